From an optimization exercise on the open Yosys and OpenROAD flow, aimed at small area; shortcuts taken in it are not production practice. Function was checked by simulation only, so behaviour that the tests miss may differ from the original. Order is by start time. A run may have started before the one above it ended, and the first run may already hold edits. The series may have gaps, and a smaller design here may also do less where the tests do not look. Power is estimated from default activity; no workload was simulated.

`run.sh`:
```
#!/bin/bash
# synth_recipe.tcl (not shown) runs the flow's synth.tcl, then flattens the netlist and writes it again
# the make line also repeats each setting of config.mk as NAME=value (left out here)
make -C /OpenROAD-flow-scripts/flow DESIGN_CONFIG=/design/flow/config.mk WORK_HOME=/design/flow/orfs CLKGATE_MAP_FILE= SYNTH_SCRIPT=/design/flow/synth_recipe.tcl finish
```
`config.mk`:
```
export PLATFORM = sky130hd
export DESIGN_NAME = multiport_register_file
export DESIGN_NICKNAME = multiport_register_file
export VERILOG_FILES = /design/flow/design.v
export SDC_FILE = /design/flow/constraint.sdc
export NUM_CORES = 4
export LEC_CHECK = 0
export CAP_MARGIN = 20
export CELL_PAD_IN_SITES_DETAIL_PLACEMENT = 2
export CELL_PAD_IN_SITES_GLOBAL_PLACEMENT = 2
export CORE_MARGIN = 2
export CORE_UTILIZATION = 35
export PLACE_DENSITY = 0.55
export SLEW_MARGIN = 20
```
`constraint.sdc`:
```
create_clock -name core_clock -period 10.0 [get_ports {clk}]
set_input_delay 2.0000 -clock core_clock [delete_from_list [all_inputs] [get_ports {clk}]]
set_output_delay 2.0000 -clock core_clock [all_outputs]
set_load 0.01 [all_outputs]
```
`design.v`:
```
module rf_read_lane #(
    parameter int DW    = 32,
    parameter int NREG  = 32,
    parameter int ZERO0 = 1,
    parameter int AW    = 5
) (
    input  logic [NREG-1:0][DW-1:0] mem,
    input  logic [AW-1:0]           rsel,
    input  logic                    fwd_hit,
    input  logic [DW-1:0]           fwd_dat,
    output logic [DW-1:0]           rdat
);
    always_comb begin
        rdat = fwd_hit ? fwd_dat : mem[rsel];
        if (ZERO0 != 0 && rsel == '0)
            rdat = '0;
    end
endmodule
module multiport_register_file #(
    parameter int DW    = 32,
    parameter int NREG  = 32,
    parameter int NRD   = 2,
    parameter int NWR   = 2,
    parameter int ZERO0 = 1,
    localparam int AW   = $clog2(NREG)
) (
    input  logic              clk,
    input  logic              n_rst,
    input  logic [NWR-1:0]    wen,
    input  logic [NWR*AW-1:0] wsel,
    input  logic [NWR*DW-1:0] wdat,
    input  logic [NRD*AW-1:0] rsel,
    output logic [NRD*DW-1:0] rdat,
    output logic [NWR-1:0]    wcoll,
    output logic [15:0]       wcnt
);
    logic [NREG-1:0][DW-1:0] mem;
    logic [NWR-1:0]          win;
    logic [NWR-1:0]          drop;
    logic [NWR-1:0]          commit;
    logic [16:0]             ncommit;
    logic [16:0]             wsum;
    logic [NRD-1:0]          fwd_hit;
    logic [NRD-1:0][DW-1:0]  fwd_dat;
    always_comb begin
        for (int p = 0; p < NWR; p++) begin
            win[p] = wen[p];
            for (int q = 0; q < p; q++) begin
                if (wen[q] && wsel[q*AW +: AW] == wsel[p*AW +: AW])
                    win[p] = 1'b0;
            end
            drop[p]   = wen[p] && !win[p];
            commit[p] = win[p] && !(ZERO0 != 0 && wsel[p*AW +: AW] == '0);
        end
    end
    always_comb begin
        ncommit = '0;
        for (int p = 0; p < NWR; p++)
            ncommit = ncommit + 17'(commit[p]);
        wsum = {1'b0, wcnt} + ncommit;
    end
    always_ff @(posedge clk or posedge n_rst) begin
        if (n_rst) begin
            mem <= '0;
        end else begin
            for (int p = NWR - 1; p >= 0; p--) begin
                if (commit[p])
                    mem[wsel[p*AW +: AW]] <= wdat[p*DW +: DW];
            end
        end
    end
    always_ff @(posedge clk or posedge n_rst) begin
        if (n_rst) begin
            wcoll <= '0;
            wcnt  <= '0;
        end else begin
            wcoll <= drop;
            wcnt  <= wsum[16] ? 16'hFFFF : wsum[15:0];
        end
    end
    genvar r;
    generate
        for (r = 0; r < NRD; r++) begin : g_rd
            assign fwd_hit[r] = 1'b0;
            assign fwd_dat[r] = '0;
            rf_read_lane #(
                .DW    (DW),
                .NREG  (NREG),
                .ZERO0 (ZERO0),
                .AW    (AW)
            ) u_lane (
                .mem     (mem),
                .rsel    (rsel[r*AW +: AW]),
                .fwd_hit (fwd_hit[r]),
                .fwd_dat (fwd_dat[r]),
                .rdat    (rdat[r*DW +: DW])
            );
        end
    endgenerate
endmodule
```
==> flow_summary.ini, run 1 <==
[grt]
use_met2_pct = 63.8
grt_util_met3_pct = 7.00
grt_pass1_vias = 69515
grt_pass1_wl_um = 564000
grt_usage_pct = 40.9
antenna_found_initial = 28
use_met1_pct = 55.3
grt_overflow_total = 0
grt.busiest_layer = met2
grt_max_degree = 188

[finish]
area.growth.synth_to_final_pct = 12.6
final_nets = 6890
final_cells = 9439
multi_input_area_um2 = 36800
final_util_pct = 39.5
design_area_um2 = 74900
regArea_um2 = 26100
fillers = 20081
drive_gt1_share_pct = 16.9

[yosys]
synth-main-ff-cell = dfrtp_1
syn_area_um2 = 66600
async_flop_share_pct = 100
synth_area_per_cell_um2 = 9.20
synth_cell_types = 67
syn-num-nets = 7332
synth_seq_area_share_pct = 39.1
netlist_instances = 7238
synth_edf_count = 0
yosys_register_bits = 1041
yosys_warnings = 2

[worst_hold_path]
hold_depth = 0
holdCritPathClass = flip-flop to flip-flop

[drt]
vias_per_cell = 7.08
post_drt_wl_per_cell_um = 42.1
first_pass_iters = 6
dr_total_vias = 66788
drt-total-wl_um = 398000
drc_errors = 0
detail-route-antenna-nets = 0
dr.first_iter.drc_count = 7714

[floorplanning]
die_h_um = 440
die_width_um = 440
fp.dieArea_um2 = 194000
pin_count = 170
initial_core_util_pct = 35.1
rows = 160
core_region_area_um2 = 190000

[clock_network]
h-tree-depth = 4
cts_setup_buffers = 0
cts_inserted_buffers = 142
clock_latency_ns = 0.82
cts.sinks = 1041
holdBufCountCts = 0
root_buffer = clkbuf_16
cts_tree = built
clock_path_buffers = 3
clkTransAtPathRegs_ns = 0.06
cts_resized = 0

[run_status]
outcome = timing/DRC/antenna clean

[run]
drv_cap = 0

[placed_design]
io_buffer_count = 168
dp_hpwl_um = 216000
gp_congestion = 0.855
dp.cells = 9161
dpl_cell_area_um2 = 70100

[setup_path]
worstPathMaxFanout = 32
worst_setup_path_start_kind = primary input
ff2ff_path_depth = 9
critPathArrivalTime_ns = 6.05
cp.required_ns = 8.00
end_kind = output port
critical_path_class = primary input to output port

[power_and_ir_drop]
power_per_cell_area_nw_per_um2 = 249
ir_worst_vdd_v = 0.000179
cellLeakagePower_uw = 0.0281
p_total_uw = 18700

[sta]
relSlewSlack_pct = 13.1
finClkSkew_ns = 0.00365
fmax_ghz = 0.124
post-route-period-util_pct = 80.5
fin_crit_ns = 8.05
hold_viol_final = 0
worst_slew_pin_slew_ns = 1.30
hold_ws_ns = 0.399
finalSetupViolations = 0
final_max_slew_viol_count = 0
rsz0062_at_grt = no
## metal layers
| layer | wire (µm) | up-vias |
|---|---|---|
| met5 | 84 | - |
| met4 | 20800 | 12 |
| met3 | 29600 | 949 |
| met2 | 182000 | 3243 |
| met1 | 165000 | 36645 |
| li1 | - | 25939 |
## flip-flops by register name, summed over array words and instances (netlist names)
register,count
wcnt,16
wcoll,1
mem,1024
## synthesized netlist by cell type (3+ instances only)
master     instances  share of area, %
buf_2            179               1.3
clkbuf_2          29              0.22
nand3_1          590               4.4
buf_1             42              0.24
nand2_1          557               3.1
or3_1              4             0.038
and4_1             3             0.039
a211o_1            3             0.039
mux2_2            48              0.81
inv_1             53              0.30
nor2_1          1017               5.7
nand4_1           10             0.094
dfrtp_1         1041                39
mux2i_1          111               1.7
xnor2_1            8              0.11
mux4_2           536                18
ha_1               5             0.094
nor3_1            20              0.15
xor2_1            10              0.13
a31oi_1          994               9.3
o221ai_1          25              0.33
nor2b_1           12              0.11
clkbuf_1         711               4.0
nand2b_1           9             0.085
o21ai_0          934               7.0
a2111oi_0          6             0.079
or2_2              3             0.028
o22ai_1           27              0.25
a21oi_2           20              0.26
buf_4             32              0.36
a221oi_1          32              0.42
nor3_2             3             0.045
nor4_1             5             0.047
nor4_4             3             0.096
a21oi_1           46              0.35
a211oi_1          37              0.42
o21ai_1           30              0.23
and3_1             3             0.028
nand3b_1           3             0.034
## cells in the final DEF (no fill, tap or decap), types with 6 or more instances in the layout
cell type	instances
nor3_2	9
clkinv_2	22
xor2_1	10
nand3_4	14
diode_2	23
buf_12	28
mux2i_1	111
dfrtp_1	1041
o21ai_1	32
nand4_1	10
clkbuf_8	36
xnor2_1	8
inv_1	52
nor3_1	12
o21ai_0	932
nor2_4	12
nand3_1	577
mux4_2	536
clkbuf_1	32
a2111oi_0	6
o22ai_1	27
nor2_1	1006
nand2_1	550
a211oi_1	35
buf_6	7
a31oi_1	994
nand2b_1	6
a221oi_1	32
nand2_4	7
a21oi_2	27
mux2_2	48
buf_4	208
clkdlybuf4s50_1	156
a21oi_1	34
o221ai_1	25
nor2b_1	10
clkbuf_16	154
## cells by family (layout without fill, tap and decap cells)
logic type	Yosys count	after routing	synth area share, %
AOI/OAI and AO/OA	2173	2173	19.1
xor gates and xnor gates	18	18	0.237
adders and majority gates	6	6	0.124
buffers and inverters	1046	713	6.47
DFF	1041	1041	39.1
muxes	695	695	20.6
other	1	24	0.00563
and+or+nand+nor	2258	2258	14.3
## path summary, 6_finish.rpt
path,startpoint,end,slack (ns)
min in group asynchronous,n_rst,mem[362],1.60
max reg2reg,wcnt[0],wcnt[4],7.35
max,rsel[7],rdat[49],1.95
max in group asynchronous,n_rst,mem[468],6.25
min,mem[15],mem[15],0.40
min reg2reg,mem[15],mem[15],0.40
## through the flow
| step | setup TNS (ns) | setup slack (ns) |
|---|---|---|
| after floorplan | -6612.14 | -6.35 |
| after global placement | 0 | 1.89 |
| after detailed placement | 0 | 1.84 |
| after CTS | 0 | 1.84 |
| after global routing | 0 | 2.03 |
| final | 0 | 1.95 |
## report_power, final
| part | leakage, µW | internal [µW] | switching (µW) |
|---|---|---|---|
| clock | 0.00237 | 3180 | 2210 |
| combinational | 0.0130 | 2900 | 3000 |
| sequential | 0.0127 | 5890 | 1470 |
| total | 0.0281 | 12000 | 6680 |
## worst max-delay path: stages
cell and delay [ns]:
buf_6 0.47, buf_4 0.55, buf_4 0.68, mux4_2 0.34
mux2_2 0.16, a221oi_1 0.07, a211oi_1 0.81, buf_4 0.27
clkdlybuf4s50_1 0.54
## layout make-up
class,count,area share [%]
multi-input combinational,5151,49.1
clock inverter,31,0.402
clock buffer,222,5.96
antenna,23,0.0768
inverter,53,0.271
timing repair buffer,407,5.19
tap,2511,4.19
sequential,1041,34.8
==> inputs of run 2 (changes only) <==
==> design.v (replaced) <==
module rf_aoi222 (
    input  logic a1, a2, b1, b2, c1, c2,
    output logic y
);
    assign y = ~((a1 & a2) | (b1 & b2) | (c1 & c2));
endmodule
module rf_nand2 (
    input  logic a, b,
    output logic y
);
    assign y = ~(a & b);
endmodule
module multiport_register_file #(
    parameter int DW    = 32,
    parameter int NREG  = 32,
    parameter int NRD   = 2,
    parameter int NWR   = 2,
    parameter int ZERO0 = 1,
    localparam int AW   = $clog2(NREG)
) (
    input  logic              clk,
    input  logic              n_rst,
    input  logic [NWR-1:0]    wen,
    input  logic [NWR*AW-1:0] wsel,
    input  logic [NWR*DW-1:0] wdat,
    input  logic [NRD*AW-1:0] rsel,
    output logic [NRD*DW-1:0] rdat,
    output logic [NWR-1:0]    wcoll,
    output logic [15:0]       wcnt
);
    localparam int R0 = (ZERO0 != 0) ? 1 : 0;    
    logic [NWR-1:0]          win;
    logic [NWR-1:0]          drop;
    logic [NWR-1:0]          commit;
    logic [16:0]             ncommit;
    logic [16:0]             wsum;
    logic                    phase;
    logic [NREG-1:0]         valid;
    logic [NREG*DW-1:0]      s;
    logic [NWR*DW-1:0]       wenc;
    logic [NREG*NWR-1:0]     we;
    logic [NREG-1:0]         hold;
    always_comb begin
        for (int p = 0; p < NWR; p++) begin
            win[p] = wen[p];
            for (int q = 0; q < p; q++) begin
                if (wen[q] && wsel[q*AW +: AW] == wsel[p*AW +: AW])
                    win[p] = 1'b0;
            end
            drop[p]   = wen[p] && !win[p];
            commit[p] = win[p] && !(ZERO0 != 0 && wsel[p*AW +: AW] == '0);
        end
    end
    always_comb begin
        ncommit = '0;
        for (int p = 0; p < NWR; p++)
            ncommit = ncommit + 17'(commit[p]);
        wsum = {1'b0, wcnt} + ncommit;
    end
    assign wenc = wdat ^ {(NWR*DW){phase}};
    always_ff @(posedge clk or posedge n_rst) begin
        if (n_rst) begin
            phase <= 1'b0;
            wcoll <= '0;
            wcnt  <= '0;
        end else begin
            phase <= ~phase;
            wcoll <= drop;
            wcnt  <= wsum[16] ? 16'hFFFF : wsum[15:0];
        end
    end
    genvar r, p;
    generate
        if (R0 != 0) begin : g_r0
            assign valid[0]     = 1'b0;
            assign s[0 +: DW]   = '0;
            assign we[0 +: NWR] = '0;
            assign hold[0]      = 1'b1;
        end
        for (r = R0; r < NREG; r++) begin : g_reg
            for (p = 0; p < NWR; p++) begin : g_we
                assign we[r*NWR + p] = win[p] && wsel[p*AW +: AW] == AW'(r);
            end
            assign hold[r] = ~|we[r*NWR +: NWR];
            logic          vld;
            logic [DW-1:0] st;
            always_ff @(posedge clk or posedge n_rst) begin
                if (n_rst)
                    vld <= 1'b0;
                else if (!hold[r])
                    vld <= 1'b1;
            end
            logic [DW-1:0] nxt;
            for (genvar b = 0; b < DW; b++) begin : g_bit
                rf_aoi222 u_w (
                    .a1(we[r*NWR + 0]), .a2(wenc[0*DW + b]),
                    .b1(we[r*NWR + 1]), .b2(wenc[1*DW + b]),
                    .c1(hold[r]),       .c2(st[b]),
                    .y (nxt[b])
                );
            end
            always_ff @(posedge clk)
                st <= nxt;
            assign valid[r]      = vld;
            assign s[r*DW +: DW] = st;
        end
    endgenerate
    localparam int NST = NREG - R0;             
    localparam int NG3 = NST / 3;               
    localparam int NT  = NG3 + ((NST % 3) != 0 ? 1 : 0);
    generate
        for (genvar rp = 0; rp < NRD; rp++) begin : g_rd
            logic [NREG-1:0] sel;
            logic            any;
            for (genvar k = 0; k < NREG; k++) begin : g_sel
                assign sel[k] = valid[k] && rsel[rp*AW +: AW] == AW'(k);
            end
            assign any = |sel;
            for (genvar b = 0; b < DW; b++) begin : g_bit
                logic [NT-1:0] t;
                for (genvar g = 0; g < NG3; g++) begin : g_g3
                    localparam int K = R0 + 3*g;
                    rf_aoi222 u_a (
                        .a1(sel[K]),   .a2(s[K*DW + b]),
                        .b1(sel[K+1]), .b2(s[(K+1)*DW + b]),
                        .c1(sel[K+2]), .c2(s[(K+2)*DW + b]),
                        .y (t[g])
                    );
                end
                if (NST % 3 == 1) begin : g_t1
                    localparam int K = R0 + 3*NG3;
                    rf_nand2 u_n (.a(sel[K]), .b(s[K*DW + b]), .y(t[NG3]));
                end
                if (NST % 3 == 2) begin : g_t2
                    localparam int K = R0 + 3*NG3;
                    rf_aoi222 u_a (
                        .a1(sel[K]),   .a2(s[K*DW + b]),
                        .b1(sel[K+1]), .b2(s[(K+1)*DW + b]),
                        .c1(1'b0),     .c2(1'b0),
                        .y (t[NG3])
                    );
                end
                assign rdat[rp*DW + b] = (~&t) ^ (any & phase);
            end
        end
    endgenerate
endmodule
--- a/config.mk
+++ b/config.mk
@@ -12,3 +12,4 @@
 export CORE_UTILIZATION = 35
 export PLACE_DENSITY = 0.55
 export SLEW_MARGIN = 20
+export SYNTH_HIERARCHICAL = 1
==> run 2 against run 1 <==
Compared with the run above:
- sequential cell count unchanged
- synthesized area down 36%
- synthesized cell count down 51%
- fmax down 6.9%
- utilization up 4.5 points
- via count down 25%
==> flow_summary.ini, run 2 <==
[drt]
dr_total_vias = 49885
post_drt_wl_per_cell_um = 48.2
top_layer = met5
vias_per_cell = 8.73
drc_errors = 0
dr.first_iter.drc_count = 15191
met1_length_um = 101000
wl_met3_um = 40400
met2_length_um = 120000
detail-route-antenna-nets = 0
first_pass_iters = 15
drt-total-wl_um = 275000

[sta]
relSlewSlack_pct = 13.8
finalSetupViolations = 0
fin_setup_tns_ns = 0
post-route-period-util_pct = 86.5
rsz0062_at_grt = no
fin_crit_ns = 8.65
final_max_slew_viol_count = 0
fmax_ghz = 0.116
finClkSkew_ns = 0.0296
worst_slew_pin_slew_ns = 1.29
hold_viol_final = 0

[floorplanning]
fp.dieArea_um2 = 125000
initial_core_util_pct = 35.1
die_width_um = 353
die_h_um = 353
pin_count = 170
core_region_area_um2 = 121000
rows = 128

[setup_path]
cp.required_ns = 8.00
critPathArrivalTime_ns = 6.65
cp_num_cells = 10
worst_setup_path_start_kind = primary input
end_kind = output port
rrSetupSlack_ns = 7.20
worstPathMaxFanout = 23
timing.rr.end = g_reg[1].st[9]
rr_startpoint = phase
slowest_stage = clkdlybuf4s50_1
cp_cell_sequence = clkdlybuf4s50_1 -> and3b_1 -> and3_2 -> buf_4 -> nor4_1 -> nand4_1 -> o21ai_4 -> buf_4 -> xor2_1 -> clkdlybuf4s50_1
cpPeakStageDelay_ns = 0.69
path_buf_inv = 4
critical_path_class = primary input to output port
ff2ff_path_depth = 4
path_delay_family = buffers and inverters

[yosys]
yosysTopAreaCell = dfxtp_1
netlist_instances = 3546
synth.most_common_cell = a222oi_1
yosys_warnings = 7
synth-main-ff-cell = dfxtp_1
syn-num-nets = 3636
yosys_register_bits = 1041
synth_seq_area_share_pct = 49.5
synth_cell_types = 55
synth_edf_count = 0
syn_area_um2 = 42600
synth_area_per_cell_um2 = 12.0
ys_top_cells_by_count = 1,632 x a222oi_1, 992 x dfxtp_1, 135 x xor2_1
async_flop_share_pct = 4.71
yosys-top-cells-area = dfxtp_1 47%, a222oi_1 38%, dfrtp_1 2.9%
synth_top_cell_area_share_pct = 46.6

[finish]
final_cells = 5714
final_cell_mix = 1,632 x a222oi_1, 992 x dfxtp_1, 181 x buf_4
largest_registers = g.st x992, g.vld x31, wcnt x16
top_register = g.st
drive_gt1_share_pct = 15.3
final_util_pct = 44.0
area.growth.synth_to_final_pct = 25.4
final_nets = 4080
fillers = 12186
final_common_cell = a222oi_1
largest_reg_flops = 992
design_area_um2 = 53500

[worst_hold_path]
min_from = g_reg[4].st[23]
hold_depth = 1
holdCritPathClass = flip-flop to flip-flop
holdPathEnd = g_reg[4].st[23]

[clock_network]
cts_setup_buffers = 0
cts.sinks = 1041
h-tree-depth = 3
cts_tree = built
clkTransAtPathRegs_ns = 0.06
root_buffer = clkbuf_16
clock_path_buffers = 3
cts_inserted_buffers = 116
holdBufCountCts = 0
cts_resized = 0
clock_latency_ns = 0.75

[grt]
grt_pass1_vias = 50146
grt_pass1_wl_um = 385000
grt_overflow_total = 0
grt_usage_pct = 41.9
grt_max_degree = 50
antenna_found_initial = 11

[power_and_ir_drop]
p_total_uw = 14100
ir_worst_vdd_v = 0.000153
power_per_cell_area_nw_per_um2 = 264
cellLeakagePower_uw = 0.0182

[placed_design]
dp.cells = 5485
dp_hpwl_um = 164000
io_buffer_count = 168
gp_congestion = 0.960
dpl_cell_area_um2 = 49100

[run]
drv_cap = 0

[run_status]
outcome = timing/DRC/antenna clean
## run 2: changes by cell type after synthesis, sizes merged, moves of 125 or more
| cell | change |
|---|---|
| a222oi | +1632 |
| dfrtp | -992 |
| dfxtp | +992 |
| a31oi | -991 |
| o21ai | -956 |
| nor2 | -924 |
| clkbuf | -717 |
| mux4 | -536 |
| nand3 | -513 |
| nand2 | -460 |
| buf | -236 |
| xor2 | +125 |
## run 2: metal layers
layer,GRT usage [%],vias up
met5,0,-
met4,19.8,14
li1,-,18815
met2,63.7,4348
met1,54.5,25837
met3,12.3,871
## run 2: cell families (layout without fill, tap and decap cells)
family                     count (synthesis)  in the layout  synth area share, %
AOI/OAI and AO/OA                       1682           1682                 39.1
xor gates and xnor gates                 140            140                 2.88
adders and majority gates                  2              2               0.0763
buffers and inverters                     46            587                0.587
DFF                                     1041           1041                 49.5
muxes                                      3              3               0.0734
other                                      1              3              0.00880
and+or+nand+nor                          631            631                 7.83
## run 2: through the flow
stage,setup WS [ns],hold WS (ns)
global placement,1.64,0.463
CTS,1.46,0.486
detailed placement,1.48,0.478
finish,1.35,0.489
floorplan,2.65,0.440
global route,1.30,0.498
## run 2: where the power goes
part	internal, µW	switching (µW)	leakage, µW
clock network	2750	1920	0.00202
registers	5480	1150	0.00896
logic	1370	1430	0.00719
total	9600	4490	0.0182
## run 2: how the worst max path moves through the flow
stage / to / slack, ns / from
3_3_place_gp: rdat[17] / 1.64 / rsel[4]
2_1_floorplan: rdat[0] / 2.65 / rsel[4]
4_1_cts: rdat[14] / 1.46 / rsel[4]
3_5_place_dp: rdat[14] / 1.48 / rsel[4]
5_1_grt: rdat[3] / 1.30 / rsel[4]
6_report: rdat[11] / 1.35 / rsel[2]
## run 2: per-module statistics from Yosys, one instance, submodules excluded
module | cell area, µm² | times used
rf_aoi222 | 10.0 | 1632
rf_nand2 | 3.75 | 64
multiport_register_file | 26100 | 1
## run 2: final cells by class
class / instances / area, µm² / area share (%)
Clock buffer: 162 / 3400 / 6.36
Sequential cell: 1041 / 21100 / 39.4
Timing Repair Buffer: 366 / 3430 / 6.42
Antenna cell: 2 / 5.00 / 0.00936
Inverter: 6 / 22.5 / 0.0421
Tap cell: 1625 / 2030 / 3.80
Multi-Input combinational cell: 2459 / 22800 / 42.6
Clock inverter: 53 / 689 / 1.29
## run 2: worst register-to-register path, stage by stage (launching register included)
cell      delay (ns)
dfrtp_4         0.95
buf_12          0.54
xor2_4          0.74
buf_16          0.26
a222oi_1        0.16
==> inputs of run 3 (changes only) <==
==> flow/run.sh (new file) <==
#!/bin/bash
# Standard layout, with two changes: ports are buffered with the smallest
# buffer (buf_1) instead of the default choice, and CTS skips dummy loads.
set -euo pipefail
export BUFFER_PORTS_ARGS="-buffer_cell sky130_fd_sc_hd__buf_1"
export CTS_ARGS="-sink_clustering_enable -repair_clock_nets -dont_use_dummy_load -buf_list sky130_fd_sc_hd__clkbuf_8 -sink_clustering_size 16 -sink_clustering_max_diameter 50"
bash standard.sh > standard_flow.log 2>&1
==> standard.sh (new file) <==
#!/bin/bash
# synth_recipe.tcl (not shown) runs the flow's synth.tcl, then flattens the netlist and writes it again
# the make line also repeats each setting of config.mk as NAME=value (left out here)
make -C /OpenROAD-flow-scripts/flow DESIGN_CONFIG=/design/flow/config.mk WORK_HOME=/design/flow/orfs CLKGATE_MAP_FILE= SYNTH_SCRIPT=/design/flow/synth_recipe.tcl "${@:-finish}"
==> config.mk (replaced) <==
export PLATFORM = sky130hd
export DESIGN_NAME = multiport_register_file
export DESIGN_NICKNAME = multiport_register_file
export VERILOG_FILES = /design/flow/design.v
export SDC_FILE = /design/flow/constraint.sdc
export NUM_CORES = 4
export LEC_CHECK = 0
export CAP_MARGIN = 20
export CELL_PAD_IN_SITES_DETAIL_PLACEMENT = 1
export CELL_PAD_IN_SITES_GLOBAL_PLACEMENT = 1
export CORE_MARGIN = 2
export CORE_UTILIZATION = 40
export CTS_BUF_LIST = sky130_fd_sc_hd__clkbuf_8
export CTS_CLUSTER_DIAMETER = 50
export CTS_CLUSTER_SIZE = 16
export PLACE_DENSITY = 0.6
export SLEW_MARGIN = 20
export SYNTH_HIERARCHICAL = 1
removed: run.sh
==> run 3 against run 2 <==
Compared with the run above:
- register-to-register slack got worse by 0.91 ns
- non-clock buffer count fell by 11
- synthesized area did not move
- sequential share of layout area rose by 3.1 points
- highest routed layer unchanged
- fmax rose by 7.1%
- count of clock-buffer cells in the layout fell by 31
==> flow_summary.ini, run 3 <==
[run_status]
outcome = timing/DRC/antenna clean

[worst_hold_path]
min_from = g_reg[20].st[26]
holdCritPathClass = flip-flop to flip-flop
hold_depth = 1
holdPathEnd = g_reg[20].st[26]

[setup_path]
cp.required_ns = 8.00
worstPathMaxFanout = 33
slowest_stage = a31o_2
rr_startpoint = phase
ff2ff_path_depth = 5
cpPeakStageDelay_ns = 0.76
timing.rr.end = g_reg[10].st[3]
path_buf_inv = 3
critPathMostFrequentCell = buf_1
critical_path_class = primary input to output port
path_delay_family = simple AND/OR/NAND/NOR gates
worst_setup_path_start_kind = primary input
rrSetupSlack_ns = 6.29
cp_num_cells = 9
end_kind = output port
cp_cell_sequence = buf_1 -> and3b_1 -> and3_2 -> or4_1 -> a2111oi_1 -> a31o_2 -> buf_4 -> xor2_1 -> buf_1
critPathArrivalTime_ns = 6.07

[drt]
detail-route-antenna-nets = 0
drt-total-wl_um = 261000
dr.first_iter.drc_count = 15415
dr_total_vias = 49877
post_drt_wl_per_cell_um = 48.5
drc_errors = 0
vias_per_cell = 9.26
first_pass_iters = 17

[finish]
final_common_cell = a222oi_1
top_register = g.st
largest_registers = g.st x992, g.vld x31, wcnt x16
drive_gt1_share_pct = 13.9
final_nets = 4084
area.growth.synth_to_final_pct = 16.4
design_area_um2 = 49600
fillers = 10982
multi_input_area_um2 = 22700
final_util_pct = 47.0
largest_reg_flops = 992
regArea_um2 = 21100
final_cell_mix = 1,632 x a222oi_1, 992 x dfxtp_1, 171 x buf_4

[clock_network]
cts_inserted_buffers = 131
clock_latency_ns = 0.88
root_buffer = clkbuf_8
h-tree-depth = 4
cts_setup_buffers = 0
cts.sinks = 1041
clock_path_buffers = 3
clkTransAtPathRegs_ns = 0.06
holdBufCountCts = 0
cts_resized = 0
cts_tree = built

[yosys]
syn_area_um2 = 42600
synth-compound-area-share_pct = 39.1
synth_area_per_cell_um2 = 12.0
syn-num-nets = 3636
synth_cell_types = 55
yosys_register_bits = 1041
synth-main-ff-cell = dfxtp_1
synth_edf_count = 0
synth_comb_area_leader = compound AO/OA/AOI/OAI gates
synth_seq_area_share_pct = 49.5
muxShareOfSynthArea_pct = 0.0734
async_flop_share_pct = 4.71
synth.most_common_cell = a222oi_1
netlist_instances = 3546
synth_top_cell_area_share_pct = 46.6
ys_top_cells_by_count = 1,632 x a222oi_1, 992 x dfxtp_1, 135 x xor2_1
yosysTopAreaCell = dfxtp_1
synthXorXnorAreaFrac_pct = 2.88
yosys_warnings = 7
yosys-top-cells-area = dfxtp_1 47%, a222oi_1 38%, dfrtp_1 2.9%
synth_fa_ha_area_share_pct = 0.0763
yosys.area_share.simple_pct = 7.83

[sta]
post-route-period-util_pct = 80.7
rsz0062_at_grt = no
finalSetupViolations = 0
fin_crit_ns = 8.07
relSlewSlack_pct = 12.4
final_max_slew_viol_count = 0
worst_slew_pin_slew_ns = 1.31
fmax_ghz = 0.124
fin_setup_tns_ns = 0
finClkSkew_ns = 0.0968
hold_viol_final = 0

[power_and_ir_drop]
ir_worst_vdd_v = 0.000119
power_per_cell_area_nw_per_um2 = 238
cellLeakagePower_uw = 0.0165

[floorplanning]
core_region_area_um2 = 106000
rows = 119
pin_count = 170
fp.dieArea_um2 = 109000
die_h_um = 330
die_width_um = 330
initial_core_util_pct = 40.4

[run]
drv_cap = 0

[grt]
grt_pass1_vias = 48947
antenna_found_initial = 9
grt_pass1_wl_um = 361000
grt_usage_pct = 45.6
grt_max_degree = 35
grt_overflow_total = 0

[placed_design]
dp_hpwl_um = 151000
io_buffer_count = 168
gp_congestion = 0.954
dpl_cell_area_um2 = 47600
==> run 3: cell types whose count changed in the layout (fill, tap and decap cells not counted), sizes merged <==
cell	delta
clkdlybuf4s50	-168
buf	+157
clkbuf	-31
clkinv	-28
bufinv	-15
clkinvlp	-7
diode	+3
inv	-3
==> run 3: cells by family (layout without fill, tap and decap cells) <==
group           Yosys count  after routing
fa+ha+maj                 2              2
other cells               1              6
buf+inv                  46            492
flops                  1041           1041
mux                       3              3
simple gates            631            631
compound gates         1682           1682
xor+xnor                140            140
==> run 3: how the worst max path moves through the flow <==
stage,endpoint,start
finish,rdat[44],rsel[9]
global route,rdat[47],rsel[9]
CTS,rdat[44],rsel[9]
detailed placement,rdat[44],rsel[9]
global placement,rdat[45],rsel[9]
floorplan,rdat[0],rsel[4]
==> run 3: cell type report <==
| type | instances | area share (%) |
|---|---|---|
| diodes | 5 | 0.0252 |
| flip-flops and latches | 1041 | 42.5 |
| inverters | 6 | 0.0454 |
| clock buffers | 131 | 3.63 |
| multi-input cells | 2459 | 45.7 |
| repair buffers | 355 | 4.58 |
| well taps | 1391 | 3.51 |
==> run 3: through the flow <==
step | setup slack (ns) | instances | power (µW) | hold slack [ns]
after global placement | 2.10 | 5236 | 8730 | 0.463
after detailed placement | 1.99 | 5242 | 8990 | 0.476
after CTS | 1.98 | 5373 | 11600 | 0.485
after floorplan | 2.65 | 3546 | 7860 | 0.440
after global routing | 1.82 | 5384 | 12200 | 0.500
final | 1.93 | 5388 | 11800 | 0.483
==> run 3: where the power goes <==
part	internal (µW)	switching [µW]	total, µW	leakage (µW)
combinational	1120	1380	2500	0.00664
sequential	5480	1090	6570	0.00896
clock	1160	1560	2720	0.000942
total	7760	4030	11800	0.0165
==> run 3: layer usage <==
layer | up-vias | GRT usage, % | wire [µm]
li1 | 18702 | - | -
met5 | - | 1.13 | 360
met3 | 1246 | 15.8 | 40100
met4 | 10 | 26.4 | 18700
met2 | 4889 | 68.2 | 110000
met1 | 25030 | 56.8 | 92000
==> run 3: worst reg2reg max path: cells and delay by family (launching register included) <==
family          cells  cell delay (ns)
flops               1             1.01
compound gates      1             0.20
xor+xnor            1             0.41
buf+inv             3             1.96
==> run 3: Yosys stat by module (local to each module, per instance) <==
module	cell area [µm²]	flip-flops and latches	cells inside	copies in the design
multiport_register_file	26100	1041	1850	1
rf_aoi222	10.0	0	1	1632
rf_nand2	3.75	0	1	64
==> inputs of run 4 (changes only) <==
==> run.sh (new file) <==
#!/bin/bash
# synth_recipe.tcl (not shown) runs the flow's synth.tcl, then flattens the netlist and writes it again
# the make line also repeats each setting of config.mk as NAME=value (left out here)
make -C /OpenROAD-flow-scripts/flow DESIGN_CONFIG=/design/flow/config.mk WORK_HOME=/design/flow/orfs CLKGATE_MAP_FILE= SYNTH_SCRIPT=/design/flow/synth_recipe.tcl finish
removed: flow/run.sh
removed: standard.sh
==> run 4 against run 3 <==
Compared with the run above:
- synthesized cell count unchanged
- utilization up 2.4 points
- still clean on timing, DRC and antenna
- non-clock buffer count up 8
- sequential power about the same
- largest cell class unchanged
- total power up 11%
- clock power up 36%
- synthesized area unchanged
- cell count up 2.4%
- global-route usage about the same
- worst hold slack better by 0.0031 ns
==> flow_summary.ini, run 4 <==
[placed_design]
io_buffer_count = 168
gp_congestion = 0.973
dp_hpwl_um = 152000

[finish]
largest_reg_flops = 992
multi_input_area_um2 = 22700
regArea_um2 = 21100
final_nets = 4097
largest_registers = g.st x992, g.vld x31, wcnt x16
top_register = g.st
fillers = 10862
area.growth.synth_to_final_pct = 22.2
final_cell_mix = 1,632 x a222oi_1, 992 x dfxtp_1, 177 x buf_4
drive_gt1_share_pct = 16.4
final_common_cell = a222oi_1

[yosys]
yosys_warnings = 7
yosys_register_bits = 1041
async_flop_share_pct = 4.71
synth_top_cell_area_share_pct = 46.6
syn_area_um2 = 42600
synth.most_common_cell = a222oi_1
synth_seq_area_share_pct = 49.5
ys_top_cells_by_count = 1,632 x a222oi_1, 992 x dfxtp_1, 135 x xor2_1
synth-main-ff-cell = dfxtp_1
yosys-top-cells-area = dfxtp_1 47%, a222oi_1 38%, dfrtp_1 2.9%
synth_edf_count = 0
yosysTopAreaCell = dfxtp_1
syn-num-nets = 3636
synth_cell_types = 55
synth_area_per_cell_um2 = 12.0
netlist_instances = 3546

[grt]
grt_overflow_total = 0
grt_pass1_wl_um = 361000
grt_max_degree = 35
grt_pass1_vias = 48845
antenna_found_initial = 8
grt_usage_pct = 45.5

[power_and_ir_drop]
power_per_cell_area_nw_per_um2 = 251
intPower_uw = 8690
cellLeakagePower_uw = 0.0177
power.share.combinational_pct = 21.2
clkPwrFrac_pct = 28.4
ir_worst_vdd_v = 0.000152
switching_share_pct = 33.4
p_total_uw = 13100
p_switching_uw = 4360
pwr-share-seq_pct = 50.4

[floorplanning]
die_width_um = 330
die_h_um = 330
fp.dieArea_um2 = 109000
initial_core_util_pct = 40.4
pin_count = 170
core_region_area_um2 = 106000
rows = 119

[setup_path]
timing.rr.end = g_reg[11].st[11]
worst_setup_path_start_kind = primary input
cp.required_ns = 8.00
crit_start = rsel[9]
critPathArrivalTime_ns = 6.56
ff2ff_path_depth = 4
worstPathMaxFanout = 33
critical_path_class = primary input to output port
crit_path_end = rdat[52]
rrSetupSlack_ns = 7.19
end_kind = output port
rr_startpoint = phase

[sta]
finalSetupViolations = 0
post-route-period-util_pct = 85.6
fmax_ghz = 0.117
hold_viol_final = 0
final_max_slew_viol_count = 0
relSlewSlack_pct = 14.1
worst_slew_pin_slew_ns = 1.29
finClkSkew_ns = 0.0369
rsz0062_at_grt = no
fin_crit_ns = 8.56
fin_setup_tns_ns = 0

[run]
drv_cap = 0

[clock_network]
cts.sinks = 1041
holdBufCountCts = 0
cts_inserted_buffers = 136
h-tree-depth = 4
clkTransAtPathRegs_ns = 0.08
root_buffer = clkbuf_8
cts_setup_buffers = 0
cts_tree = built
clock_path_buffers = 3
clock_latency_ns = 0.88
cts_resized = 0

[worst_hold_path]
holdCritPathClass = flip-flop to flip-flop

[drt]
dr.first_iter.drc_count = 16271
drt-total-wl_um = 261000
first_pass_iters = 17
drc_errors = 0
dr_total_vias = 49897
detail-route-antenna-nets = 0
vias_per_cell = 9.05
post_drt_wl_per_cell_um = 47.3

[run_status]
outcome = timing/DRC/antenna clean
run 4: final cells by class:
class	count	area share, %
clock buffers	168	4.44
repair buffers	363	6.58
clock inverters	84	1.60
well taps	1391	3.34
multi-input cells	2459	43.5
diodes	4	0.0192
flip-flops and latches	1041	40.5
inverters	6	0.0432
run 4: cell families after synthesis:
kind of cell               Yosys count  share of synthesized area [%]
AOI/OAI and AO/OA                 1682                           39.1
DFF                               1041                           49.5
muxes                                3                         0.0734
buffers and inverters               46                          0.587
other                                1                        0.00880
xor gates and xnor gates           140                           2.88
adders and majority gates            2                         0.0763
and+or+nand+nor                    631                           7.83
run 4: worst min-delay path by stage:
stage                     depth (start not counted)              from               end  slack, ns
after floorplan                                   1     g_reg[20].vld     g_reg[20].vld       0.44
after global placement                            1   g_reg[13].st[4]   g_reg[13].st[4]       0.46
after detailed placement                          1  g_reg[25].st[21]  g_reg[25].st[21]       0.48
after CTS                                         1  g_reg[26].st[20]  g_reg[26].st[20]       0.49
after global routing                              1   g_reg[26].st[9]   g_reg[26].st[9]       0.50
final                                             1   g_reg[31].st[0]   g_reg[31].st[0]       0.49
run 4: stage by stage:
| stage | std cells | utilization (%) | instance area [µm²] | hold slack (ns) | setup slack (ns) |
|---|---|---|---|---|---|
| 3_5_place_dp | 5254 | 46.2 | 48800 | 0.476 | 1.60 |
| 5_1_grt | 5513 | 49.4 | 52100 | 0.499 | 1.31 |
| 2_1_floorplan | 3546 | - | 42600 | 0.440 | 2.65 |
| 3_3_place_gp | 5242 | 46.0 | 48500 | 0.463 | 1.66 |
| 6_report | 5516 | 49.4 | 52100 | 0.486 | 1.44 |
| 4_1_cts | 5506 | 49.2 | 52000 | 0.488 | 1.59 |
run 4: power groups by stage:
stage | Clock (µW) | Sequential (µW) | Combinational [µW]
after floorplan | 0 | 6270 | 1600
after global placement | 0 | 6440 | 2550
after detailed placement | 0 | 6590 | 2660
after CTS | 3710 | 6510 | 2670
after global routing | 3890 | 6700 | 2890
final | 3710 | 6580 | 2770
run 4: modules after synthesis, one instance, submodules excluded:
module	cell area (µm²)	copies in the design	cells	flip-flops and latches
rf_aoi222	10.0	1632	1	0
rf_nand2	3.75	64	1	0
multiport_register_file	26100	1	1850	1041
run 4: layer usage:
| metal | GRT usage (%) | share of wire, % | vias to the layer above | wire length [µm] |
|---|---|---|---|---|
| met4 | 27.3 | 6.8 | 4 | 17800 |
| li1 | - | - | 18840 | - |
| met3 | 16.3 | 16 | 1174 | 42500 |
| met5 | 0 | 0.010 | - | 27 |
| met2 | 67.7 | 42 | 4969 | 110000 |
| met1 | 56.6 | 35 | 24910 | 90600 |
run 4: worst max-delay path, cell delays in order:
cell	delay, ns
clkdlybuf4s50_1	0.76
and3b_1	0.28
and3_2	0.58
or4_1	0.65
a2111oi_1	0.30
a31o_2	0.49
buf_4	0.66
xor2_1	0.25
clkdlybuf4s50_1	0.57
==> inputs of run 5 (changes only) <==
==> flow/run.sh (new file) <==
#!/bin/bash
# Standard layout, with two changes: ports are buffered with the smallest
# buffer (buf_1) instead of the default choice, and CTS skips dummy loads.
set -euo pipefail
export BUFFER_PORTS_ARGS="-buffer_cell sky130_fd_sc_hd__buf_1"
export CTS_ARGS="-sink_clustering_enable -repair_clock_nets -dont_use_dummy_load -buf_list sky130_fd_sc_hd__clkbuf_8 -sink_clustering_size 20 -sink_clustering_max_diameter 55"
bash standard.sh > standard_flow.log 2>&1
==> standard.sh (new file) <==
#!/bin/bash
# synth_recipe.tcl (not shown) runs the flow's synth.tcl, then flattens the netlist and writes it again
# the make line also repeats each setting of config.mk as NAME=value (left out here)
make -C /OpenROAD-flow-scripts/flow DESIGN_CONFIG=/design/flow/config.mk WORK_HOME=/design/flow/orfs CLKGATE_MAP_FILE= SYNTH_SCRIPT=/design/flow/synth_recipe.tcl "${@:-finish}"
==> config.mk (replaced) <==
export PLATFORM = sky130hd
export DESIGN_NAME = multiport_register_file
export DESIGN_NICKNAME = multiport_register_file
export VERILOG_FILES = /design/flow/design.v
export SDC_FILE = /design/flow/constraint.sdc
export NUM_CORES = 4
export LEC_CHECK = 0
export CAP_MARGIN = 12
export CELL_PAD_IN_SITES_DETAIL_PLACEMENT = 1
export CELL_PAD_IN_SITES_GLOBAL_PLACEMENT = 1
export CORE_MARGIN = 2
export CORE_UTILIZATION = 40
export PLACE_DENSITY = 0.6
export SLEW_MARGIN = 12
export SYNTH_HIERARCHICAL = 1
removed: run.sh
==> run 5 against run 4 <==
Compared with the run above:
- routed wire length is essentially flat
- total power shrank 11%
- non-clock buffer count shrank 21
- count of clock-buffer cells in the layout shrank 54
- final area shrank 5.8%
- worst hold slack gained 0.0019 ns
- register-to-register slack lost 0.80 ns
- via count shrank 0.21%
- cell count shrank 2.9%
- synthesized area is the same
- highest routed layer unchanged
==> flow_summary.ini, run 5 <==
[setup_path]
critical_path_class = primary input to output port
slowest_stage = a31o_2
end_kind = output port
worst_setup_path_start_kind = primary input
rrSetupSlack_ns = 6.39
crit_start = rsel[9]
ff2ff_path_depth = 5
critPathArrivalTime_ns = 6.15
critPathMostFrequentCell = buf_1
rr_startpoint = phase
worstPathMaxFanout = 33
timing.rr.end = g_reg[24].st[3]
cpPeakStageDelay_ns = 0.79
cp.required_ns = 8.00
cp_cell_sequence = buf_1 -> and3b_1 -> and3_2 -> or4_1 -> a2111oi_1 -> a31o_2 -> buf_4 -> xor2_1 -> buf_1

[sta]
relSlewSlack_pct = 9.79
finClkSkew_ns = 0.122
post-route-period-util_pct = 81.5
finalSetupViolations = 0
fmax_ghz = 0.123
fin_crit_ns = 8.15
final_max_slew_viol_count = 0
fin_setup_tns_ns = 0
hold_viol_final = 0
rsz0062_at_grt = no
worst_slew_pin_slew_ns = 1.35

[clock_network]
h-tree-depth = 3
cts_tree = built
cts_inserted_buffers = 114
clock_path_buffers = 3
cts_setup_buffers = 0
cts.sinks = 1041
holdBufCountCts = 0
root_buffer = clkbuf_8
clkTransAtPathRegs_ns = 0.07
cts_resized = 0
clock_latency_ns = 0.87

[finish]
largest_registers = g.st x992, g.vld x31, wcnt x16
area.growth.synth_to_final_pct = 15.1
final_nets = 4054
final_cell_mix = 1,632 x a222oi_1, 992 x dfxtp_1, 171 x buf_4
top_register = g.st
largest_reg_flops = 992
final_cells = 5357
final_common_cell = a222oi_1
drive_gt1_share_pct = 13.1

[drt]
vias_per_cell = 9.29
dr_total_vias = 49793
first_pass_iters = 15
drc_errors = 0
drt-total-wl_um = 261000
detail-route-antenna-nets = 0
dr.first_iter.drc_count = 16389
post_drt_wl_per_cell_um = 48.7

[floorplanning]
initial_core_util_pct = 40.4
pin_count = 170
core_region_area_um2 = 106000
rows = 119
die_width_um = 330
die_h_um = 330
fp.dieArea_um2 = 109000

[yosys]
async_flop_share_pct = 4.71
syn_area_um2 = 42600
yosys_register_bits = 1041
yosysTopAreaCell = dfxtp_1
synth_seq_area_share_pct = 49.5
yosys_warnings = 7
synth_area_per_cell_um2 = 12.0
netlist_instances = 3546
syn-num-nets = 3636
synth_cell_types = 55
synth.most_common_cell = a222oi_1
synth_edf_count = 0
ys_top_cells_by_count = 1,632 x a222oi_1, 992 x dfxtp_1, 135 x xor2_1
synth-main-ff-cell = dfxtp_1
yosys-top-cells-area = dfxtp_1 47%, a222oi_1 38%, dfrtp_1 2.9%
synth_top_cell_area_share_pct = 46.6

[grt]
grt_usage_pct = 45.4
grt_pass1_wl_um = 361000
grt_overflow_total = 0
antenna_found_initial = 7
grt_max_degree = 35
grt_pass1_vias = 48645

[worst_hold_path]
holdCritPathClass = flip-flop to flip-flop
hold_depth = 1
min_from = g_reg[11].st[27]
holdPathEnd = g_reg[11].st[27]

[run_status]
outcome = timing/DRC/antenna clean

[power_and_ir_drop]
cellLeakagePower_uw = 0.0163
power_per_cell_area_nw_per_um2 = 236
ir_worst_vdd_v = 0.000148

[placed_design]
gp_congestion = 0.954
io_buffer_count = 168
dp_hpwl_um = 150000
dp.cells = 5237

[run]
drv_cap = 0
## run 5: changes by cell type in the layout (fill, tap and decap cells not counted), moves of 10 or more
cell and delta:
clkbuf_8 -54, bufinv_16 -10, clkinvlp_4 -23, inv_6 -14, clkdlybuf4s50_1 -168, buf_1 +168
clkinv_2 -16
## run 5: area by class of cell
cell class                      count  area (µm²)
Fill cell                       11084       56500
Multi-Input combinational cell   2459       22700
Sequential cell                  1041       21100
Timing Repair Buffer              342        1970
Tap cell                         1391        1740
Clock buffer                      114        1570
Inverter                            6        22.5
Antenna cell                        4        10.0
## run 5: cells by family after synthesis
| kind of cell | synth area share (%) |
|---|---|
| fa+ha+maj | 0.0763 |
| buf+inv | 0.587 |
| flops | 49.5 |
| mux | 0.0734 |
| other cells | 0.00880 |
| simple gates | 7.83 |
| xor+xnor | 2.88 |
| compound gates | 39.1 |
## run 5: power by group
group | leakage [µW] | internal, µW | switching, µW
sequential | 0.00896 | 5480 | 1090
clock | 0.000820 | 1000 | 1530
combinational | 0.00651 | 1120 | 1380
total | 0.0163 | 7600 | 4000
## run 5: how the worst max path moves through the flow
| stage | slack, ns | cells past startpoint | end |
|---|---|---|---|
| CTS | 1.93 | 9 | rdat[44] |
| global route | 1.70 | 9 | rdat[39] |
| floorplan | 2.65 | 7 | rdat[0] |
| finish | 1.85 | 9 | rdat[44] |
| global placement | 2.10 | 9 | rdat[45] |
| detailed placement | 1.92 | 9 | rdat[44] |
## run 5: critical path: cells and delay by family
family | cells | cell delay (ns)
buffers and inverters | 3 | 1.20
AOI/OAI and AO/OA | 2 | 1.09
and+or+nand+nor | 3 | 1.58
xor gates and xnor gates | 1 | 0.24
## run 5: through the flow
stage	instance area, µm²	hold slack (ns)	util, %	setup WS, ns	power, µW
2_1_floorplan	42600	0.440	-	2.65	7860
3_3_place_gp	47400	0.463	44.9	2.10	8730
3_5_place_dp	47500	0.474	44.9	1.92	8990
4_1_cts	49000	0.486	46.4	1.93	11400
5_1_grt	49100	0.503	46.5	1.70	12000
6_report	49100	0.488	46.5	1.85	11600
## run 5: per-module statistics from Yosys, one instance, submodules excluded
module	flip-flops and latches	cells inside	times used
rf_nand2	0	1	64
multiport_register_file	1041	1850	1
rf_aoi222	0	1	1632
## run 5: layer usage
metal / vias to the layer above / share of wire [%] / track usage (%) / routed length [µm]
met3: 1160 / 16 / 14.9 / 41300
met5: - / 0.0084 / 0 / 22
li1: 18618 / - / - / -
met1: 25058 / 35 / 57.5 / 91300
met2: 4953 / 42 / 68.2 / 110000
met4: 4 / 6.9 / 25.1 / 18100
==> inputs of run 6 (changes only) <==
==> flow/run.sh (replaced) <==
#!/bin/bash
# Standard layout, with two changes: ports are buffered with the smallest
# buffer (buf_1) instead of the default choice, and CTS skips dummy loads.
set -euo pipefail
export BUFFER_PORTS_ARGS="-buffer_cell sky130_fd_sc_hd__buf_1"
export CTS_ARGS="-sink_clustering_enable -repair_clock_nets -dont_use_dummy_load -buf_list sky130_fd_sc_hd__clkbuf_8 -sink_clustering_size 16 -sink_clustering_max_diameter 50"
bash standard.sh > standard_flow.log 2>&1
==> config.mk (replaced) <==
export PLATFORM = sky130hd
export DESIGN_NAME = multiport_register_file
export DESIGN_NICKNAME = multiport_register_file
export VERILOG_FILES = /design/flow/design.v
export SDC_FILE = /design/flow/constraint.sdc
export NUM_CORES = 4
export LEC_CHECK = 0
export CAP_MARGIN = 20
export CELL_PAD_IN_SITES_DETAIL_PLACEMENT = 1
export CELL_PAD_IN_SITES_GLOBAL_PLACEMENT = 1
export CORE_MARGIN = 2
export CORE_UTILIZATION = 46
export PLACE_DENSITY = 0.66
export SLEW_MARGIN = 20
export SYNTH_HIERARCHICAL = 1
==> run 6 against run 5 <==
Compared with the run above:
- utilization grew 7.5 points
- synthesized cell count is the same
- total power grew 0.46%
- register-to-register slack gained 0.11 ns
- routed wire length shrank 5.1%
- critical endpoint is now rdat[63]
==> flow_summary.ini, run 6 <==
[yosys]
synth_seq_area_share_pct = 49.5
yosys-top-cells-area = dfxtp_1 47%, a222oi_1 38%, dfrtp_1 2.9%
syn_area_um2 = 42600
synth_cell_types = 55
yosys_warnings = 7
syn-num-nets = 3636
async_flop_share_pct = 4.71
synth_edf_count = 0
synth_top_cell_area_share_pct = 46.6
netlist_instances = 3546
yosysTopAreaCell = dfxtp_1
ys_top_cells_by_count = 1,632 x a222oi_1, 992 x dfxtp_1, 135 x xor2_1
synth-main-ff-cell = dfxtp_1
synth.most_common_cell = a222oi_1
synth_area_per_cell_um2 = 12.0
yosys_register_bits = 1041

[floorplanning]
pin_count = 170
initial_core_util_pct = 46.4
die_h_um = 308
core_region_area_um2 = 91800
rows = 111
die_width_um = 308
fp.dieArea_um2 = 95100

[sta]
fin_crit_ns = 8.16
hold_ws_ns = 0.485
post-route-period-util_pct = 81.6
fin_setup_tns_ns = 0
worst_slew_pin_slew_ns = 1.24
finClkSkew_ns = 0.0802
fmax_ghz = 0.123
hold_viol_final = 0
finalSetupViolations = 0
final_max_slew_viol_count = 0
relSlewSlack_pct = 17.2
rsz0062_at_grt = no

[grt]
grt_pass1_vias = 49409
grt_overflow_total = 0
grt_usage_pct = 49.5
antenna_found_initial = 7
grt_max_degree = 50
grt_pass1_wl_um = 348000

[clock_network]
clock_latency_ns = 0.88
cts.sinks = 1041
h-tree-depth = 3
cts_inserted_buffers = 119
clock_path_buffers = 3
holdBufCountCts = 0
cts_resized = 0
cts_setup_buffers = 0
root_buffer = clkbuf_8
cts_tree = built
clkTransAtPathRegs_ns = 0.05

[power_and_ir_drop]
ir_worst_vdd_v = 0.000138
power_per_cell_area_nw_per_um2 = 235
cellLeakagePower_uw = 0.0167

[finish]
largest_registers = g.st x992, g.vld x31, wcnt x16
regArea_um2 = 21100
final_common_cell = a222oi_1
top_register = g.st
area.growth.synth_to_final_pct = 16.2
final_util_pct = 54.0
multi_input_area_um2 = 22600
final_cell_mix = 1,632 x a222oi_1, 992 x dfxtp_1, 181 x buf_4
drive_gt1_share_pct = 13.0
final_nets = 4095
fillers = 9447
largest_reg_flops = 992

[placed_design]
gp_congestion = 1.01
dp_hpwl_um = 145000
io_buffer_count = 168

[setup_path]
critPathArrivalTime_ns = 6.16
end_kind = output port
critPathMostFrequentCell = buf_1
worst_setup_path_start_kind = primary input
worstPathMaxFanout = 33
critical_path_class = primary input to output port
cp.required_ns = 8.00
slowest_stage = a31o_2
cpPeakStageDelay_ns = 0.66
cp_cell_sequence = buf_1 -> and3b_1 -> and3_2 -> or4_1 -> a2111oi_1 -> a31o_2 -> buf_4 -> xor2_1 -> buf_1

[run_status]
outcome = timing/DRC/antenna clean

[run]
drv_cap = 0

[drt]
dr_total_vias = 50081
drt-total-wl_um = 248000
vias_per_cell = 9.54
first_pass_iters = 20
post_drt_wl_per_cell_um = 47.2
drc_errors = 0
dr.first_iter.drc_count = 16827
detail-route-antenna-nets = 0

[worst_hold_path]
holdCritPathClass = flip-flop to flip-flop
run 6: cell count changes in the layout (fill, tap and decap cells not counted), sizes merged:
cell | previous run | this run
buf | 342 | 378
clkbuf | 114 | 119
run 6: area by class of cell:
cell class,instances,area share (%)
timing repair buffer,378,5.34
clock buffer,119,3.31
antenna,4,0.0202
tap,1243,3.14
multi-input combinational,2459,45.6
inverter,6,0.0454
sequential,1041,42.6
run 6: worst paths after layout:
path	startpoint	end	slack (ns)	cells past startpoint
setup / recovery	rsel[9]	rdat[63]	1.84	9
hold / removal	g_reg[20].st[1]	g_reg[20].st[1]	0.49	1
setup reg to reg	phase	g_reg[3].st[9]	6.50	5
hold reg to reg	g_reg[20].st[1]	g_reg[20].st[1]	0.49	1
max in group asynchronous	n_rst	phase	8.03	3
min in group asynchronous	n_rst	wcnt[15]	1.32	3
run 6: critical path: cells and delay by family:
| family | cells | cell delay, ns |
|---|---|---|
| buffers and inverters | 3 | 1.25 |
| AND/OR/NAND/NOR | 3 | 1.50 |
| XOR/XNOR | 1 | 0.40 |
| AO/OA/AOI/OAI | 2 | 0.99 |
run 6: power breakdown:
group / leakage (µW) / total (µW) / switching [µW] / internal (µW)
Combinational: 0.00684 / 2500 / 1370 / 1120
Sequential: 0.00896 / 6580 / 1100 / 5480
Clock: 0.000856 / 2570 / 1530 / 1040
run 6: cell families (layout without fill, tap and decap cells):
logic type | count (synthesis) | in the layout | share of synthesized area [%]
multiplexers | 3 | 3 | 0.0734
adder cells (fa/ha/maj) | 2 | 2 | 0.0763
AO/OA/AOI/OAI | 1682 | 1682 | 39.1
AND/OR/NAND/NOR | 631 | 631 | 7.83
flip-flops | 1041 | 1041 | 49.5
buffers and inverters | 46 | 503 | 0.587
XOR/XNOR | 140 | 140 | 2.88
other | 1 | 5 | 0.00880
run 6: metal layers:
layer / part of all wire, % / wire length, µm / track usage [%] / vias up
met1: 33 / 82800 / 60.7 / 24669
met3: 17 / 42600 / 18.9 / 1403
met2: 41 / 103000 / 72.9 / 5293
li1: - / - / - / 18708
met4: 7.8 / 19400 / 31.4 / 8
met5: 0.023 / 56 / 0 / -
run 6: per-stage QoR:
stage	power [µW]	std cells	cell area, µm²	setup WS (ns)
3_5_place_dp	8970	5111	47500	1.97
2_1_floorplan	7860	3546	42600	2.65
4_1_cts	11400	5230	49200	1.99
5_1_grt	12000	5249	49600	1.76
3_3_place_gp	8670	5098	47200	2.06
6_report	11700	5250	49600	1.84
run 6: modules after synthesis (local to each module, per instance):
module | flip-flops and latches | times used | cells inside | cell area, µm²
rf_nand2 | 0 | 64 | 1 | 3.75
rf_aoi222 | 0 | 1632 | 1 | 10.0
multiport_register_file | 1041 | 1 | 1850 | 26100
==> inputs of run 7 (changes only) <==
==> flow/run.sh (replaced) <==
#!/bin/bash
# Standard layout, with two changes: ports are buffered with the smallest
# buffer (buf_1) instead of the default choice, and CTS skips dummy loads.
set -euo pipefail
export BUFFER_PORTS_ARGS="-buffer_cell sky130_fd_sc_hd__buf_1"
export CTS_ARGS="-sink_clustering_enable -repair_clock_nets -dont_use_dummy_load -buf_list sky130_fd_sc_hd__clkbuf_8 -sink_clustering_size 20 -sink_clustering_max_diameter 55"
bash standard.sh > standard_flow.log 2>&1
==> config.mk (replaced) <==
export PLATFORM = sky130hd
export DESIGN_NAME = multiport_register_file
export DESIGN_NICKNAME = multiport_register_file
export VERILOG_FILES = /design/flow/design.v
export SDC_FILE = /design/flow/constraint.sdc
export NUM_CORES = 4
export LEC_CHECK = 0
export CAP_MARGIN = 12
export CELL_PAD_IN_SITES_DETAIL_PLACEMENT = 1
export CELL_PAD_IN_SITES_GLOBAL_PLACEMENT = 1
export CORE_MARGIN = 2
export CORE_UTILIZATION = 40
export PLACE_DENSITY = 0.7
export SLEW_MARGIN = 12
export SYNTH_HIERARCHICAL = 1
==> run 7 against run 6 <==
Compared with the run above:
- clock power fell by 5%
- highest routed layer unchanged
- critical endpoint is now rdat[51]
- final area fell by 0.82%
- sequential share of layout area rose by 0.35 points
==> flow_summary.ini, run 7 <==
[run_status]
outcome = timing/DRC/antenna clean

[finish]
area.growth.synth_to_final_pct = 15.3
final_cells = 5366
drive_gt1_share_pct = 13.3
design_area_um2 = 49100
top_register = g.st
final_common_cell = a222oi_1
final_nets = 4064
largest_reg_flops = 992
final_cell_mix = 1,632 x a222oi_1, 992 x dfxtp_1, 185 x buf_4
largest_registers = g.st x992, g.vld x31, wcnt x16

[yosys]
syn-num-nets = 3636
yosys_warnings = 7
synth_cell_types = 55
netlist_instances = 3546
synth.most_common_cell = a222oi_1
ys_top_cells_by_count = 1,632 x a222oi_1, 992 x dfxtp_1, 135 x xor2_1
synth-main-ff-cell = dfxtp_1
synth_edf_count = 0
yosys-top-cells-area = dfxtp_1 47%, a222oi_1 38%, dfrtp_1 2.9%
yosysTopAreaCell = dfxtp_1
yosys_register_bits = 1041
synth_top_cell_area_share_pct = 46.6
synth_seq_area_share_pct = 49.5
syn_area_um2 = 42600
synth_area_per_cell_um2 = 12.0
async_flop_share_pct = 4.71

[grt]
grt_pass1_vias = 47825
grt_usage_pct = 43.1
grt_overflow_total = 0
grt_max_degree = 50
antenna_found_initial = 16
grt_pass1_wl_um = 346000

[sta]
worst_slew_pin_slew_ns = 1.42
finalSetupViolations = 0
fin_setup_tns_ns = 0
fmax_ghz = 0.126
relSlewSlack_pct = 5.16
rsz0062_at_grt = no
fin_crit_ns = 7.94
finClkSkew_ns = 0.0657
hold_viol_final = 0
hold_ws_ns = 0.486
final_max_slew_viol_count = 0
post-route-period-util_pct = 79.4

[clock_network]
h-tree-depth = 3
clkTransAtPathRegs_ns = 0.08
cts_tree = built
cts_resized = 0
clock_path_buffers = 3
cts_setup_buffers = 0
holdBufCountCts = 0
cts_inserted_buffers = 107
clock_latency_ns = 0.87
cts.sinks = 1041
root_buffer = clkbuf_8

[setup_path]
cp_cell_sequence = buf_1 -> and3b_1 -> and3_2 -> or4_1 -> a2111oi_1 -> a31o_2 -> buf_16 -> buf_4 -> xor2_1 -> buf_1
ff2ff_path_depth = 4
worst_setup_path_start_kind = primary input
rrSetupSlack_ns = 6.82
critPathArrivalTime_ns = 5.94
rr_startpoint = phase
worstPathMaxFanout = 34
path_delay_family = simple AND/OR/NAND/NOR gates
cpPeakStageDelay_ns = 0.78
end_kind = output port
critPathMostFrequentCell = buf_1
cp.required_ns = 8.00
slowest_stage = a31o_2
timing.rr.end = g_reg[22].st[21]
critical_path_class = primary input to output port
path_buf_inv = 4

[drt]
drc_errors = 0
vias_per_cell = 9.26
first_pass_iters = 17
dr.first_iter.drc_count = 16767
dr_total_vias = 49703
drt-total-wl_um = 246000
detail-route-antenna-nets = 0
post_drt_wl_per_cell_um = 45.8

[floorplanning]
fp.dieArea_um2 = 109000
die_h_um = 330
rows = 119
core_region_area_um2 = 106000
initial_core_util_pct = 40.4
die_width_um = 330
pin_count = 170

[placed_design]
dp.cells = 5251
gp_congestion = 1.01
dp_hpwl_um = 139000
io_buffer_count = 168
dpl_cell_area_um2 = 47600

[worst_hold_path]
holdCritPathClass = flip-flop to flip-flop
min_from = g_reg[20].st[29]
holdPathEnd = g_reg[20].st[29]
hold_depth = 1

[run]
drv_cap = 0

[power_and_ir_drop]
power_per_cell_area_nw_per_um2 = 233
p_total_uw = 11500
cellLeakagePower_uw = 0.0164
ir_worst_vdd_v = 0.000149
==> run 7: cell counts after synthesis <==
No cell type changed its count.
==> run 7: per-module statistics from Yosys (local to each module, per instance) <==
| module | cell area, µm² | flops+latches |
|---|---|---|
| rf_nand2 | 3.75 | 0 |
| multiport_register_file | 26100 | 1041 |
| rf_aoi222 | 10.0 | 0 |
==> run 7: stage by stage <==
stage | util [%] | setup slack, ns
global placement | 45.0 | 1.93
CTS | 46.5 | 2.14
floorplan | - | 2.65
global route | 46.6 | 1.87
finish | 46.6 | 2.06
detailed placement | 45.1 | 2.15
==> run 7: kinds of logic after synthesis <==
| kind of cell | share of synthesized area [%] |
|---|---|
| compound gates | 39.1 |
| xor+xnor | 2.88 |
| fa+ha+maj | 0.0763 |
| buf+inv | 0.587 |
| flops | 49.5 |
| mux | 0.0734 |
| other cells | 0.00880 |
| simple gates | 7.83 |
==> run 7: final cells by class <==
| type | count | area (µm²) |
|---|---|---|
| clock buffer | 107 | 1470 |
| timing repair buffer | 359 | 2140 |
| multi-input combinational | 2459 | 22700 |
| inverter | 6 | 22.5 |
| fill | 11090 | 56400 |
| sequential | 1041 | 21100 |
| tap | 1391 | 1740 |
| antenna | 3 | 7.51 |
==> run 7: worst reg2reg max path, stage by stage, from the launching register on <==
cell and delay (ns):
dfrtp_4 1.07, buf_4 0.96, xor2_2 0.27, buf_4 0.45, a222oi_1 0.24
==> run 7: per-layer routing <==
metal | track usage (%) | part of all wire, % | vias to the layer above
met1 | 53.6 | 34 | 24858
met3 | 18.0 | 17 | 1241
li1 | - | - | 18641
met2 | 61.5 | 40 | 4943
met4 | 26.8 | 7.8 | 20
met5 | 0 | 0.048 | -
==> run 7: worst max-delay path by stage <==
stage	depth (start not counted)	endpoint	slack, ns	from
floorplan	7	rdat[0]	2.65	rsel[4]
global placement	9	rdat[47]	1.93	rsel[9]
detailed placement	10	rdat[39]	2.15	rsel[9]
CTS	10	rdat[39]	2.14	rsel[9]
global route	10	rdat[51]	1.87	rsel[9]
finish	10	rdat[51]	2.06	rsel[9]
==> run 7: power breakdown <==
group          switching, µW  total, µW  internal (µW)  leakage [µW]
Combinational           1330       2460           1120       0.00662
Sequential              1090       6560           5480       0.00896
Clock                   1500       2450            944      0.000769
==> inputs of run 8 (changes only) <==
==> flow/run.sh (replaced) <==
#!/bin/bash
# Standard layout, with two changes: ports are buffered with the smallest
# buffer (buf_1) instead of the default choice, and CTS skips dummy loads.
set -euo pipefail
export BUFFER_PORTS_ARGS="-buffer_cell sky130_fd_sc_hd__buf_1"
export CTS_ARGS="-sink_clustering_enable -repair_clock_nets -dont_use_dummy_load -buf_list sky130_fd_sc_hd__clkbuf_8 -sink_clustering_size 18 -sink_clustering_max_diameter 55"
bash standard.sh > standard_flow.log 2>&1
--- a/config.mk
+++ b/config.mk
@@ -5,11 +5,11 @@
 export SDC_FILE = /design/flow/constraint.sdc
 export NUM_CORES = 4
 export LEC_CHECK = 0
-export CAP_MARGIN = 12
+export CAP_MARGIN = 9
 export CELL_PAD_IN_SITES_DETAIL_PLACEMENT = 1
 export CELL_PAD_IN_SITES_GLOBAL_PLACEMENT = 1
 export CORE_MARGIN = 2
 export CORE_UTILIZATION = 40
-export PLACE_DENSITY = 0.7
-export SLEW_MARGIN = 12
+export PLACE_DENSITY = 0.6
+export SLEW_MARGIN = 9
 export SYNTH_HIERARCHICAL = 1
==> run 8 against run 7 <==
Compared with the run above:
- final area shrank 0.17%
- critical path type unchanged
- combinational power hardly changed
- global-route usage is 2.3 points higher
- routed wire length rose by 6.5%
- synthesized area stayed put
==> flow_summary.ini, run 8 <==
[floorplanning]
die_width_um = 330
die_h_um = 330
pin_count = 170
initial_core_util_pct = 40.4
rows = 119
core_region_area_um2 = 106000
fp.dieArea_um2 = 109000

[setup_path]
path_buf_inv = 3
end_kind = output port
worst_setup_path_start_kind = primary input
ff2ff_path_depth = 5
cp_cell_sequence = buf_1 -> and3b_1 -> and3_2 -> or4_1 -> a2111oi_1 -> a31o_2 -> buf_4 -> xor2_1 -> buf_1
timing.rr.end = g_reg[2].st[3]
worstPathMaxFanout = 33
rrSetupSlack_ns = 6.37
critPathMostFrequentCell = buf_1
critical_path_class = primary input to output port
cp.required_ns = 8.00
cpPeakStageDelay_ns = 0.76
critPathArrivalTime_ns = 6.10
rr_startpoint = phase
slowest_stage = a31o_2
path_delay_family = simple AND/OR/NAND/NOR gates

[placed_design]
dp_hpwl_um = 150000
pre_cts_ws_ns = 1.97
gp_congestion = 0.954
io_buffer_count = 168

[finish]
top_register = g.st
multi_input_area_um2 = 22700
final_nets = 4053
largest_reg_flops = 992
drive_gt1_share_pct = 13.1
regArea_um2 = 21100
final_cell_mix = 1,632 x a222oi_1, 992 x dfxtp_1, 171 x buf_4
fillers = 11022
final_common_cell = a222oi_1
largest_registers = g.st x992, g.vld x31, wcnt x16
area.growth.synth_to_final_pct = 15.1

[sta]
fin_setup_tns_ns = 0
relSlewSlack_pct = 6.36
post-route-period-util_pct = 81.0
fmax_ghz = 0.123
rsz0062_at_grt = no
fin_crit_ns = 8.10
finalSetupViolations = 0
final_max_slew_viol_count = 0
finClkSkew_ns = 0.110
hold_viol_final = 0
layout_setup_ws_ns = 1.90
worst_slew_pin_slew_ns = 1.40

[run]
drv_cap = 0

[grt]
grt_max_degree = 35
grt_overflow_total = 0
grt_pass1_vias = 48550
use_met2_pct = 67.9
grt.busiest_layer = met2
grt_pass1_wl_um = 361000
use_met1_pct = 56.9
antenna_found_initial = 6
grt_util_met3_pct = 16.1
grt_usage_pct = 45.4

[worst_hold_path]
holdPathEnd = g_reg[11].st[27]
min_from = g_reg[11].st[27]
hold_depth = 1
holdCritPathClass = flip-flop to flip-flop

[clock_network]
h-tree-depth = 3
root_buffer = clkbuf_8
clock_path_buffers = 3
cts_tree = built
clkTransAtPathRegs_ns = 0.06
cts.sinks = 1041
holdBufCountCts = 0
cts_inserted_buffers = 114
cts_setup_buffers = 0
cts_resized = 0
clock_latency_ns = 0.87

[yosys]
synth.most_common_cell = a222oi_1
yosys_warnings = 7
syn-num-nets = 3636
ys_top_cells_by_count = 1,632 x a222oi_1, 992 x dfxtp_1, 135 x xor2_1
synth-main-ff-cell = dfxtp_1
synth-compound-area-share_pct = 39.1
synth_fa_ha_area_share_pct = 0.0763
synth_area_per_cell_um2 = 12.0
synth_cell_types = 55
yosys-top-cells-area = dfxtp_1 47%, a222oi_1 38%, dfrtp_1 2.9%
synth_comb_area_leader = compound AO/OA/AOI/OAI gates
synth_top_cell_area_share_pct = 46.6
synth_seq_area_share_pct = 49.5
synth_edf_count = 0
yosys_register_bits = 1041
syn_area_um2 = 42600
yosys.area_share.simple_pct = 7.83
async_flop_share_pct = 4.71
muxShareOfSynthArea_pct = 0.0734
synthXorXnorAreaFrac_pct = 2.88
netlist_instances = 3546
yosysTopAreaCell = dfxtp_1

[drt]
dr.first_iter.drc_count = 15768
dr_total_vias = 49823
vias_per_cell = 9.30
first_pass_iters = 15
detail-route-antenna-nets = 0
drc_errors = 0
drt-total-wl_um = 262000
post_drt_wl_per_cell_um = 48.9

[power_and_ir_drop]
ir_worst_vdd_v = 0.000121
cellLeakagePower_uw = 0.0163
power_per_cell_area_nw_per_um2 = 236

[run_status]
outcome = timing/DRC/antenna clean
-- run 8: cell counts after synthesis --
No cell type changed its count.
-- run 8: how the worst max path moves through the flow --
stage | startpoint | to | slack [ns] | cells after the start
after floorplan | rsel[4] | rdat[0] | 2.65 | 7
after global placement | rsel[9] | rdat[45] | 2.10 | 9
after detailed placement | rsel[9] | rdat[44] | 1.97 | 9
after CTS | rsel[9] | rdat[44] | 1.96 | 9
after global routing | rsel[9] | rdat[44] | 1.78 | 9
final | rsel[9] | rdat[44] | 1.90 | 9
-- run 8: cells by family after synthesis --
logic type,Yosys count
AOI/OAI and AO/OA,1682
xor gates and xnor gates,140
adders and majority gates,2
buffers and inverters,46
DFF,1041
muxes,3
other,1
and+or+nand+nor,631
-- run 8: routing by layer --
layer	vias to the layer above	wire, µm	part of all wire, %
met2	4866	111000	42
met3	1151	41000	16
li1	18628	-	-
met1	25172	91800	35
met5	-	119	0.045
met4	6	17700	6.8
-- run 8: per-module statistics from Yosys, one instance, submodules excluded --
module	area (µm²)	times used	cells
rf_aoi222	10.0	1632	1
rf_nand2	3.75	64	1
multiport_register_file	26100	1	1850
-- run 8: cell type report --
type	instances	area share, %
multi-input combinational	2459	46.2
sequential	1041	43.0
timing repair buffer	341	4.00
tap	1391	3.55
clock buffer	114	3.20
inverter	6	0.0459
antenna	4	0.0204
-- run 8: power by group --
group	internal, µW	leakage, µW	switching (µW)	total (µW)
clock network	1000	0.000820	1530	2530
registers	5480	0.00896	1100	6570
logic	1120	0.00650	1380	2490
-- run 8: per-stage QoR --
stage	area, µm²	util [%]	total power [µW]	std cells	hold slack [ns]
finish	49100	46.5	11600	5356	0.489
global route	49100	46.5	12000	5353	0.499
CTS	49000	46.4	11400	5350	0.487
detailed placement	47400	44.9	8990	5236	0.474
global placement	47400	44.9	8730	5236	0.463
floorplan	42600	-	7860	3546	0.440
-- run 8: worst reg2reg max path, stage by stage (launching register included) --
cell and delay [ns]:
dfrtp_4 0.94, buf_4 0.76, buf_4 0.71, xor2_2 0.42, buf_4 0.52, a222oi_1 0.15

==> port drivers added, routing unchanged <==
No port has a modelled driver above. Below, the same layouts with a new extraction and two added sets of constraints. Step 1: set_driving_cell puts a clkbuf_16 on clk and a buf_2 on each other input, an assumption about the parent block. Step 2 also shifts input and output timing later by t, the mid clock arrival at the registers, as if the neighbouring blocks saw the same clock. Slacks: no drivers / after step 1 / after step 2; pairs: no drivers / after step 1.
run | shift t [ns] | setup WS [ns] | worst register clock-pin slew, ns
run 1 | 0.905 | 1.949 / 1.901 / 1.901 | 0.06 / 0.06
run 2 | 0.812 | 1.354 / 1.330 / 1.330 | 0.07 / 0.07
run 3 | 0.905 | 1.930 / 1.899 / 1.899 | 0.10 / 0.10
run 4 | 0.932 | 1.436 / 1.401 / 1.401 | 0.10 / 0.10
run 5 | 0.883 | 1.854 / 1.822 / 1.822 | 0.12 / 0.12
run 6 | 0.888 | 1.841 / 1.811 / 1.811 | 0.10 / 0.10
run 7 | 0.886 | 2.056 / 2.006 / 2.006 | 0.12 / 0.12
run 8 | 0.885 | 1.899 / 1.866 / 1.866 | 0.12 / 0.12
After both steps every run listed still meets setup and hold. The setup slack of run 7, which loses most, moves by -0.050 ns with the drivers and by -0.050 ns with both steps.
